This design comes from an exercise in tuning for a short achievable clock period and few clock cycles on the open sky130 flow, not from production work. RTL that was checked went through simulation tests only; none was proved equivalent to the original. Runs are listed by start time; runs that overlapped did not see each other's results, and the first one shown may already differ from the original design. Not every run is shown, and edits may drop behaviour that the tests do not exercise. For run 2, only the layout was checked, not whether the RTL still works.

==> flow/design.v <==
`default_nettype none
package cpuPkg;
	localparam int dataWidth = 32;
	localparam logic [dataWidth-1:0] nopInstruction = 32'h0000_0013;
	typedef enum logic [6:0] {
		opAluReg = 7'b0110011,
		opAluImm = 7'b0010011,
		opLoad   = 7'b0000011,
		opStore  = 7'b0100011
	} opcodeT;
	typedef enum logic [2:0] {
		f3Add = 3'b000,
		f3Sll = 3'b001,
		f3Slt = 3'b010,
		f3Xor = 3'b100,
		f3Srl = 3'b101,
		f3Or  = 3'b110,
		f3And = 3'b111
	} funct3T;
	localparam funct3T f3Word = f3Slt;
	typedef enum logic [3:0] {
		stFetch,
		stDecode,
		stExecuteR,
		stExecuteI,
		stMemory,
		stMemoryStore,
		stWriteback,
		stWritebackMem
	} controlStateT;
	typedef enum logic {srcAPc, srcARegOut} aluSrcAT;
	typedef enum logic [1:0] {srcBConst4, srcBRegOut, srcBImmed} aluSrcBT;
	typedef enum logic [1:0] {wbExecute, wbMemWord, wbMemHalf, wbMemByte} regWriteSrcT;
endpackage
`default_nettype wire
`timescale 1ns/1ps
`default_nettype none
import cpuPkg::*;
module alu (
	input wire [dataWidth-1:0] a,
	input wire [dataWidth-1:0] b,
	input cpuPkg::opcodeT opCode,
	input cpuPkg::funct3T funct3,
	input wire funct7Bit5,
	input wire aluOverride,
	output logic [dataWidth-1:0] result
);
	logic subtract;
	logic addressOp;
	assign subtract = funct7Bit5 && (opCode != opAluImm);
	assign addressOp = (opCode == opLoad) || (opCode == opStore);
	always_comb begin
		result = a + b;
		if (!aluOverride && !addressOp) begin
			case (funct3)
				f3Add: begin
					if (subtract) begin
						result = a - b;
					end else begin
						result = a + b;
					end
				end
				f3Sll: result = a << b[4:0];
				f3Slt: result = {{(dataWidth-1){1'b0}}, ($signed(a) < $signed(b))};
				f3Xor: result = a ^ b;
				f3Srl: result = a >> b[4:0];
				f3Or: result = a | b;
				f3And: result = a & b;
				default: result = a + b;
			endcase
		end
	end
endmodule
`default_nettype wire
`timescale 1ns/1ps
`default_nettype none
import cpuPkg::*;
module registerFile #(
	parameter int addrWidth = 5
) (
	input wire clk,
	input wire reset,
	input wire [addrWidth-1:0] readAddrA,
	input wire [addrWidth-1:0] readAddrB,
	input wire [addrWidth-1:0] writeAddr,
	input wire [dataWidth-1:0] writeData,
	input wire writeEnable,
	output logic [dataWidth-1:0] readDataA,
	output logic [dataWidth-1:0] readDataB
);
	localparam int depth = 2 ** addrWidth;
	logic [dataWidth-1:0] regs [depth];
	always_ff @(posedge clk) begin
		if (reset) begin
			for (int i = 0; i < depth; i++) begin
				regs[i] <= '0;
			end
		end else if (writeEnable && writeAddr != '0) begin
			regs[writeAddr] <= writeData;
		end
	end
	assign readDataA = regs[readAddrA];
	assign readDataB = regs[readAddrB];
endmodule
`default_nettype wire
`timescale 1ns/1ps
`default_nettype none
import cpuPkg::*;
module immediateGenerator (
	input wire [dataWidth-1:0] instruction,
	output logic [dataWidth-1:0] immediate
);
	logic [11:0] field;
	logic isStore;
	assign isStore = (instruction[6:0] == opStore);
	always_comb begin
		if (isStore) begin
			field = {instruction[31:25], instruction[11:7]};
		end else begin
			field = instruction[31:20];
		end
	end
	assign immediate = {{(dataWidth-12){instruction[31]}}, field};
endmodule
`default_nettype wire
`timescale 1ns/1ps
`default_nettype none
import cpuPkg::*;
module mainController (
	input wire clk,
	input wire reset,
	input cpuPkg::opcodeT opCode,
	input cpuPkg::funct3T funct3,
	output logic pcWrite,
	output logic irWrite,
	output logic regFileWrite,
	output logic memWrite,
	output logic aluOverride,
	output logic memAddrSelData,
	output cpuPkg::aluSrcAT aluSrcA,
	output cpuPkg::aluSrcBT aluSrcB,
	output cpuPkg::regWriteSrcT regFileWriteSrc
);
	cpuPkg::controlStateT state;
	cpuPkg::controlStateT nextState;
	cpuPkg::aluSrcBT operandSrcB;
	assign operandSrcB = (opCode == opAluImm || opCode == opLoad || opCode == opStore)
		? srcBImmed : srcBRegOut;
	always_ff @(posedge clk) begin
		if (reset) begin
			state <= stFetch;
		end else begin
			state <= nextState;
		end
	end
	always_comb begin
		pcWrite = 1'b0;
		irWrite = 1'b0;
		regFileWrite = 1'b0;
		memWrite = 1'b0;
		aluOverride = 1'b0;
		memAddrSelData = 1'b0;
		aluSrcA = srcARegOut;
		aluSrcB = operandSrcB;
		regFileWriteSrc = wbExecute;
		nextState = stFetch;
		case (state)
			stFetch: begin
				irWrite = 1'b1;
				aluOverride = 1'b1;
				aluSrcA = srcAPc;
				aluSrcB = srcBConst4;
				nextState = stDecode;
			end
			stDecode: begin
				pcWrite = 1'b1;
				case (opCode)
					opAluImm, opLoad, opStore: nextState = stExecuteI;
					default: nextState = stExecuteR;
				endcase
			end
			stExecuteR: begin
				aluSrcB = srcBRegOut;
				nextState = stMemory;
			end
			stExecuteI: begin
				aluSrcB = srcBImmed;
				if (opCode == opStore) begin
					nextState = stMemoryStore;
				end else begin
					nextState = stMemory;
				end
			end
			stMemory: begin
				memAddrSelData = 1'b1;
				if (opCode == opLoad) begin
					nextState = stWritebackMem;
				end else begin
					nextState = stWriteback;
				end
			end
			stMemoryStore: begin
				memAddrSelData = 1'b1;
				memWrite = 1'b1;
				nextState = stFetch;
			end
			stWriteback: begin
				regFileWrite = 1'b1;
				nextState = stFetch;
			end
			stWritebackMem: begin
				regFileWrite = 1'b1;
				case (funct3)
					f3Add: regFileWriteSrc = wbMemByte;
					f3Sll: regFileWriteSrc = wbMemHalf;
					f3Word: regFileWriteSrc = wbMemWord;
					default: regFileWriteSrc = wbMemWord;
				endcase
				nextState = stFetch;
			end
			default: begin
				nextState = stFetch;
			end
		endcase
	end
endmodule
`default_nettype wire
`timescale 1ns/1ps
`default_nettype none
import cpuPkg::*;
module dataPath #(
	parameter int addrWidth = 5,
	parameter logic [dataWidth-1:0] resetPc = '0
) (
	input wire clk,
	input wire reset,
	input wire pcWrite,
	input wire irWrite,
	input wire regFileWrite,
	input wire aluOverride,
	input wire memAddrSelData,
	input cpuPkg::aluSrcAT aluSrcA,
	input cpuPkg::aluSrcBT aluSrcB,
	input cpuPkg::regWriteSrcT regFileWriteSrc,
	output cpuPkg::opcodeT opCode,
	output cpuPkg::funct3T funct3,
	output logic [dataWidth-1:0] memAddr,
	output logic [dataWidth-1:0] memWriteData,
	input wire [dataWidth-1:0] memReadData
);
	logic [dataWidth-1:0] pc;
	logic [dataWidth-1:0] instr;
	logic [dataWidth-1:0] regA;
	logic [dataWidth-1:0] regB;
	logic [dataWidth-1:0] aluOut;
	logic [dataWidth-1:0] memData;
	logic [dataWidth-1:0] readDataA;
	logic [dataWidth-1:0] readDataB;
	logic [dataWidth-1:0] immediate;
	logic [dataWidth-1:0] aluInA;
	logic [dataWidth-1:0] aluInB;
	logic [dataWidth-1:0] aluResult;
	logic [dataWidth-1:0] writeData;
	logic [7:0] byteLane;
	logic [15:0] halfLane;
	assign opCode = cpuPkg::opcodeT'(instr[6:0]);
	assign funct3 = cpuPkg::funct3T'(instr[14:12]);
	assign memAddr = memAddrSelData ? aluOut : pc;
	assign memWriteData = regB;
	always_ff @(posedge clk) begin
		if (reset) begin
			pc <= resetPc;
			instr <= nopInstruction;
		end else begin
			if (pcWrite) begin
				pc <= aluOut;
			end
			if (irWrite) begin
				instr <= memReadData;
			end
		end
	end
	always_ff @(posedge clk) begin
		regA <= readDataA;
		regB <= readDataB;
		aluOut <= aluResult;
		if (memAddrSelData) begin
			memData <= memReadData;
		end
	end
	assign aluInA = (aluSrcA == srcAPc) ? pc : regA;
	always_comb begin
		case (aluSrcB)
			srcBConst4: aluInB = dataWidth'(4);
			srcBImmed: aluInB = immediate;
			default: aluInB = regB;
		endcase
	end
	always_comb begin
		case (aluOut[1:0])
			2'd0: byteLane = memData[7:0];
			2'd1: byteLane = memData[15:8];
			2'd2: byteLane = memData[23:16];
			default: byteLane = memData[31:24];
		endcase
		halfLane = aluOut[1] ? memData[31:16] : memData[15:0];
	end
	always_comb begin
		case (regFileWriteSrc)
			wbMemWord: writeData = memData;
			wbMemHalf: writeData = {{(dataWidth-16){halfLane[15]}}, halfLane};
			wbMemByte: writeData = {{(dataWidth-8){byteLane[7]}}, byteLane};
			default: writeData = aluOut;
		endcase
	end
	alu alu_i (
		.a(aluInA),
		.b(aluInB),
		.opCode(opCode),
		.funct3(funct3),
		.funct7Bit5(instr[30]),
		.aluOverride(aluOverride),
		.result(aluResult)
	);
	registerFile #(.addrWidth(addrWidth)) registerFile_i (
		.clk(clk),
		.reset(reset),
		.readAddrA(instr[15 +: addrWidth]),
		.readAddrB(instr[20 +: addrWidth]),
		.writeAddr(instr[7 +: addrWidth]),
		.writeData(writeData),
		.writeEnable(regFileWrite),
		.readDataA(readDataA),
		.readDataB(readDataB)
	);
	immediateGenerator immediateGenerator_i (
		.instruction(instr),
		.immediate(immediate)
	);
endmodule
`default_nettype wire
`timescale 1ns/1ps
`default_nettype none
import cpuPkg::*;
module multiCycleCpu #(
	parameter int addrWidth = 5,
	parameter logic [dataWidth-1:0] resetPc = '0
) (
	input wire clk,
	input wire reset,
	output logic [dataWidth-1:0] memAddr,
	output logic [dataWidth-1:0] memWriteData,
	output logic memWrite,
	input wire [dataWidth-1:0] memReadData
);
	logic pcWrite;
	logic irWrite;
	logic regFileWrite;
	logic aluOverride;
	logic memAddrSelData;
	cpuPkg::aluSrcAT aluSrcA;
	cpuPkg::aluSrcBT aluSrcB;
	cpuPkg::regWriteSrcT regFileWriteSrc;
	cpuPkg::opcodeT opCode;
	cpuPkg::funct3T funct3;
	mainController mainController_i (
		.clk(clk),
		.reset(reset),
		.opCode(opCode),
		.funct3(funct3),
		.pcWrite(pcWrite),
		.irWrite(irWrite),
		.regFileWrite(regFileWrite),
		.memWrite(memWrite),
		.aluOverride(aluOverride),
		.memAddrSelData(memAddrSelData),
		.aluSrcA(aluSrcA),
		.aluSrcB(aluSrcB),
		.regFileWriteSrc(regFileWriteSrc)
	);
	dataPath #(.addrWidth(addrWidth), .resetPc(resetPc)) dataPath_i (
		.clk(clk),
		.reset(reset),
		.pcWrite(pcWrite),
		.irWrite(irWrite),
		.regFileWrite(regFileWrite),
		.aluOverride(aluOverride),
		.memAddrSelData(memAddrSelData),
		.aluSrcA(aluSrcA),
		.aluSrcB(aluSrcB),
		.regFileWriteSrc(regFileWriteSrc),
		.opCode(opCode),
		.funct3(funct3),
		.memAddr(memAddr),
		.memWriteData(memWriteData),
		.memReadData(memReadData)
	);
endmodule
`default_nettype wire
==> flow/run.sh <==
#!/bin/bash
# synth_recipe.tcl (not shown) runs the flow's synth.tcl, then flattens the netlist and writes it again
# the make line also repeats each setting of config.mk as NAME=value (left out here)
make -C /OpenROAD-flow-scripts/flow DESIGN_CONFIG=/design/flow/config.mk WORK_HOME=/design/flow/orfs CLKGATE_MAP_FILE= SYNTH_SCRIPT=/design/flow/synth_recipe.tcl finish
==> flow/config.mk <==
export PLATFORM = sky130hd
export DESIGN_NAME = multiCycleCpu
export DESIGN_NICKNAME = multiCycleCpu
export VERILOG_FILES = /design/flow/design.v
export SDC_FILE = /design/flow/constraint.sdc
export NUM_CORES = 4
export LEC_CHECK = 0
export CAP_MARGIN = 20
export CORE_MARGIN = 2
export CORE_UTILIZATION = 40
export SLEW_MARGIN = 20
==> flow/constraint.sdc <==
create_clock -name core_clock -period 9.0 [get_ports {clk}]
set_input_delay 1.8000 -clock core_clock [delete_from_list [all_inputs] [get_ports {clk}]]
set_output_delay 1.8000 -clock core_clock [all_outputs]
set_load 0.01 [all_outputs]
==> results of run 1 <==
cell usage in the layout, fill, tap and decap left out, types with 22 or more instances in the layout:
cell / n
nor2_1: 1126
edfxtp_1: 1056
mux4_2: 642
nand2_1: 362
a21oi_1: 194
o21ai_0: 186
buf_4: 165
dfxtp_1: 152
clkbuf_16: 137
mux2_2: 113
nand3_1: 99
inv_1: 98
ha_1: 97
clkdlybuf4s50_1: 97
nor3_1: 56
o211ai_1: 49
mux2i_1: 46
a211oi_1: 37
a21o_1: 34
conb_1: 32
nand2_2: 31
clkinv_1: 30
clkbuf_1: 30
nand2b_2: 28
o22ai_1: 25
o31ai_1: 23
a31oi_1: 23
o21ai_2: 22
stage by stage:
stage                       util  instance area [µm²]
final                     0.4492                76040
after global routing      0.4491                76030
after CTS                 0.4491                76030
after detailed placement  0.4228                71570
after global placement    0.4227                71550
after floorplan                -                68180
layout make-up:
type | count | area (µm²)
Clock inverter | 78 | 865.8
Fill cell | 15214 | 93240
Multi-Input combinational cell | 3615 | 31120
Antenna cell | 4 | 10.01
Clock buffer | 171 | 3596
Timing Repair Buffer | 265 | 2261
Tap cell | 2218 | 2775
Sequential cell | 1219 | 35010
Inverter | 107 | 401.6
worst min-delay path, delay by kind of cell (launching register included):
family             cells  cell delay [ps]
and+or+nand+nor        1               50
DFF                    1              310
AOI/OAI and AO/OA      1               60
layer usage:
metal  share of wire  up-vias  routed length [µm]  GRT usage
met5         0.00014        -                  38          0
met4           0.062        6               16780     0.1655
met3            0.12      653               31240    0.07241
met2            0.46     3493              123200     0.4744
met1            0.37    25837               99320     0.4057
li1                -    20419                   -          -
sequential cells by signal, indices dropped and copies added (netlist names):
register and flops:
dataPath_i.registerFile_i.regs 1024, dataPath_i.aluOut 32, dataPath_i.instr 32, dataPath_i.memData 32
dataPath_i.pc 32, dataPath_i.regA 32, dataPath_i.regB 32, mainController_i.state 3
final timing paths:
kind	depth (start not counted)	end	slack, ps
min reg2reg	2	dataPath_i.instr[2]$_SDFFE_PP0P_	470
max	15	dataPath_i.aluOut[31]$_DFF_P_	3390
min	2	dataPath_i.instr[2]$_SDFFE_PP0P_	470
max reg2reg	15	dataPath_i.aluOut[31]$_DFF_P_	3390
cells by family after synthesis:
| family | after synthesis | synth area share |
|---|---|---|
| AOI/OAI and AO/OA | 819 | 0.07888 |
| xor gates and xnor gates | 21 | 0.002702 |
| adders and majority gates | 97 | 0.01783 |
| buffers and inverters | 633 | 0.03643 |
| DFF | 1219 | 0.5138 |
| muxes | 804 | 0.2385 |
| other | 1 | 0.00005509 |
| and+or+nand+nor | 1842 | 0.1118 |
==> results by group, run 1 <==
Synth
  – Seq/Total Area, Yosys: 0.5138
  – Post-Syn Area: 68070 µm²
  – Syn Area/Cell: 12.52 µm²
  – Count leader, synth: nor2_1
  – Distinct cells, synth: 100
  – Share of the synthesized area in the top cell type: 0.4659
  – Count of flip-flops with a built-in enable after synthesis: roughly 1100
  – Synth Flop Type: edfxtp_1
  – Ys Warns: 5
  – Commonest cells post-synth: nor2_1 (1130), edfxtp_1 (1056), mux4_2 (642)
  – Asr flop ratio synth: 0
  – FF+latch count, synth: 1219
  – Mapped Cells: 5436
  – Ranking of synthesized cells by area: edfxtp_1 (47%), mux4_2 (21%), nor2_1 (6.2%), dfxtp_1 (4.8%), clkbuf_1 (2.3%)
  – Area leader, netlist: edfxtp_1

Place
  – Port bufs: 98
  – Place WS: between 3000 and 4000 ps
  – Final RePlAce weighted congestion: roughly 1
  – HPWL after DPL: around 180 mm
  – Placed cells: 7424

Min path
  – Worst Hold Class: reg -> reg
  – Hold_sp: dataPath_i.instr[2]$_SDFFE_PP0P_

Route
  – Via Count: ~50000
  – Initial DRC Count: about 7600
  – Drt wl/cell: ~35 µm
  – Drt drc: 0
  – ANT nets after route: 0
  – Final WL: 270.6 mm
  – Post-detailed-route via-to-cell ratio: 6.566
  – DRT Pass-1 Iters: 6

Critical path
  – Worst EP arrival: 6330 ps
  – Worst R2R Start: mainController_i.state[1]$_SDFF_PP0_
  – Worst Path Max Fanout: 21
  – Crit start category: register
  – Slowest CP cell: nor4_1
  – Largest stage delay on the critical path: approximately 760 ps
  – CP bufs+invs: 2
  – Crit path max-delay family: simple AND/OR/NAND/NOR gates
  – Critical Path Start: mainController_i.state[1]$_SDFF_PP0_
  – Setup crit end kind: register
  – Crit-path cells: nand2b_1 > or2_1 > nand2_1 > buf_4 > a21o_1 > ha_1 > clkinv_1 > nor4_1 > nor3b_1 > nand3_1 > nor3_1 > o211ai_1 > o311ai_1 > a2111oi_0 > a32oi_1
  – Critical Path RT: 9720 ps
  – Critical path class: reg -> reg

Cells and area
  – Share of layout cells above drive strength 1: 0.2335
  – Nets@finish: roughly 5500
  – Synth-to-Final Area Change: 11.72%
  – Post-Layout Cell Count: around 7700

Clocking
  – H-tree depth: 4
  – Quantity of hold-fixing buffers added after cts: 0
  – Clk root buf: clkbuf_16
  – CTS Sinks: 1219
  – Clock Tree Buf Depth: 3
  – Clock slew at reported path FFs: approximately 60 ps
  – Worst skew pair latency: a little over 800 ps
  – CTS tree: done
  – Cts bufs inserted: 137
  – Post-cts resize count: 0
  – Setup Fix Bufs, Post-CTS: 0

Timing
  – Fin Hold WS: 468.5 ps
  – Setup TNS: 0 ps
  – Max-slew headroom: 0.2181
  – Final WS setup: 3392 ps
  – Fin. max-slew vios: 0
  – Slew @ Worst Pin: roughly 1200 ps
  – Fin crit period: 5608 ps
  – Clock skew: 64.66 ps
  – RSZ-0062 raised after global routing: false
  – Fmax: 0.1783 GHz
  – Final setup fails: 0
  – Hold Vio Cnt, Final: 0
  – Fin crit share: 0.6231

Global routing
  – Overall Global Routing Usage: 0.3083
  – First-pass GRT wire length: 378.1 mm
  – GR Overflow Total: 0
  – Largest net degree at the start of global routing: 88
  – Vias in the first global route: 48995
  – Initial antenna violation count: 13

Floorplan
  – Initial Util: 0.4021
  – Die W: 416.5 µm
  – Die H: 416.5 µm
  – Core area: around 170000 µm²
  – Num ports: 99
  – # rows: 151
  – Die area: roughly 170000 µm²

Run status
  – Status: no timing/DRC/antenna violations

Run
  – Max-Cap Viols: 0
Testbench counts, summed over its fixed seeds: cycles 184,220.
Power of run 1 is not shown: the default activity estimate is doubtful for this run.
==> run 2: changes to the inputs <==
==> flow/design.v (replaced) <==
`default_nettype none
package cpuPkg;
	localparam int dataWidth = 32;
	localparam logic [dataWidth-1:0] nopInstruction = 32'h0000_0013;
	localparam logic [6:0] opAluReg = 7'b0110011;
	localparam logic [6:0] opAluImm = 7'b0010011;
	localparam logic [6:0] opLoad   = 7'b0000011;
	localparam logic [6:0] opStore  = 7'b0100011;
	localparam int selAdd = 0;
	localparam int selSub = 1;
	localparam int selSlt = 2;
	localparam int selSll = 3;
	localparam int selSrl = 4;
	localparam int selXor = 5;
	localparam int selOr  = 6;
	localparam int selAnd = 7;
	localparam int selWidth = 8;
endpackage
`default_nettype wire
`timescale 1ns/1ps
`default_nettype none
module alu (
	input wire [31:0] a,
	input wire [31:0] b,
	input wire [cpuPkg::selWidth-1:0] sel,
	output logic [31:0] result
);
	logic [31:0] sum;
	logic [31:0] diff;
	logic lessThan;
	logic [31:0] shiftLeft;
	logic [31:0] shiftRight;
	assign sum = a + b;
	assign diff = a - b;
	assign lessThan = $signed(a) < $signed(b);
	assign shiftLeft = a << b[4:0];
	assign shiftRight = a >> b[4:0];
	assign result = ({32{sel[cpuPkg::selAdd]}} & sum)
		| ({32{sel[cpuPkg::selSub]}} & diff)
		| {31'd0, sel[cpuPkg::selSlt] & lessThan}
		| ({32{sel[cpuPkg::selSll]}} & shiftLeft)
		| ({32{sel[cpuPkg::selSrl]}} & shiftRight)
		| ({32{sel[cpuPkg::selXor]}} & (a ^ b))
		| ({32{sel[cpuPkg::selOr]}} & (a | b))
		| ({32{sel[cpuPkg::selAnd]}} & (a & b));
endmodule
`default_nettype wire
`timescale 1ns/1ps
`default_nettype none
module registerFile #(
	parameter int addrWidth = 5
) (
	input wire clk,
	input wire reset,
	input wire [addrWidth-1:0] readAddrA,
	input wire [addrWidth-1:0] readAddrB,
	input wire [addrWidth-1:0] writeAddr,
	input wire [31:0] writeData,
	input wire writeEnable,
	output logic [31:0] readDataA,
	output logic [31:0] readDataB
);
	localparam int depth = 2 ** addrWidth;
	logic [31:0] regs [depth];
	always_ff @(posedge clk) begin
		if (reset) begin
			for (int i = 0; i < depth; i++) begin
				regs[i] <= '0;
			end
		end else if (writeEnable && writeAddr != '0) begin
			regs[writeAddr] <= writeData;
		end
	end
	always_comb begin
		readDataA = regs[readAddrA];
		if (writeEnable && writeAddr != '0 && writeAddr == readAddrA) begin
			readDataA = writeData;
		end
		readDataB = regs[readAddrB];
		if (writeEnable && writeAddr != '0 && writeAddr == readAddrB) begin
			readDataB = writeData;
		end
	end
endmodule
`default_nettype wire
`timescale 1ns/1ps
`default_nettype none
module immediateGenerator (
	input wire [31:0] instruction,
	output logic [31:0] immediate
);
	logic [11:0] field;
	logic isStore;
	assign isStore = (instruction[6:0] == cpuPkg::opStore);
	always_comb begin
		if (isStore) begin
			field = {instruction[31:25], instruction[11:7]};
		end else begin
			field = instruction[31:20];
		end
	end
	assign immediate = {{20{instruction[31]}}, field};
endmodule
`default_nettype wire
`timescale 1ns/1ps
`default_nettype none
module mainController (
	input wire [31:0] instr,
	output logic useImm,
	output logic aluWrite,
	output logic isLoad,
	output logic isStore,
	output logic readsRs2,
	output logic [cpuPkg::selWidth-1:0] aluSel
);
	logic [6:0] opCode;
	logic [2:0] funct3;
	logic isAluReg;
	logic isAluImm;
	logic rdNonZero;
	assign opCode = instr[6:0];
	assign funct3 = instr[14:12];
	assign isAluReg = (opCode == cpuPkg::opAluReg);
	assign isAluImm = (opCode == cpuPkg::opAluImm);
	assign rdNonZero = (instr[11:7] != 5'd0);
	assign useImm = !isAluReg;
	assign readsRs2 = isAluReg || (opCode == cpuPkg::opStore);
	assign aluWrite = (isAluReg || isAluImm) && rdNonZero;
	assign isLoad = (opCode == cpuPkg::opLoad) && rdNonZero;
	assign isStore = (opCode == cpuPkg::opStore);
	always_comb begin
		aluSel = '0;
		case (funct3)
			3'b000: begin
				if (isAluReg && instr[30]) begin
					aluSel[cpuPkg::selSub] = 1'b1;
				end else begin
					aluSel[cpuPkg::selAdd] = 1'b1;
				end
			end
			3'b001: aluSel[cpuPkg::selSll] = 1'b1;
			3'b010: aluSel[cpuPkg::selSlt] = 1'b1;
			3'b100: aluSel[cpuPkg::selXor] = 1'b1;
			3'b101: aluSel[cpuPkg::selSrl] = 1'b1;
			3'b110: aluSel[cpuPkg::selOr] = 1'b1;
			default: aluSel[cpuPkg::selAnd] = 1'b1;
		endcase
	end
endmodule
`default_nettype wire
`timescale 1ns/1ps
`default_nettype none
module dataPath #(
	parameter int addrWidth = 5,
	parameter logic [31:0] resetPc = '0
) (
	input wire clk,
	input wire reset,
	output logic [31:0] memAddr,
	output logic [31:0] memWriteData,
	output logic memWrite,
	input wire [31:0] memReadData
);
	logic [31:0] addrReg;      
	logic [31:0] resumePc;     
	logic memCycle;            
	logic storeCycle;
	logic [31:0] storeData;
	logic [31:0] instr;
	logic [4:0] mRd;
	logic mLoad;
	logic mByte;
	logic mHalf;
	logic [31:0] eA;
	logic [31:0] eB;
	logic [31:0] eStoreData;
	logic [4:0] eRd;
	logic eAluWrite;
	logic eLoad;
	logic eStore;
	logic eByte;
	logic eHalf;
	logic [cpuPkg::selWidth-1:0] eSel;
	logic eFwdAluA, eFwdLoadA;
	logic eFwdAluB, eFwdLoadB;
	logic eFwdAluS, eFwdLoadS;
	logic [31:0] aluRes;
	logic [4:0] aluResRd;
	logic aluResValid;
	logic [31:0] loadRes;
	logic [4:0] loadResRd;
	logic loadResValid;
	assign memAddr = addrReg;
	assign memWriteData = storeData;
	assign memWrite = storeCycle;
	logic [4:0] dRs1;
	logic [4:0] dRs2;
	logic [4:0] dRd;
	logic [31:0] dImm;
	logic dUseImm;
	logic dAluWrite;
	logic dLoad;
	logic dStore;
	logic dReadsRs2;
	logic [cpuPkg::selWidth-1:0] dSel;
	logic [31:0] rfA;
	logic [31:0] rfB;
	logic [4:0] wbAddr;
	logic [31:0] wbData;
	logic wbEnable;
	assign dRs1 = instr[19:15];
	assign dRs2 = instr[24:20];
	assign dRd = instr[11:7];
	mainController mainController_i (
		.instr(instr),
		.useImm(dUseImm),
		.aluWrite(dAluWrite),
		.isLoad(dLoad),
		.isStore(dStore),
		.readsRs2(dReadsRs2),
		.aluSel(dSel)
	);
	immediateGenerator immediateGenerator_i (
		.instruction(instr),
		.immediate(dImm)
	);
	assign wbEnable = aluResValid || loadResValid;
	assign wbAddr = aluResValid ? aluResRd : loadResRd;
	assign wbData = aluResValid ? aluRes : loadRes;
	registerFile #(.addrWidth(addrWidth)) registerFile_i (
		.clk(clk),
		.reset(reset),
		.readAddrA(dRs1),
		.readAddrB(dRs2),
		.writeAddr(wbAddr),
		.writeData(wbData),
		.writeEnable(wbEnable),
		.readDataA(rfA),
		.readDataB(rfB)
	);
	logic [31:0] xA;
	logic [31:0] xB;
	logic [31:0] xStoreData;
	logic [31:0] xResult;
	logic [31:0] xAddr;
	logic xMem;
	always_comb begin
		xA = eFwdAluA ? aluRes : (eFwdLoadA ? loadRes : eA);
		xB = eFwdAluB ? aluRes : (eFwdLoadB ? loadRes : eB);
		xStoreData = eFwdAluS ? aluRes : (eFwdLoadS ? loadRes : eStoreData);
	end
	alu alu_i (
		.a(xA),
		.b(xB),
		.sel(eSel),
		.result(xResult)
	);
	assign xAddr = xA + xB;
	assign xMem = eLoad || eStore;
	logic [31:0] loadValue;
	logic [7:0] byteLane;
	logic [15:0] halfLane;
	always_comb begin
		case (addrReg[1:0])
			2'd0: byteLane = memReadData[7:0];
			2'd1: byteLane = memReadData[15:8];
			2'd2: byteLane = memReadData[23:16];
			default: byteLane = memReadData[31:24];
		endcase
		halfLane = addrReg[1] ? memReadData[31:16] : memReadData[15:0];
		if (mByte) begin
			loadValue = {{24{byteLane[7]}}, byteLane};
		end else if (mHalf) begin
			loadValue = {{16{halfLane[15]}}, halfLane};
		end else begin
			loadValue = memReadData;
		end
	end
	always_ff @(posedge clk) begin
		if (reset) begin
			addrReg <= resetPc;
			memCycle <= 1'b0;
			storeCycle <= 1'b0;
			mLoad <= 1'b0;
			instr <= cpuPkg::nopInstruction;
			eAluWrite <= 1'b0;
			eLoad <= 1'b0;
			eStore <= 1'b0;
			eFwdAluA <= 1'b0;
			eFwdLoadA <= 1'b0;
			eFwdAluB <= 1'b0;
			eFwdLoadB <= 1'b0;
			eFwdAluS <= 1'b0;
			eFwdLoadS <= 1'b0;
			aluResValid <= 1'b0;
			loadResValid <= 1'b0;
		end else if (memCycle) begin
			addrReg <= resumePc;
			memCycle <= 1'b0;
			storeCycle <= 1'b0;
			mLoad <= 1'b0;
			aluResValid <= 1'b0;
			loadResValid <= mLoad;
		end else begin
			addrReg <= xMem ? xAddr : addrReg + 32'd4;
			memCycle <= xMem;
			storeCycle <= eStore;
			mLoad <= eLoad;
			instr <= memReadData;
			eAluWrite <= dAluWrite;
			eLoad <= dLoad;
			eStore <= dStore;
			eFwdAluA <= eAluWrite && (eRd == dRs1);
			eFwdLoadA <= eLoad && (eRd == dRs1);
			eFwdAluB <= !dUseImm && eAluWrite && (eRd == dRs2);
			eFwdLoadB <= !dUseImm && eLoad && (eRd == dRs2);
			eFwdAluS <= eAluWrite && (eRd == dRs2);
			eFwdLoadS <= eLoad && (eRd == dRs2);
			aluResValid <= eAluWrite;
			loadResValid <= 1'b0;
		end
	end
	always_ff @(posedge clk) begin
		if (memCycle) begin
			loadRes <= loadValue;
			loadResRd <= mRd;
		end else begin
			resumePc <= addrReg + 32'd4;
			storeData <= xStoreData;
			mRd <= eRd;
			mByte <= eByte;
			mHalf <= eHalf;
			aluRes <= xResult;
			aluResRd <= eRd;
			eA <= rfA;
			eB <= dUseImm ? dImm : rfB;
			eStoreData <= rfB;
			eRd <= dRd;
			eByte <= (instr[14:12] == 3'b000);
			eHalf <= (instr[14:12] == 3'b001);
			eSel <= dSel;
		end
	end
endmodule
`default_nettype wire
`timescale 1ns/1ps
`default_nettype none
module multiCycleCpu #(
	parameter int addrWidth = 5,
	parameter logic [31:0] resetPc = '0
) (
	input wire clk,
	input wire reset,
	output logic [31:0] memAddr,
	output logic [31:0] memWriteData,
	output logic memWrite,
	input wire [31:0] memReadData
);
	dataPath #(.addrWidth(addrWidth), .resetPc(resetPc)) dataPath_i (
		.clk(clk),
		.reset(reset),
		.memAddr(memAddr),
		.memWriteData(memWriteData),
		.memWrite(memWrite),
		.memReadData(memReadData)
	);
endmodule
`default_nettype wire
--- a/flow/config.mk
+++ b/flow/config.mk
@@ -6,6 +6,8 @@
 export NUM_CORES = 4
 export LEC_CHECK = 0
+export ABC_CLOCK_PERIOD_IN_PS = 3000
 export CAP_MARGIN = 20
 export CORE_MARGIN = 2
 export CORE_UTILIZATION = 40
+export SETUP_SLACK_MARGIN = 5
 export SLEW_MARGIN = 20
==> results by group, run 2 <==
Run status
  – Status: no timing/DRC/antenna violations

Synth
  – Count leader, synth: edfxtp_1
  – Ys Warns: 4 (-1)
  – Asr flop ratio synth: 0 (unchanged)
  – Syn Area/Cell: 13.10 µm² (+4.7%)
  – Distinct cells, synth: 92 (-8.0%)
  – Post-Syn Area: 75200 µm² (+10%)
  – Commonest cells post-synth: edfxtp_1 (1274), nor2_1 (1186), mux4_2 (648)
  – Count of flip-flops with a built-in enable after synthesis: 1274 (+21%)
  – Mapped Cells: 5739 (+5.6%)
  – Area leader, netlist: edfxtp_1
  – Synth Flop Type: edfxtp_1
  – Share of the synthesized area in the top cell type: 0.5087 (+0.04284)
  – FF+latch count, synth: 1362 (+12%)
  – Ranking of synthesized cells by area: edfxtp_1 (51%), mux4_2 (19%), nor2_1 (5.9%), mux2i_1 (4.4%), dfxtp_1 (2.3%)
  – Seq/Total Area, Yosys: 0.5321 (+0.01832)

Cells and area
  – Biggest register: dataPath_i.registerFile_i.regs
  – Share of layout cells above drive strength 1: 0.2510 (+0.01747)
  – Synth-to-Final Area Change: 15.10%
  – Max reg flops: 1024 (unchanged)
  – Final Instance Area: 86560 µm² (+14%)
  – Nets@finish: 5910 (+7.9%)
  – Most frequent cells in the layout: edfxtp_1 (1274), nor2_1 (1183), mux4_2 (648)
  – Most common cell after layout, fill and taps aside: edfxtp_1
  – Fillers: 16564 (+8.9%)

Critical path
  – Critical path class: reg -> reg
  – Most frequent CP cell: a211oi_2
  – Slowest CP cell: dfxtp_4
  – Critical Path RT: 9490 ps (-230 ps)
  – Worst Path Max Fanout: 5 (-76%)
  – Worst EP arrival: 4600 ps (-1730 ps)
  – Crit start category: register
  – Largest stage delay on the critical path: 420 ps (-340 ps)
  – Setup crit end kind: register
  – Crit-path cells: buf_12 > mux2_4 > mux2i_4 > inv_2 > buf_6 > fa_2 > a21o_1 > nand4_1 > a2111oi_4 > buf_4 > o311ai_4 > a211oi_2 > o21a_1 > a211oi_2 > mux2i_1 > o221ai_1

Timing
  – Fmax: 0.2432 GHz (+36%)
  – Fin crit share: 0.4569 (-0.1662)
  – Hold Vio Cnt, Final: 0 (unchanged)
  – Fin. max-slew vios: 0 (unchanged)
  – Slew @ Worst Pin: 1118 ps (-54.40 ps)
  – Fin Hold WS: 435.7 ps (-32.85 ps)
  – RSZ-0062 raised after global routing: true
  – Clock skew: 49.53 ps (-15.13 ps)
  – Fin crit period: 4112 ps (-1496 ps)
  – Final setup fails: 0 (unchanged)
  – Setup TNS: 0 ps (unchanged)
  – Max-slew headroom: 0.2544 (+0.03627)

Floorplan
  – Num ports: 99 (unchanged)
  – # rows: 159 (+5.3%)
  – Die W: 437.6 µm (+5.1%)
  – Core area: 187200 µm² (+11%)
  – Die H: 437.6 µm (+5.1%)
  – Die area: 191500 µm² (+10%)
  – Initial Util: 0.4017 (about the same)

Place
  – Final RePlAce weighted congestion: 0.9886 (-0.52%)
  – Cell Area, Placed: 79290 µm² (+11%)
  – HPWL after DPL: 168.7 mm (-3.6%)
  – Port bufs: 98 (unchanged)

Global routing
  – Largest net degree at the start of global routing: 143 (+63%)
  – Overall Global Routing Usage: 0.2755 (-0.03287)
  – Initial antenna violation count: 8 (-5)
  – First-pass GRT wire length: 380.6 mm (+0.68%)
  – GR Overflow Total: 0 (unchanged)
  – Vias in the first global route: 52205 (+6.6%)

Route
  – Via Count: 52058 (+3.3%)
  – Post-detailed-route via-to-cell ratio: 6.206 (-5.5%)
  – Initial DRC Count: 6850 (-10%)
  – ANT nets after route: 0 (unchanged)
  – DRT Pass-1 Iters: 7 (+1)
  – Drt wl/cell: 31.57 µm (-10%)
  – Drt drc: 0 (unchanged)
  – Final WL: 264.9 mm (-2.1%)

Min path
  – Worst Hold Class: reg -> reg

Clocking
  – Quantity of hold-fixing buffers added after cts: 0 (unchanged)
  – H-tree depth: 4 (unchanged)
  – CTS Sinks: 1362 (+12%)
  – Cts bufs inserted: 151 (+10%)
  – Clock Tree Buf Depth: 3 (unchanged)
  – Clock slew at reported path FFs: 60 ps (about the same)
  – Clk root buf: clkbuf_16
  – CTS tree: done
  – Worst skew pair latency: 810 ps (-20 ps)

Run
  – Max-Cap Viols: 0 (unchanged)
==> run 2: cell types whose count changed after synthesis, sizes merged, moves of 49 or more <==
cell and change:
o21a +49, nor2 +55, edfxtp +218, mux2i +282, mux2 -51, xnor2 +49, dfxtp -75, a21oi -65
==> run 2: final cells by class <==
| class | instances | area, µm² | area share |
|---|---|---|---|
| tap | 2495 | 3122 | 0.03607 |
| timing repair inverter | 2 | 17.52 | 0.0002024 |
| inverter | 112 | 447.9 | 0.005175 |
| clock buffer | 196 | 4124 | 0.04765 |
| multi-input combinational | 3773 | 34220 | 0.3954 |
| antenna | 2 | 5.005 | 0.00005782 |
| sequential | 1362 | 40070 | 0.4630 |
| clock inverter | 73 | 698.2 | 0.008066 |
| timing repair buffer | 374 | 3845 | 0.04442 |
==> run 2: worst max-delay path, delay by kind of cell (launching register included) <==
family	cells	cell delay [ps]
simple gates	1	170
flops	1	420
buf+inv	4	540
fa+ha+maj	1	370
mux	3	850
compound gates	7	1450
==> run 2: kinds of logic after synthesis <==
group / after synthesis / synth area share
simple gates: 1850 / 0.1002
other cells: 1 / 0.00004987
mux: 1041 / 0.2476
compound gates: 662 / 0.05878
xor+xnor: 88 / 0.01025
buf+inv: 635 / 0.03414
fa+ha+maj: 100 / 0.01684
flops: 1362 / 0.5321
==> run 2: per-stage QoR <==
| step | instances | util | worst slack [ps] |
|---|---|---|---|
| floorplan | 5770 | - | 4457 |
| global placement | 7996 | 0.4230 | 3327 |
| detailed placement | 8000 | 0.4235 | 3272 |
| CTS | 8347 | 0.4588 | 4869 |
| global route | 8388 | 0.4623 | 4804 |
| finish | 8389 | 0.4624 | 4888 |
==> run 2: metal layers <==
layer,share of wire,GRT usage,vias to the layer above
li1,-,-,21745
met1,0.38,0.3599,26782
met4,0.054,0.1302,2
met3,0.092,0.05111,606
met2,0.48,0.4447,2923
met5,0.000045,0,-
==> run 2: final timing paths <==
| path | start | endpoint | slack, ps | cells past startpoint |
|---|---|---|---|---|
| hold / removal | dataPath_i.eByte$_DFFE_PN_ | dataPath_i.mByte$_DFFE_PN_ | 440 | 0 |
| hold reg to reg | dataPath_i.eByte$_DFFE_PN_ | dataPath_i.mByte$_DFFE_PN_ | 440 | 0 |
| setup reg to reg | dataPath_i.eFwdLoadA$_SDFFE_PP0N_ | dataPath_i.aluRes[30]$_DFFE_PN_ | 4890 | 16 |
| setup / recovery | dataPath_i.eFwdLoadA$_SDFFE_PP0N_ | dataPath_i.aluRes[30]$_DFFE_PN_ | 4890 | 16 |
==> run 2: repair_timing <==
| item | 4_1_cts | 5_1_grt |
|---|---|---|
| gates cloned | 13 | 0 |
| endpoints found under the setup margin | 1110 | 290 |
| setup buffers | 65 | 35 |
| pin swaps | 41 | 36 |
| gates resized for setup | 188 | 60 |
Power of run 2 is not shown: the default activity estimate is doubtful for this run.
==> run 3: changes to the inputs <==
--- a/flow/design.v
+++ b/flow/design.v
@@ -182,7 +182,12 @@
 	logic eHalf;
 	logic [cpuPkg::selWidth-1:0] eSel;
-	logic eFwdAluA, eFwdLoadA;
-	logic eFwdAluB, eFwdLoadB;
-	logic eFwdAluS, eFwdLoadS;
+	logic eHit;
+	logic eFwdLoadA;
+	logic eFwdLoadB;
+	logic eFwdLoadS;
+	logic sbValid;
+	logic [4:0] sbBase;
+	logic [11:0] sbImm;
+	logic [1:0] sbLo;
 	logic [31:0] aluRes;
 	logic [4:0] aluResRd;
@@ -239,23 +244,38 @@
 		.readDataB(rfB)
 	);
-	logic [31:0] xA;
-	logic [31:0] xB;
-	logic [31:0] xStoreData;
+	logic [31:0] aluResult;
 	logic [31:0] xResult;
 	logic [31:0] xAddr;
 	logic xMem;
-	always_comb begin
-		xA = eFwdAluA ? aluRes : (eFwdLoadA ? loadRes : eA);
-		xB = eFwdAluB ? aluRes : (eFwdLoadB ? loadRes : eB);
-		xStoreData = eFwdAluS ? aluRes : (eFwdLoadS ? loadRes : eStoreData);
-	end
+	logic [31:0] hitValue;
+	logic [7:0] hitByte;
+	logic [15:0] hitHalf;
 	alu alu_i (
-		.a(xA),
-		.b(xB),
+		.a(eA),
+		.b(eB),
 		.sel(eSel),
-		.result(xResult)
+		.result(aluResult)
 	);
-	assign xAddr = xA + xB;
+	assign xAddr = eA + eB;
 	assign xMem = eLoad || eStore;
+	always_comb begin
+		case (sbLo)
+			2'd0: hitByte = storeData[7:0];
+			2'd1: hitByte = storeData[15:8];
+			2'd2: hitByte = storeData[23:16];
+			default: hitByte = storeData[31:24];
+		endcase
+		hitHalf = sbLo[1] ? storeData[31:16] : storeData[15:0];
+		if (!eHit) begin
+			hitValue = '0;
+		end else if (eByte) begin
+			hitValue = {{24{hitByte[7]}}, hitByte};
+		end else if (eHalf) begin
+			hitValue = {{16{hitHalf[15]}}, hitHalf};
+		end else begin
+			hitValue = storeData;
+		end
+	end
+	assign xResult = aluResult | hitValue;
 	logic [31:0] loadValue;
 	logic [7:0] byteLane;
@@ -277,4 +297,12 @@
 		end
 	end
+	logic dFwdAluA;
+	logic dFwdAluB;
+	logic dFwdAluS;
+	logic dHit;
+	assign dFwdAluA = eAluWrite && (eRd == dRs1);
+	assign dFwdAluB = !dUseImm && eAluWrite && (eRd == dRs2);
+	assign dFwdAluS = eAluWrite && (eRd == dRs2);
+	assign dHit = dLoad && sbValid && (dRs1 == sbBase) && (dImm[11:0] == sbImm);
 	always_ff @(posedge clk) begin
 		if (reset) begin
@@ -287,12 +315,11 @@
 			eLoad <= 1'b0;
 			eStore <= 1'b0;
-			eFwdAluA <= 1'b0;
+			eHit <= 1'b0;
 			eFwdLoadA <= 1'b0;
-			eFwdAluB <= 1'b0;
 			eFwdLoadB <= 1'b0;
-			eFwdAluS <= 1'b0;
 			eFwdLoadS <= 1'b0;
 			aluResValid <= 1'b0;
 			loadResValid <= 1'b0;
+			sbValid <= 1'b0;
 		end else if (memCycle) begin
 			addrReg <= resumePc;
@@ -308,36 +335,55 @@
 			mLoad <= eLoad;
 			instr <= memReadData;
-			eAluWrite <= dAluWrite;
-			eLoad <= dLoad;
+			eAluWrite <= dAluWrite || dHit;
+			eLoad <= dLoad && !dHit;
 			eStore <= dStore;
-			eFwdAluA <= eAluWrite && (eRd == dRs1);
+			eHit <= dHit;
 			eFwdLoadA <= eLoad && (eRd == dRs1);
-			eFwdAluB <= !dUseImm && eAluWrite && (eRd == dRs2);
 			eFwdLoadB <= !dUseImm && eLoad && (eRd == dRs2);
-			eFwdAluS <= eAluWrite && (eRd == dRs2);
 			eFwdLoadS <= eLoad && (eRd == dRs2);
 			aluResValid <= eAluWrite;
 			loadResValid <= 1'b0;
+			if (dStore) begin
+				sbValid <= 1'b1;
+			end else if ((dAluWrite || dLoad) && dRd == sbBase) begin
+				sbValid <= 1'b0;
+			end
 		end
 	end
 	always_ff @(posedge clk) begin
+		aluRes <= xResult;
+		aluResRd <= eRd;
+		loadRes <= loadValue;
+		loadResRd <= mRd;
 		if (memCycle) begin
-			loadRes <= loadValue;
-			loadResRd <= mRd;
+			if (eFwdLoadA) begin
+				eA <= loadValue;
+			end
+			if (eFwdLoadB) begin
+				eB <= loadValue;
+			end
+			if (eFwdLoadS) begin
+				eStoreData <= loadValue;
+			end
 		end else begin
 			resumePc <= addrReg + 32'd4;
-			storeData <= xStoreData;
+			if (eStore) begin
+				storeData <= eStoreData;
+				sbLo <= xAddr[1:0];
+			end
+			if (dStore) begin
+				sbBase <= dRs1;
+				sbImm <= dImm[11:0];
+			end
 			mRd <= eRd;
 			mByte <= eByte;
 			mHalf <= eHalf;
-			aluRes <= xResult;
-			aluResRd <= eRd;
-			eA <= rfA;
-			eB <= dUseImm ? dImm : rfB;
-			eStoreData <= rfB;
+			eA <= dFwdAluA ? xResult : rfA;
+			eB <= dUseImm ? dImm : (dFwdAluB ? xResult : rfB);
+			eStoreData <= dFwdAluS ? xResult : rfB;
 			eRd <= dRd;
 			eByte <= (instr[14:12] == 3'b000);
 			eHalf <= (instr[14:12] == 3'b001);
-			eSel <= dSel;
+			eSel <= dLoad ? '0 : dSel;
 		end
 	end
==> results by group, run 3 <==
Floorplan
  – Die H: 442 µm (+1.0%)
  – Initial Util: 0.4031 (+0.001355)
  – # rows: 160 (+0.63%)
  – Num ports: 99 (unchanged)
  – Die W: 442 µm (+1.0%)
  – Core area: 190400 µm² (+1.7%)
  – Die area: 195400 µm² (+2.0%)

Run status
  – Status: no timing/DRC/antenna violations

Timing
  – RSZ-0062 raised after global routing: true
  – Fin. max-slew vios: 0 (unchanged)
  – Fin crit share: 0.4559 (-0.0009567)
  – Max-slew headroom: 0.1870 (-0.06741)
  – Slew @ Worst Pin: 1212 ps (+93.80 ps)
  – Final setup fails: 0 (unchanged)
  – Fin crit period: 4103 ps (-8.610 ps)
  – Clock skew: 79.34 ps (+29.81 ps)
  – Fmax: 0.2437 GHz (+0.21%)
  – Hold Vio Cnt, Final: 0 (unchanged)
  – Setup TNS: 0 ps (unchanged)

Cells and area
  – Synth-to-Final Area Change: 14.82%
  – Biggest register: dataPath_i.registerFile_i.regs
  – Nets@finish: 6176 (+4.5%)
  – Max reg flops: 1024 (unchanged)
  – Register Area: 40050 µm² (about the same)
  – Most common cell after layout, fill and taps aside: nor2_1
  – Fillers: 16876 (+1.9%)
  – Most frequent cells in the layout: nor2_1 (1235), edfxtp_1 (1225), mux4_2 (649)
  – Share of layout cells above drive strength 1: 0.2407 (-0.01030)
  – Multi-input logic area: 35460 µm² (+3.6%)

Synth
  – Ranking of synthesized cells by area: edfxtp_1 (48%), mux4_2 (19%), nor2_1 (6.1%), dfxtp_1 (4.2%), mux2i_1 (2.9%)
  – Area leader, netlist: edfxtp_1
  – Synth Flop Type: edfxtp_1
  – Post-Syn Area: 76740 µm² (+2.0%)
  – Share of the synthesized area in the top cell type: 0.4794 (-0.02935)
  – Mapped Cells: 6016 (+4.8%)
  – Syn Area/Cell: 12.76 µm² (-2.7%)
  – Count leader, synth: nor2_1
  – Count of flip-flops with a built-in enable after synthesis: 1225 (-3.8%)
  – Asr flop ratio synth: 0 (unchanged)
  – Seq/Total Area, Yosys: 0.5214 (-0.01078)
  – Commonest cells post-synth: nor2_1 (1237), edfxtp_1 (1225), mux4_2 (649)
  – Ys Warns: 4 (unchanged)
  – Distinct cells, synth: 91 (-1.1%)
  – FF+latch count, synth: 1386 (+1.8%)

Global routing
  – GR Overflow Total: 0 (unchanged)
  – Initial antenna violation count: 10 (+2)
  – Met2 Resource Use GR: 0.4635 (+0.01881)
  – Vias in the first global route: 53931 (+3.3%)
  – Largest net degree at the start of global routing: 93 (-35%)
  – Layer with the highest usage: met2
  – First-pass GRT wire length: 417.4 mm (+9.7%)
  – Overall Global Routing Usage: 0.2998 (+0.02436)
  – Grt met3 use: 0.07370 (+0.02259)
  – M1 GR Usage: 0.3817 (+0.02179)

Critical path
  – Critical Path Start: reset
  – Worst EP arrival: 4570 ps (-30 ps)
  – Critical path class: in -> reg
  – Critical Path RT: 9470 ps (-20 ps)
  – Worst Path Max Fanout: 34 (+29)
  – Crit start category: input pin
  – Worst R2R Start: dataPath_i.eB[1]$_DFFE_PP_
  – Setup crit end kind: register

Run
  – Max-Cap Viols: 0 (unchanged)

Place
  – Final RePlAce weighted congestion: 0.9912 (+0.26%)
  – Port bufs: 98 (unchanged)
  – HPWL after DPL: 198.4 mm (+18%)

Clocking
  – H-tree depth: 4 (unchanged)
  – Clock slew at reported path FFs: 60 ps (about the same)
  – Worst skew pair latency: 850 ps (+40 ps)
  – Clk root buf: clkbuf_16
  – Quantity of hold-fixing buffers added after cts: 0 (unchanged)
  – Cts bufs inserted: 155 (+2.6%)
  – Clock Tree Buf Depth: 3 (unchanged)
  – CTS tree: done
  – CTS Sinks: 1386 (+1.8%)

Route
  – Final WL: 300.6 mm (+13%)
  – Initial DRC Count: 8161 (+19%)
  – DRT Pass-1 Iters: 8 (+1)
  – Via Count: 55674 (+6.9%)
  – Drt drc: 0 (unchanged)
  – Drt wl/cell: 34.63 µm (+9.7%)
  – ANT nets after route: 0 (unchanged)
  – Post-detailed-route via-to-cell ratio: 6.414 (+3.4%)

Min path
  – Hold_sp: dataPath_i.mRd[4]$_DFFE_PN_
  – Worst Hold Class: reg -> reg
run 3: critical path, stage by stage:
cell and delay, ps:
buf_4 240, a21oi_1 350, nor2b_2 460, nor2b_1 430, nand2_2 590, nand2b_4 570
run 3: area by class of cell:
type / count / area share
flip-flops and latches: 1386 / 0.4545
repair buffers: 367 / 0.04125
diodes: 4 / 0.0001136
multi-input cells: 3995 / 0.4024
clock inverters: 93 / 0.01302
well taps: 2511 / 0.03566
inverters: 137 / 0.006319
clock buffers: 187 / 0.04666
run 3: worst paths after layout:
kind                                                    endpoint  slack (ps)  depth (start not counted)
min reg2reg                      dataPath_i.loadResRd[4]$_DFF_P_         340                          0
max          dataPath_i.registerFile_i.regs[6][16]$_SDFFCE_PN0P_        4900                          6
max reg2reg                          dataPath_i.eA[28]$_DFFE_PP_        4960                         10
min                              dataPath_i.loadResRd[4]$_DFF_P_         340                          0
run 3: kinds of logic (layout without fill, tap and decap cells):
kind of cell             after synthesis  count (layout)  synth area share
buffers and inverters                674             784           0.03512
flip-flops                          1386            1386            0.5214
multiplexers                         967             967            0.2335
other                                  1              36        0.00004887
XOR/XNOR                             105             105           0.01198
adder cells (fa/ha/maj)              100             100           0.01650
AO/OA/AOI/OAI                        872             872           0.07626
AND/OR/NAND/NOR                     1911            1919            0.1053
run 3: metal layers:
layer	vias to the layer above	routed length, µm	part of all wire
met4	8	22800	0.076
li1	22865	-	-
met2	3728	135900	0.45
met1	28396	108900	0.36
met5	-	40	0.00013
met3	677	33020	0.11
run 3: per-stage QoR:
step | area, µm² | hold WS [ps] | std cells | setup WS [ps] | util
2_1_floorplan | 76870 | 323.3 | 6047 | 5024 | -
3_3_place_gp | 80720 | 325.5 | 8276 | 3633 | 0.4240
3_5_place_dp | 80770 | 326.9 | 8276 | 3594 | 0.4242
4_1_cts | 86920 | 339.7 | 8595 | 4992 | 0.4566
5_1_grt | 88100 | 342.6 | 8677 | 4875 | 0.4628
6_report | 88110 | 339.9 | 8680 | 4897 | 0.4628
run 3: what timing repair did:
item / 4_1_cts / 5_1_grt
resized for setup: 87 / 78
pin swaps: 5 / 12
setup buffers: 29 / 67
endpoints found under the setup margin: 499 / 455
cloned: 10 / 12
Testbench counts for the RTL of run 3, summed over its fixed seeds: cycles 53,049.
Power of run 3 is not shown: the default activity estimate is doubtful for this run.
==> run 4: changes to the inputs <==
--- a/flow/design.v
+++ b/flow/design.v
@@ -20,18 +20,70 @@
 `timescale 1ns/1ps
 `default_nettype none
+module prefixAdder (
+	input wire [31:0] a,
+	input wire [31:0] b,
+	input wire carryIn,
+	output logic [31:0] sum
+);
+	logic [31:0] gen [6];
+	logic [31:0] prop [6];
+	logic [31:0] carry;
+	assign gen[0] = (a & b) | {31'd0, (a[0] | b[0]) & carryIn};
+	assign prop[0] = a | b;
+	for (genvar l = 0; l < 5; l++) begin : gLevel
+		for (genvar i = 0; i < 32; i++) begin : gBit
+			if (i >= (1 << l)) begin : gCombine
+				assign gen[l + 1][i] = gen[l][i] | (prop[l][i] & gen[l][i - (1 << l)]);
+				assign prop[l + 1][i] = prop[l][i] & prop[l][i - (1 << l)];
+			end else begin : gPass
+				assign gen[l + 1][i] = gen[l][i];
+				assign prop[l + 1][i] = prop[l][i];
+			end
+		end
+	end
+	assign carry = {gen[5][30:0], carryIn};
+	assign sum = a ^ (b ^ carry);
+endmodule
+module incrementer (
+	input wire [31:0] a,
+	output logic [31:0] sum
+);
+	logic [31:0] ones [6];
+	assign ones[0] = a;
+	for (genvar l = 0; l < 5; l++) begin : gLevel
+		for (genvar i = 0; i < 32; i++) begin : gBit
+			if (i >= 2 + (1 << l)) begin : gCombine
+				assign ones[l + 1][i] = ones[l][i] & ones[l][i - (1 << l)];
+			end else begin : gPass
+				assign ones[l + 1][i] = ones[l][i];
+			end
+		end
+	end
+	assign sum = {a[31:3] ^ ones[5][30:2], ~a[2], a[1:0]};
+endmodule
 module alu (
 	input wire [31:0] a,
 	input wire [31:0] b,
 	input wire [cpuPkg::selWidth-1:0] sel,
+	output logic [31:0] sum,
 	output logic [31:0] result
 );
-	logic [31:0] sum;
 	logic [31:0] diff;
 	logic lessThan;
 	logic [31:0] shiftLeft;
 	logic [31:0] shiftRight;
-	assign sum = a + b;
-	assign diff = a - b;
-	assign lessThan = $signed(a) < $signed(b);
+	prefixAdder adder_i (
+		.a(a),
+		.b(b),
+		.carryIn(1'b0),
+		.sum(sum)
+	);
+	prefixAdder subtractor_i (
+		.a(a),
+		.b(~b),
+		.carryIn(1'b1),
+		.sum(diff)
+	);
+	assign lessThan = (a[31] ^ b[31]) ? a[31] : diff[31];
 	assign shiftLeft = a << b[4:0];
 	assign shiftRight = a >> b[4:0];
@@ -53,6 +105,8 @@
 	input wire clk,
 	input wire reset,
-	input wire [addrWidth-1:0] readAddrA,
-	input wire [addrWidth-1:0] readAddrB,
+	input wire [2**addrWidth-1:0] readSelA,
+	input wire [2**addrWidth-1:0] readSelB,
+	input wire bypassA,
+	input wire bypassB,
 	input wire [addrWidth-1:0] writeAddr,
 	input wire [31:0] writeData,
@@ -72,13 +126,15 @@
 		end
 	end
+	logic [31:0] rawA;
+	logic [31:0] rawB;
 	always_comb begin
-		readDataA = regs[readAddrA];
-		if (writeEnable && writeAddr != '0 && writeAddr == readAddrA) begin
-			readDataA = writeData;
-		end
-		readDataB = regs[readAddrB];
-		if (writeEnable && writeAddr != '0 && writeAddr == readAddrB) begin
-			readDataB = writeData;
+		rawA = '0;
+		rawB = '0;
+		for (int i = 1; i < depth; i++) begin
+			rawA = rawA | ({32{readSelA[i]}} & regs[i]);
+			rawB = rawB | ({32{readSelB[i]}} & regs[i]);
 		end
+		readDataA = bypassA ? writeData : rawA;
+		readDataB = bypassB ? writeData : rawB;
 	end
 endmodule
@@ -163,9 +219,13 @@
 );
 	logic [31:0] addrReg;      
-	logic [31:0] resumePc;     
+	logic [31:0] fetchPc;      
+	logic [31:0] fetchPcNext;
+	logic rfReset;             
 	logic memCycle;            
 	logic storeCycle;
 	logic [31:0] storeData;
 	logic [31:0] instr;
+	logic [31:0] rs1Hot;       
+	logic [31:0] rs2Hot;
 	logic [4:0] mRd;
 	logic mLoad;
@@ -235,7 +295,9 @@
 	registerFile #(.addrWidth(addrWidth)) registerFile_i (
 		.clk(clk),
-		.reset(reset),
-		.readAddrA(dRs1),
-		.readAddrB(dRs2),
+		.reset(rfReset),
+		.readSelA(rs1Hot),
+		.readSelB(rs2Hot),
+		.bypassA(wbEnable && wbAddr == dRs1),
+		.bypassB(wbEnable && wbAddr == dRs2),
 		.writeAddr(wbAddr),
 		.writeData(wbData),
@@ -255,7 +317,7 @@
 		.b(eB),
 		.sel(eSel),
+		.sum(xAddr),
 		.result(aluResult)
 	);
-	assign xAddr = eA + eB;
 	assign xMem = eLoad || eStore;
 	always_comb begin
@@ -308,8 +370,11 @@
 		if (reset) begin
 			addrReg <= resetPc;
+			fetchPc <= resetPc;
 			memCycle <= 1'b0;
 			storeCycle <= 1'b0;
 			mLoad <= 1'b0;
 			instr <= cpuPkg::nopInstruction;
+			rs1Hot <= 32'd1;
+			rs2Hot <= 32'd1;
 			eAluWrite <= 1'b0;
 			eLoad <= 1'b0;
@@ -323,5 +388,5 @@
 			sbValid <= 1'b0;
 		end else if (memCycle) begin
-			addrReg <= resumePc;
+			addrReg <= fetchPc;
 			memCycle <= 1'b0;
 			storeCycle <= 1'b0;
@@ -330,9 +395,12 @@
 			loadResValid <= mLoad;
 		end else begin
-			addrReg <= xMem ? xAddr : addrReg + 32'd4;
+			addrReg <= xMem ? xAddr : fetchPcNext;
+			fetchPc <= fetchPcNext;
 			memCycle <= xMem;
 			storeCycle <= eStore;
 			mLoad <= eLoad;
 			instr <= memReadData;
+			rs1Hot <= 32'd1 << memReadData[19:15];
+			rs2Hot <= 32'd1 << memReadData[24:20];
 			eAluWrite <= dAluWrite || dHit;
 			eLoad <= dLoad && !dHit;
@@ -351,4 +419,11 @@
 		end
 	end
+	incrementer pcIncrement_i (
+		.a(fetchPc),
+		.sum(fetchPcNext)
+	);
+	always_ff @(posedge clk) begin
+		rfReset <= reset;
+	end
 	always_ff @(posedge clk) begin
 		aluRes <= xResult;
@@ -367,5 +442,4 @@
 			end
 		end else begin
-			resumePc <= addrReg + 32'd4;
 			if (eStore) begin
 				storeData <= eStoreData;
==> flow/flow/run.sh (new file) <==
#!/bin/bash
set -o pipefail
bash standard.sh \
	SETUP_SLACK_MARGIN=6.3 \
	TNS_END_PERCENT=10 \
	"BUFFER_PORTS_ARGS=-buffer_cell sky130_fd_sc_hd__buf_4" \
	finish > standard.log 2>&1
==> flow/standard.sh (new file) <==
#!/bin/bash
# synth_recipe.tcl (not shown) runs the flow's synth.tcl, then flattens the netlist and writes it again
# the make line also repeats each setting of config.mk as NAME=value (left out here)
make -C /OpenROAD-flow-scripts/flow DESIGN_CONFIG=/design/flow/config.mk WORK_HOME=/design/flow/orfs CLKGATE_MAP_FILE= SYNTH_SCRIPT=/design/flow/synth_recipe.tcl "${@:-finish}"
--- a/flow/config.mk
+++ b/flow/config.mk
@@ -6,8 +6,7 @@
 export NUM_CORES = 4
 export LEC_CHECK = 0
-export ABC_CLOCK_PERIOD_IN_PS = 3000
+export ABC_CLOCK_PERIOD_IN_PS = 2500
 export CAP_MARGIN = 20
 export CORE_MARGIN = 2
 export CORE_UTILIZATION = 40
-export SETUP_SLACK_MARGIN = 5
 export SLEW_MARGIN = 20
removed: flow/run.sh
==> results by group, run 4 <==
Run status
  – Status: no timing/DRC/antenna violations

Floorplan
  – Die W: 427.9 µm (-3.2%)
  – # rows: 155 (-3.1%)
  – Die H: 427.9 µm (-3.2%)
  – Core area: 178400 µm² (-6.3%)
  – Initial Util: 0.4028 (about the same)
  – Die area: 183100 µm² (-6.3%)
  – Num ports: 99 (unchanged)

Cells and area
  – Share of layout cells above drive strength 1: 0.2189 (-0.02177)
  – Most common cell after layout, fill and taps aside: nor2_1
  – Nets@finish: 6953 (+13%)
  – Fillers: 15940 (-5.5%)
  – Biggest register: dataPath_i.registerFile_i.regs
  – Most frequent cells in the layout: nor2_1 (1281), edfxtp_1 (1161), buf_4 (521)
  – Max reg flops: 992 (-3.1%)
  – Synth-to-Final Area Change: 20.57%

Global routing
  – First-pass GRT wire length: 536.8 mm (+29%)
  – Vias in the first global route: 64331 (+19%)
  – Initial antenna violation count: 33 (+23)
  – Overall Global Routing Usage: 0.4215 (+0.1217)
  – Largest net degree at the start of global routing: 106 (+14%)
  – GR Overflow Total: 0 (unchanged)

Critical path
  – Worst EP arrival: 4360 ps (-210 ps)
  – Crit start category: register
  – Critical Path RT: 9540 ps (+70 ps)
  – Setup crit end kind: register
  – Critical path class: reg -> reg
  – Worst Path Max Fanout: 16 (-53%)

Timing
  – Fin crit period: 3822 ps (-281.2 ps)
  – Max-slew headroom: 0.1350 (-0.05198)
  – Slew @ Worst Pin: 1298 ps (+85.28 ps)
  – Fin crit share: 0.4247 (-0.03124)
  – Setup TNS: 0 ps (unchanged)
  – Final setup fails: 0 (unchanged)
  – Hold Vio Cnt, Final: 0 (unchanged)
  – Fmax: 0.2616 GHz (+7.4%)
  – Fin. max-slew vios: 0 (unchanged)
  – Clock skew: 53.39 ps (-25.95 ps)
  – RSZ-0062 raised after global routing: true

Synth
  – Count of flip-flops with a built-in enable after synthesis: 1161 (-5.2%)
  – Adder-Cell Fraction of Synth Area: 0.02267 (+0.006167)
  – Post-Syn Area: 71870 µm² (-6.3%)
  – Ys Warns: 9 (+5)
  – Count leader, synth: nor2_1
  – Ranking of synthesized cells by area: edfxtp_1 (49%), dfxtp_1 (6.8%), nor2_1 (6.8%), a22oi_1 (4.1%), a22o_1 (3.5%)
  – Dominant combinational cell family by area after synthesis: compound AO/OA/AOI/OAI gates
  – Distinct cells, synth: 101 (+11%)
  – Multiplexer area fraction after synthesis: 0.05315 (-0.1803)
  – Seq/Total Area, Yosys: 0.5531 (+0.03170)
  – Share of the synthesized area in the top cell type: 0.4851 (+0.005731)
  – XOR/XNOR Fraction of Synth Area: 0.01804 (+0.006052)
  – FF+latch count, synth: 1405 (+1.4%)
  – Post-synthesis simple-gate area fraction: 0.1310 (+0.02576)
  – Mapped Cells: 6560 (+9.0%)
  – Synth Flop Type: edfxtp_1
  – Commonest cells post-synth: nor2_1 (1298), edfxtp_1 (1161), clkbuf_1 (484)
  – Asr flop ratio synth: 0 (unchanged)
  – Syn Area/Cell: 10.96 µm² (-14%)
  – Area leader, netlist: edfxtp_1
  – Post-synthesis compound-gate area fraction: 0.1835 (+0.1072)

Min path
  – Worst Hold Class: reg -> reg

Route
  – Drt wl/cell: 43.29 µm (+25%)
  – ANT nets after route: 0 (unchanged)
  – Via Count: 69686 (+25%)
  – Post-detailed-route via-to-cell ratio: 7.495 (+17%)
  – Initial DRC Count: 16394 (+100%)
  – Drt drc: 0 (unchanged)
  – DRT Pass-1 Iters: 14 (+6)
  – Final WL: 402.5 mm (+34%)

Place
  – Port bufs: 98 (unchanged)
  – HPWL after DPL: 233.8 mm (+18%)
  – Final RePlAce weighted congestion: 1.088 (+9.8%)

Clocking
  – H-tree depth: 4 (unchanged)
  – Clock slew at reported path FFs: 60 ps (about the same)
  – CTS Sinks: 1405 (+1.4%)
  – Clk root buf: clkbuf_16
  – Worst skew pair latency: 840 ps (about the same)
  – Cts bufs inserted: 153 (-1.3%)
  – Clock Tree Buf Depth: 3 (unchanged)
  – CTS tree: done

Run
  – Max-Cap Viols: 0 (unchanged)
## run 4: cell types whose count changed in the layout (fill, tap and decap cells not counted), moves of 62 or more
cell,delta
a22oi_1,+375
a221oi_1,+247
a222oi_1,+90
edfxtp_1,-64
dfxtp_2,+62
mux4_2,-599
buf_4,+294
clkdlybuf4s50_1,-97
nand3_1,+70
a21oi_1,-107
nand4_1,+105
a22o_1,+284
## run 4: worst max-delay path, cell delays in order, from the launching register on
cell	delay, ps
dfxtp_2	550
buf_4	440
buf_4	310
a22o_1	230
a221oi_1	300
nand4_1	190
nor3_1	830
mux2_2	330
mux2i_2	80
o211a_1	250
## run 4: layout make-up
class / instances / area [µm²] / area share
Antenna cell: 28 / 70.07 / 0.0008086
Sequential cell: 1405 / 39840 / 0.4598
Timing Repair Buffer: 624 / 5746 / 0.06631
Clock inverter: 79 / 764.5 / 0.008822
Timing Repair inverter: 1 / 8.758 / 0.0001011
Multi-Input combinational cell: 4459 / 32440 / 0.3744
Clock buffer: 201 / 4254 / 0.04909
Inverter: 146 / 583.1 / 0.006729
Tap cell: 2355 / 2947 / 0.03400
## run 4: layer usage
layer  part of all wire  vias to the layer above  wire length [µm]  track usage
li1                   -                    25564                 -            -
met1               0.32                    33119            127800       0.4907
met2               0.39                     8146            155300       0.5748
met3               0.18                     2823             71880       0.2088
met4               0.12                       34             46770       0.3549
met5             0.0020                        -               794      0.01769
## run 4: cells by family (layout without fill, tap and decap cells)
| kind of cell | after synthesis | after routing |
|---|---|---|
| xor gates and xnor gates | 148 | 148 |
| and+or+nand+nor | 2155 | 2155 |
| other | 0 | 28 |
| buffers and inverters | 705 | 1051 |
| adders and majority gates | 129 | 129 |
| DFF | 1405 | 1405 |
| muxes | 305 | 314 |
| AOI/OAI and AO/OA | 1713 | 1713 |
## run 4: path summary, 6_finish.rpt
path                            depth (start not counted)  slack, ps                         endpoint                               start
worst max-delay path                                    9       5180      dataPath_i.eB[26]$_DFFE_PP_  dataPath_i.rs2Hot[28]$_SDFFE_PP0N_
worst min register to register                          0        340  dataPath_i.loadResRd[0]$_DFF_P_         dataPath_i.mRd[0]$_DFFE_PN_
worst max register to register                          9       5180      dataPath_i.eB[26]$_DFFE_PP_  dataPath_i.rs2Hot[28]$_SDFFE_PP0N_
worst min-delay path                                    0        340  dataPath_i.loadResRd[0]$_DFF_P_         dataPath_i.mRd[0]$_DFFE_PN_
## run 4: what timing repair did
action / 4_1_cts / 5_1_grt
cloned: 22 / 4
setup buffers: 210 / 72
gates resized for setup: 459 / 138
pin swaps: 134 / 72
setup endpoints to repair: 1881 / 1695
hold buffers: 0 / 0
## run 4: metrics by stage
step | utilization | setup WS, ps | area, µm² | instances | hold WS (ps)
4_1_cts | 0.4776 | 5365 | 85220 | 9190 | 340.2
3_5_place_dp | 0.4256 | 4019 | 75930 | 8678 | 326.9
5_1_grt | 0.4853 | 5165 | 86590 | 9273 | 347.6
3_3_place_gp | 0.4251 | 4063 | 75850 | 8675 | 324.2
2_1_floorplan | - | 5710 | 72140 | 6560 | 323.3
6_report | 0.4857 | 5178 | 86650 | 9298 | 341.0
Testbench counts for the RTL of run 4, summed over its fixed seeds: cycles 53,049.
Power of run 4 is not shown: the default activity estimate is doubtful for this run.
==> run 5: changes to the inputs <==
--- a/flow/design.v
+++ b/flow/design.v
@@ -23,4 +23,5 @@
 	input wire [31:0] a,
 	input wire [31:0] b,
+	input wire [31:0] halfSum,
 	input wire carryIn,
 	output logic [31:0] sum
@@ -28,5 +29,4 @@
 	logic [31:0] gen [6];
 	logic [31:0] prop [6];
-	logic [31:0] carry;
 	assign gen[0] = (a & b) | {31'd0, (a[0] | b[0]) & carryIn};
 	assign prop[0] = a | b;
@@ -42,6 +42,5 @@
 		end
 	end
-	assign carry = {gen[5][30:0], carryIn};
-	assign sum = a ^ (b ^ carry);
+	assign sum = halfSum ^ {gen[5][30:0], carryIn};
 endmodule
 module incrementer (
@@ -65,4 +64,8 @@
 	input wire [31:0] a,
 	input wire [31:0] b,
+	input wire [31:0] aN,
+	input wire [31:0] bN,
+	input wire [31:0] shiftA,
+	input wire [4:0] shiftB,
 	input wire [cpuPkg::selWidth-1:0] sel,
 	output logic [31:0] sum,
@@ -70,10 +73,15 @@
 );
 	logic [31:0] diff;
+	logic [31:0] halfSum;
+	logic aPosBNeg;
+	logic aNegBPos;
 	logic lessThan;
 	logic [31:0] shiftLeft;
 	logic [31:0] shiftRight;
+	assign halfSum = aN ^ bN;
 	prefixAdder adder_i (
 		.a(a),
 		.b(b),
+		.halfSum(halfSum),
 		.carryIn(1'b0),
 		.sum(sum)
@@ -82,10 +90,13 @@
 		.a(a),
 		.b(~b),
+		.halfSum(~halfSum),
 		.carryIn(1'b1),
 		.sum(diff)
 	);
-	assign lessThan = (a[31] ^ b[31]) ? a[31] : diff[31];
-	assign shiftLeft = a << b[4:0];
-	assign shiftRight = a >> b[4:0];
+	assign aNegBPos = a[31] & ~b[31];
+	assign aPosBNeg = ~a[31] & b[31];
+	assign lessThan = aNegBPos | (~aPosBNeg & diff[31]);
+	assign shiftLeft = shiftA << shiftB;
+	assign shiftRight = shiftA >> shiftB;
 	assign result = ({32{sel[cpuPkg::selAdd]}} & sum)
 		| ({32{sel[cpuPkg::selSub]}} & diff)
@@ -93,5 +104,5 @@
 		| ({32{sel[cpuPkg::selSll]}} & shiftLeft)
 		| ({32{sel[cpuPkg::selSrl]}} & shiftRight)
-		| ({32{sel[cpuPkg::selXor]}} & (a ^ b))
+		| ({32{sel[cpuPkg::selXor]}} & halfSum)
 		| ({32{sel[cpuPkg::selOr]}} & (a | b))
 		| ({32{sel[cpuPkg::selAnd]}} & (a & b));
@@ -107,9 +118,8 @@
 	input wire [2**addrWidth-1:0] readSelA,
 	input wire [2**addrWidth-1:0] readSelB,
-	input wire bypassA,
-	input wire bypassB,
-	input wire [addrWidth-1:0] writeAddr,
+	input wire [2**addrWidth-1:0] readSelAN,
+	input wire [2**addrWidth-1:0] readSelBN,
+	input wire [2**addrWidth-1:0] writeSel,
 	input wire [31:0] writeData,
-	input wire writeEnable,
 	output logic [31:0] readDataA,
 	output logic [31:0] readDataB
@@ -118,23 +128,33 @@
 	logic [31:0] regs [depth];
 	always_ff @(posedge clk) begin
-		if (reset) begin
-			for (int i = 0; i < depth; i++) begin
+		for (int i = 0; i < depth; i++) begin
+			if (reset) begin
 				regs[i] <= '0;
+			end else if (writeSel[i] && i != 0) begin
+				regs[i] <= writeData;
 			end
-		end else if (writeEnable && writeAddr != '0) begin
-			regs[writeAddr] <= writeData;
 		end
 	end
-	logic [31:0] rawA;
-	logic [31:0] rawB;
-	always_comb begin
-		rawA = '0;
-		rawB = '0;
-		for (int i = 1; i < depth; i++) begin
-			rawA = rawA | ({32{readSelA[i]}} & regs[i]);
-			rawB = rawB | ({32{readSelB[i]}} & regs[i]);
+	logic [31:0] selA [2];
+	logic [31:0] selB [2];
+	logic [1:0] bypassA;
+	logic [1:0] bypassB;
+	assign selA[0] = readSelA;
+	assign selA[1] = ~readSelAN;
+	assign selB[0] = readSelB;
+	assign selB[1] = ~readSelBN;
+	for (genvar h = 0; h < 2; h++) begin : gHalf
+		assign bypassA[h] = |(selA[h] & writeSel);
+		assign bypassB[h] = |(selB[h] & writeSel);
+		always_comb begin
+			readDataA[16 * h +: 16] = {16{bypassA[h]}} & writeData[16 * h +: 16];
+			readDataB[16 * h +: 16] = {16{bypassB[h]}} & writeData[16 * h +: 16];
+			for (int i = 1; i < depth; i++) begin
+				readDataA[16 * h +: 16] = readDataA[16 * h +: 16]
+					| ({16{selA[h][i] & ~writeSel[i]}} & regs[i][16 * h +: 16]);
+				readDataB[16 * h +: 16] = readDataB[16 * h +: 16]
+					| ({16{selB[h][i] & ~writeSel[i]}} & regs[i][16 * h +: 16]);
+			end
 		end
-		readDataA = bypassA ? writeData : rawA;
-		readDataB = bypassB ? writeData : rawB;
 	end
 endmodule
@@ -224,16 +244,28 @@
 	logic memCycle;            
 	logic storeCycle;
-	logic [31:0] storeData;
+	logic [31:0] storeData;    
 	logic [31:0] instr;
+	logic [11:0] instrLow;     
+	logic [31:12] instrHigh;
 	logic [31:0] rs1Hot;       
 	logic [31:0] rs2Hot;
-	logic [4:0] mRd;
+	logic [31:0] rs1HotN;      
+	logic [31:0] rs2HotN;
+	logic [31:0] rdHot;
+	logic tagMatch;            
+	logic [31:0] mRdHot;       
 	logic mLoad;
+	logic [1:0] mLo;
 	logic mByte;
 	logic mHalf;
 	logic [31:0] eA;
 	logic [31:0] eB;
+	logic [31:0] eAN;          
+	logic [31:0] eBN;
+	logic [31:0] eShiftA;      
+	logic [4:0] eShiftB;
 	logic [31:0] eStoreData;
 	logic [4:0] eRd;
+	logic [31:0] eRdHot;       
 	logic eAluWrite;
 	logic eLoad;
@@ -250,10 +282,8 @@
 	logic [11:0] sbImm;
 	logic [1:0] sbLo;
-	logic [31:0] aluRes;
-	logic [4:0] aluResRd;
-	logic aluResValid;
-	logic [31:0] loadRes;
-	logic [4:0] loadResRd;
-	logic loadResValid;
+	logic [31:0] sbData;
+	logic [31:0] wbData;
+	logic [31:0] wbHot;
+	assign instr = {instrHigh, instrLow};
 	assign memAddr = addrReg;
 	assign memWriteData = storeData;
@@ -271,7 +301,4 @@
 	logic [31:0] rfA;
 	logic [31:0] rfB;
-	logic [4:0] wbAddr;
-	logic [31:0] wbData;
-	logic wbEnable;
 	assign dRs1 = instr[19:15];
 	assign dRs2 = instr[24:20];
@@ -290,7 +317,4 @@
 		.immediate(dImm)
 	);
-	assign wbEnable = aluResValid || loadResValid;
-	assign wbAddr = aluResValid ? aluResRd : loadResRd;
-	assign wbData = aluResValid ? aluRes : loadRes;
 	registerFile #(.addrWidth(addrWidth)) registerFile_i (
 		.clk(clk),
@@ -298,9 +322,8 @@
 		.readSelA(rs1Hot),
 		.readSelB(rs2Hot),
-		.bypassA(wbEnable && wbAddr == dRs1),
-		.bypassB(wbEnable && wbAddr == dRs2),
-		.writeAddr(wbAddr),
+		.readSelAN(rs1HotN),
+		.readSelBN(rs2HotN),
+		.writeSel(wbHot),
 		.writeData(wbData),
-		.writeEnable(wbEnable),
 		.readDataA(rfA),
 		.readDataB(rfB)
@@ -316,4 +339,8 @@
 		.a(eA),
 		.b(eB),
+		.aN(eAN),
+		.bN(eBN),
+		.shiftA(eShiftA),
+		.shiftB(eShiftB),
 		.sel(eSel),
 		.sum(xAddr),
@@ -323,10 +350,10 @@
 	always_comb begin
 		case (sbLo)
-			2'd0: hitByte = storeData[7:0];
-			2'd1: hitByte = storeData[15:8];
-			2'd2: hitByte = storeData[23:16];
-			default: hitByte = storeData[31:24];
+			2'd0: hitByte = sbData[7:0];
+			2'd1: hitByte = sbData[15:8];
+			2'd2: hitByte = sbData[23:16];
+			default: hitByte = sbData[31:24];
 		endcase
-		hitHalf = sbLo[1] ? storeData[31:16] : storeData[15:0];
+		hitHalf = sbLo[1] ? sbData[31:16] : sbData[15:0];
 		if (!eHit) begin
 			hitValue = '0;
@@ -336,5 +363,5 @@
 			hitValue = {{16{hitHalf[15]}}, hitHalf};
 		end else begin
-			hitValue = storeData;
+			hitValue = sbData;
 		end
 	end
@@ -344,5 +371,5 @@
 	logic [15:0] halfLane;
 	always_comb begin
-		case (addrReg[1:0])
+		case (mLo)
 			2'd0: byteLane = memReadData[7:0];
 			2'd1: byteLane = memReadData[15:8];
@@ -350,5 +377,5 @@
 			default: byteLane = memReadData[31:24];
 		endcase
-		halfLane = addrReg[1] ? memReadData[31:16] : memReadData[15:0];
+		halfLane = mLo[1] ? memReadData[31:16] : memReadData[15:0];
 		if (mByte) begin
 			loadValue = {{24{byteLane[7]}}, byteLane};
@@ -363,8 +390,21 @@
 	logic dFwdAluS;
 	logic dHit;
+	logic [31:0] dA;
+	logic [31:0] dB;
+	logic dShift;
 	assign dFwdAluA = eAluWrite && (eRd == dRs1);
 	assign dFwdAluB = !dUseImm && eAluWrite && (eRd == dRs2);
 	assign dFwdAluS = eAluWrite && (eRd == dRs2);
-	assign dHit = dLoad && sbValid && (dRs1 == sbBase) && (dImm[11:0] == sbImm);
+	assign dHit = dLoad && sbValid && tagMatch;
+	assign dA = dFwdAluA ? xResult : rfA;
+	assign dShift = dSel[cpuPkg::selSll] || dSel[cpuPkg::selSrl];
+	assign dB = dUseImm ? dImm : (dFwdAluB ? xResult : rfB);
+	incrementer pcIncrement_i (
+		.a(fetchPc),
+		.sum(fetchPcNext)
+	);
+	always_ff @(posedge clk) begin
+		rfReset <= reset;
+	end
 	always_ff @(posedge clk) begin
 		if (reset) begin
@@ -373,17 +413,9 @@
 			memCycle <= 1'b0;
 			storeCycle <= 1'b0;
-			mLoad <= 1'b0;
-			instr <= cpuPkg::nopInstruction;
-			rs1Hot <= 32'd1;
-			rs2Hot <= 32'd1;
+			instrLow <= cpuPkg::nopInstruction[11:0];
 			eAluWrite <= 1'b0;
 			eLoad <= 1'b0;
 			eStore <= 1'b0;
 			eHit <= 1'b0;
-			eFwdLoadA <= 1'b0;
-			eFwdLoadB <= 1'b0;
-			eFwdLoadS <= 1'b0;
-			aluResValid <= 1'b0;
-			loadResValid <= 1'b0;
 			sbValid <= 1'b0;
 		end else if (memCycle) begin
@@ -391,7 +423,4 @@
 			memCycle <= 1'b0;
 			storeCycle <= 1'b0;
-			mLoad <= 1'b0;
-			aluResValid <= 1'b0;
-			loadResValid <= mLoad;
 		end else begin
 			addrReg <= xMem ? xAddr : fetchPcNext;
@@ -399,17 +428,9 @@
 			memCycle <= xMem;
 			storeCycle <= eStore;
-			mLoad <= eLoad;
-			instr <= memReadData;
-			rs1Hot <= 32'd1 << memReadData[19:15];
-			rs2Hot <= 32'd1 << memReadData[24:20];
+			instrLow <= memReadData[11:0];
 			eAluWrite <= dAluWrite || dHit;
 			eLoad <= dLoad && !dHit;
 			eStore <= dStore;
 			eHit <= dHit;
-			eFwdLoadA <= eLoad && (eRd == dRs1);
-			eFwdLoadB <= !dUseImm && eLoad && (eRd == dRs2);
-			eFwdLoadS <= eLoad && (eRd == dRs2);
-			aluResValid <= eAluWrite;
-			loadResValid <= 1'b0;
 			if (dStore) begin
 				sbValid <= 1'b1;
@@ -419,29 +440,79 @@
 		end
 	end
-	incrementer pcIncrement_i (
-		.a(fetchPc),
-		.sum(fetchPcNext)
-	);
 	always_ff @(posedge clk) begin
-		rfReset <= reset;
+		if (memCycle) begin
+			wbHot <= mLoad ? mRdHot : '0;
+		end else begin
+			wbHot <= eAluWrite ? eRdHot : '0;
+		end
 	end
 	always_ff @(posedge clk) begin
-		aluRes <= xResult;
-		aluResRd <= eRd;
-		loadRes <= loadValue;
-		loadResRd <= mRd;
-		if (memCycle) begin
-			if (eFwdLoadA) begin
-				eA <= loadValue;
+		if (!memCycle) begin
+			instrHigh <= memReadData[31:12];
+			eRdHot <= rdHot;
+			mRdHot <= eRdHot;
+			mLoad <= eLoad;
+			eFwdLoadA <= eLoad && (eRd == dRs1);
+			eFwdLoadB <= !dUseImm && eLoad && (eRd == dRs2);
+			eFwdLoadS <= eLoad && (eRd == dRs2);
+		end
+	end
+	always_ff @(posedge clk) begin
+		if (!memCycle) begin
+			rs1Hot <= 32'd1 << memReadData[19:15];
+			rs2Hot <= 32'd1 << memReadData[24:20];
+			rs1HotN <= ~(32'd1 << memReadData[19:15]);
+			rs2HotN <= ~(32'd1 << memReadData[24:20]);
+			rdHot <= 32'd1 << memReadData[11:7];
+			if (dStore) begin
+				tagMatch <= (memReadData[19:15] == dRs1) && (memReadData[31:20] == dImm[11:0]);
+			end else begin
+				tagMatch <= (memReadData[19:15] == sbBase) && (memReadData[31:20] == sbImm);
 			end
-			if (eFwdLoadB) begin
-				eB <= loadValue;
+		end
+	end
+	logic rSelA, xSelA, lSelA, hSelA;
+	logic iSelB, rSelB, xSelB, lSelB, hSelB;
+	logic rSelS, xSelS, lSelS, hSelS;
+	logic [31:0] nextA;
+	logic [31:0] nextB;
+	assign rSelA = !memCycle && !dFwdAluA;
+	assign xSelA = !memCycle && dFwdAluA;
+	assign lSelA = memCycle && eFwdLoadA;
+	assign hSelA = memCycle && !eFwdLoadA;
+	assign iSelB = !memCycle && dUseImm;
+	assign rSelB = !memCycle && !dUseImm && !dFwdAluB;
+	assign xSelB = !memCycle && dFwdAluB;
+	assign lSelB = memCycle && eFwdLoadB;
+	assign hSelB = memCycle && !eFwdLoadB;
+	assign rSelS = !memCycle && !dFwdAluS;
+	assign xSelS = !memCycle && dFwdAluS;
+	assign lSelS = memCycle && eFwdLoadS;
+	assign hSelS = memCycle && !eFwdLoadS;
+	assign nextA = ({32{rSelA}} & rfA) | ({32{xSelA}} & xResult) | ({32{lSelA}} & loadValue);
+	assign nextB = ({32{iSelB}} & dImm) | ({32{rSelB}} & rfB) | ({32{xSelB}} & xResult)
+		| ({32{lSelB}} & loadValue);
+	always_ff @(posedge clk) begin
+		eA <= nextA | ({32{hSelA}} & ~eAN);
+		eAN <= ~(nextA | ({32{hSelA}} & eA));
+		eB <= nextB | ({32{hSelB}} & ~eBN);
+		eBN <= ~(nextB | ({32{hSelB}} & eB));
+		eStoreData <= ({32{rSelS}} & rfB) | ({32{xSelS}} & xResult) | ({32{lSelS}} & loadValue)
+			| ({32{hSelS}} & eStoreData);
+	end
+	always_ff @(posedge clk) begin
+		storeData <= eStoreData;
+		if (memCycle) begin
+			wbData <= loadValue;
+			if (eFwdLoadA && (eSel[cpuPkg::selSll] || eSel[cpuPkg::selSrl])) begin
+				eShiftA <= loadValue;
 			end
-			if (eFwdLoadS) begin
-				eStoreData <= loadValue;
+			if (eFwdLoadB && (eSel[cpuPkg::selSll] || eSel[cpuPkg::selSrl])) begin
+				eShiftB <= loadValue[4:0];
 			end
 		end else begin
+			wbData <= xResult;
 			if (eStore) begin
-				storeData <= eStoreData;
+				sbData <= eStoreData;
 				sbLo <= xAddr[1:0];
 			end
@@ -450,10 +521,9 @@
 				sbImm <= dImm[11:0];
 			end
-			mRd <= eRd;
+			mLo <= xAddr[1:0];
 			mByte <= eByte;
 			mHalf <= eHalf;
-			eA <= dFwdAluA ? xResult : rfA;
-			eB <= dUseImm ? dImm : (dFwdAluB ? xResult : rfB);
-			eStoreData <= dFwdAluS ? xResult : rfB;
+			eShiftA <= dShift ? dA : '0;
+			eShiftB <= dShift ? dB[4:0] : '0;
 			eRd <= dRd;
 			eByte <= (instr[14:12] == 3'b000);
--- a/flow/config.mk
+++ b/flow/config.mk
@@ -6,7 +6,7 @@
 export NUM_CORES = 4
 export LEC_CHECK = 0
-export ABC_CLOCK_PERIOD_IN_PS = 2500
 export CAP_MARGIN = 20
 export CORE_MARGIN = 2
 export CORE_UTILIZATION = 40
+export PLACE_DENSITY = 0.5
 export SLEW_MARGIN = 20
==> results by group, run 5 <==
Synth
  – Ys Warns: 12 (+3)
  – Asr flop ratio synth: 0 (unchanged)
  – Adder-Cell Fraction of Synth Area: 0.005495 (-0.01717)
  – Post-synthesis compound-gate area fraction: 0.1929 (+0.009461)
  – Commonest cells post-synth: nor2_1 (1400), dfxtp_1 (1330), mux2i_1 (1071)
  – XOR/XNOR Fraction of Synth Area: 0.01568 (-0.002353)
  – Area leader, netlist: dfxtp_1
  – Ranking of synthesized cells by area: dfxtp_1 (32%), mux2i_1 (13%), edfxtp_1 (13%), nor2_1 (6.4%), a22oi_1 (4.6%)
  – Count of flip-flops with a built-in enable after synthesis: 356 (-69%)
  – Dominant combinational cell family by area after synthesis: compound AO/OA/AOI/OAI gates
  – Post-synthesis simple-gate area fraction: 0.1318 (+0.0007716)
  – Multiplexer area fraction after synthesis: 0.1575 (+0.1043)
  – Syn Area/Cell: 9.533 µm² (-13%)
  – Mapped Cells: 8670 (+32%)
  – Synth Flop Type: dfxtp_1
  – Distinct cells, synth: 94 (-6.9%)
  – Seq/Total Area, Yosys: 0.4515 (-0.1016)
  – Post-Syn Area: 82650 µm² (+15%)
  – Share of the synthesized area in the top cell type: 0.3221 (-0.1630)
  – FF+latch count, synth: 1686 (+20%)
  – Count leader, synth: nor2_1

Min path
  – Worst Hold Class: reg -> reg
  – Hold path cells: 0 (unchanged)

Critical path
  – Critical R2R Capture: dataPath_i.eShiftA[9]$_DFFE_PP_
  – Critical path class: reg -> reg
  – Worst R2R Start: dataPath_i.eShiftB[0]$_DFFE_PP_
  – Flop2flop setup slack: 5530 ps (+350 ps)
  – CP bufs+invs: 5 (+3)
  – Largest stage delay on the critical path: 490 ps (-340 ps)
  – Critical Path RT: 9610 ps (+70 ps)
  – FF-to-FF path depth: 14 (+5)
  – Most frequent CP cell: nand2_1
  – Worst EP arrival: 4080 ps (-280 ps)
  – Setup crit end kind: register
  – Critical Path Start: dataPath_i.eShiftB[0]$_DFFE_PP_
  – Crit-path cells: buf_6 > buf_4 > buf_6 > buf_16 > buf_4 > nand2_1 > o22a_1 > a211oi_4 > nor3_4 > o211ai_1 > a221o_2 > o21a_1 > nand2_1 > nand2_1
  – Crit path capture: dataPath_i.eShiftA[9]$_DFFE_PP_
  – Crit. path cell count: 14 (+5)
  – Worst Path Max Fanout: 5 (-11)
  – Slowest CP cell: a221o_2
  – Crit start category: register
  – Crit path max-delay family: compound AO/OA/AOI/OAI gates

Place
  – Port bufs: 98 (unchanged)
  – Final RePlAce weighted congestion: 1.040 (-4.4%)
  – HPWL after DPL: 279.7 mm (+20%)

Timing
  – Hold Vio Cnt, Final: 0 (unchanged)
  – Fmax: 0.2882 GHz (+10%)
  – Fin crit period: 3470 ps (-351.9 ps)
  – Final setup fails: 0 (unchanged)
  – RSZ-0062 raised after global routing: true
  – Max-slew headroom: 0.1332 (-0.001746)
  – Slew @ Worst Pin: 1296 ps (-1.776 ps)
  – Setup TNS: 0 ps (unchanged)
  – Fin. max-slew vios: 0 (unchanged)
  – Fin crit share: 0.3856 (-0.03909)
  – Clock skew: 78.68 ps (+25.29 ps)

Clocking
  – Cts bufs inserted: 189 (+24%)
  – Clock Tree Buf Depth: 3 (unchanged)
  – CTS Sinks: 1686 (+20%)
  – Quantity of hold-fixing buffers added after cts: 0 (unchanged)
  – Clock slew at reported path FFs: 60 ps (about the same)
  – Clk root buf: clkbuf_16
  – H-tree depth: 4 (unchanged)
  – Worst skew pair latency: 910 ps (+70 ps)
  – CTS tree: done

Route
  – DRT Pass-1 Iters: 10 (-4)
  – Via Count: 81273 (+17%)
  – Post-detailed-route via-to-cell ratio: 6.942 (-7.4%)
  – Initial DRC Count: 14121 (-14%)
  – Drt wl/cell: 39.97 µm (-7.6%)
  – Final WL: 468.0 mm (+16%)
  – ANT nets after route: 0 (unchanged)
  – Drt drc: 0 (unchanged)

Floorplan
  – Die W: 458.6 µm (+7.2%)
  – Initial Util: 0.4032 (about the same)
  – Num ports: 99 (unchanged)
  – Core area: 205000 µm² (+15%)
  – Die area: 210300 µm² (+15%)
  – # rows: 166 (+7.1%)
  – Die H: 458.6 µm (+7.2%)

Cells and area
  – Fillers: 18853 (+18%)
  – Most common cell after layout, fill and taps aside: nor2_1
  – Nets@finish: 8866 (+28%)
  – Post-layout util: 0.4933 (+0.007603)
  – Synth-to-Final Area Change: 22.34%
  – Biggest register: dataPath_i.registerFile_i.regs
  – Max reg flops: 992 (unchanged)
  – Share of layout cells above drive strength 1: 0.2115 (-0.007494)
  – Most frequent cells in the layout: nor2_1 (1305), dfxtp_1 (1214), mux2i_1 (1051)

Global routing
  – M1 GR Usage: 0.5442 (+0.05351)
  – Met2 Resource Use GR: 0.5736 (-0.001258)
  – GR Overflow Total: 0 (unchanged)
  – Overall Global Routing Usage: 0.4257 (+0.004236)
  – Layer with the highest usage: met2
  – Initial antenna violation count: 25 (-24%)
  – Largest net degree at the start of global routing: 217 (+100%)
  – Vias in the first global route: 73678 (+15%)
  – First-pass GRT wire length: 624.8 mm (+16%)
  – Grt met3 use: 0.1581 (-0.05064)

Run
  – Max-Cap Viols: 0 (unchanged)

Run status
  – Status: no timing/DRC/antenna violations
-- run 5: cell types whose count changed after synthesis, moves of 102 or more --
| cell | previous run | this run |
|---|---|---|
| a21oi_1 | 178 | 295 |
| a22oi_1 | 390 | 502 |
| clkbuf_1 | 484 | 650 |
| dfxtp_1 | 244 | 1330 |
| edfxtp_1 | 1161 | 356 |
| ha_1 | 127 | 1 |
| mux2i_1 | 194 | 1071 |
| nand2_1 | 255 | 404 |
| nor2_1 | 1298 | 1400 |
-- run 5: area by class of cell --
class / count / area, µm² / area share
clock inverters: 61 / 852.1 / 0.008426
diodes: 24 / 60.06 / 0.0005939
repair buffers: 775 / 7925 / 0.07837
flip-flops and latches: 1686 / 37620 / 0.3720
multi-input cells: 6009 / 44960 / 0.4447
well taps: 2688 / 3363 / 0.03326
inverters: 170 / 681.9 / 0.006744
clock buffers: 294 / 5653 / 0.05590
-- run 5: worst register-to-register path, cell delays in order, from the launching register on --
cell	delay, ps
edfxtp_1	370
buf_6	140
buf_4	140
buf_6	120
buf_16	140
buf_4	160
nand2_1	70
o22a_1	430
a211oi_4	160
nor3_4	320
o211ai_1	320
a221o_2	490
o21a_1	260
nand2_1	70
nand2_1	50
-- run 5: what timing repair did --
item                                    4_1_cts  5_1_grt
resized for setup                           571      357
pin swaps                                   101      138
hold endpoints to repair                      0        0
setup buffers                               285      114
endpoints found under the setup margin      637      825
gates cloned                                 27        4
-- run 5: cells by family (layout without fill, tap and decap cells) --
group / Yosys count / in the layout
AOI/OAI and AO/OA: 2148 / 2148
and+or+nand+nor: 2479 / 2480
adders and majority gates: 45 / 45
other: 0 / 24
DFF: 1686 / 1686
buffers and inverters: 976 / 1300
xor gates and xnor gates: 148 / 148
muxes: 1188 / 1188
-- run 5: routing by layer --
metal | wire length, µm | vias up
met3 | 64960 | 2005
met5 | 135 | -
met2 | 181400 | 6719
met4 | 46270 | 22
met1 | 175200 | 39934
li1 | - | 32593
-- run 5: how the worst min path moves through the flow --
stage / start / end / slack [ps]
floorplan: dataPath_i.eStoreData[0]$_DFF_P_ / dataPath_i.storeData[0]$_DFF_P_ / 340
global placement: dataPath_i.eStoreData[31]$_DFF_P_ / dataPath_i.storeData[31]$_DFF_P_ / 370
detailed placement: dataPath_i.eStoreData[31]$_DFF_P_ / dataPath_i.storeData[31]$_DFF_P_ / 370
CTS: dataPath_i.eStoreData[21]$_DFF_P_ / dataPath_i.storeData[21]$_DFF_P_ / 360
global route: dataPath_i.eStoreData[21]$_DFF_P_ / dataPath_i.storeData[21]$_DFF_P_ / 370
finish: dataPath_i.eStoreData[21]$_DFF_P_ / dataPath_i.storeData[21]$_DFF_P_ / 360
-- run 5: metrics by stage --
step                      setup WS (ps)  hold slack (ps)  cells  instance area, µm²
final                              5530            361.0  11707              101100
after global routing               5468            366.2  11687              101100
after CTS                          5633            359.1  11564               98500
after detailed placement           3940            370.8  10897               86360
after global placement             3897            366.5  10895               86310
after floorplan                    5522            343.1   8670               82740
Testbench counts for the RTL of run 5, summed over its fixed seeds: cycles 53,049.
Power of run 5 is not shown: the default activity estimate is doubtful for this run.

## afterwards: timing with drivers on the ports
The flow's constraints put no driver on any port. The routed layouts listed below were extracted and timed again, unchanged, in two steps. Step 1 assumes that a clkbuf_16 drives the clock port and a buf_2 every other input. Step 2 moves the port delays by t, midway between the first and last clock arrival at a register: inputs arrive t later, outputs are due t later. That takes back most of the time a late clock gives input paths. Three values: ideal ports, drivers, drivers and shift; two values: the first two.
run | t, ns | setup WS [ns] | hold slack, ns | pins driven straight from the clock port
run 1 | 0.879 | 3.392 / 3.392 / 3.392 | 0.469 / 0.469 / 0.469 | 1
run 2 | 0.872 | 4.888 / 4.888 / 4.370 | 0.436 / 0.436 / 0.436 | 1
run 3 | 0.891 | 4.897 / 4.913 / 4.063 | 0.340 / 0.340 / 0.340 | 1
run 4 | 0.899 | 5.178 / 5.178 / 4.836 | 0.341 / 0.341 / 0.341 | 1
run 5 | 0.966 | 5.530 / 5.530 / 4.741 | 0.361 / 0.361 / 0.361 | 1
After both steps setup and hold are still met in every run listed. The setup slack of run 3, which loses most, moves by +0.016 ns with the drivers and by -0.834 ns with both steps.
